What follows belongs to an exercise in optimizing a design on an open flow for small area; a production flow would make more cautious choices. Function was checked by simulation only, so behaviour that the tests miss may differ from the original. The runs stand in the order in which they began. Some may have run side by side, so a run need not build on the results above it, and the first need not be the original design. Some runs may be left out. An edit can pass the tests and still lose a function that they never use. Power figures rest on the tool's default switching activity, not on a simulated workload.

## design/flow/design.v

```verilog
package regfile_pkg;
  localparam int DATA_W   = 32;
  localparam int ADDR_W   = 5;
  localparam int NUM_REGS = 2 ** ADDR_W;
  typedef logic [DATA_W-1:0] data_t;
  typedef logic [ADDR_W-1:0] addr_t;
  localparam addr_t REG_ZERO = 5'd0;
endpackage
module regfile_rd_port (
  input  regfile_pkg::addr_t       addr_i,
  input  regfile_pkg::data_t [regfile_pkg::NUM_REGS-1:0] mem_i,
  output regfile_pkg::data_t       data_o
);
  always_comb begin
    data_o = mem_i[addr_i];
    if (addr_i == regfile_pkg::REG_ZERO) begin
      data_o = '0;
    end
  end
endmodule
module reg_files (
  input  logic                                  CLK,
  input  logic                                  rst_n,
  input  logic [2*regfile_pkg::ADDR_W-1:0]      rs_rt,
  input  regfile_pkg::addr_t                    rwd,
  input  regfile_pkg::data_t                    wb_data,
  output regfile_pkg::data_t                    val_rs,
  output regfile_pkg::data_t                    val_rt
);
  regfile_pkg::data_t [regfile_pkg::NUM_REGS-1:0] mem_q;
  always_ff @(posedge CLK or negedge rst_n) begin
    if (!rst_n) begin
      for (int i = 0; i < regfile_pkg::NUM_REGS; i++) begin
        mem_q[i] <= '0;
      end
    end else if (rwd != regfile_pkg::REG_ZERO) begin
      mem_q[rwd] <= wb_data;
    end
  end
  regfile_rd_port u_rd_rs (
    .addr_i    (rs_rt[2*regfile_pkg::ADDR_W-1:regfile_pkg::ADDR_W]),
    .mem_i     (mem_q),
    .data_o    (val_rs)
  );
  regfile_rd_port u_rd_rt (
    .addr_i    (rs_rt[regfile_pkg::ADDR_W-1:0]),
    .mem_i     (mem_q),
    .data_o    (val_rt)
  );
endmodule
```

## design/flow/run.sh

```bash
#!/bin/bash
# synth_recipe.tcl (not shown) runs the flow's synth.tcl, then flattens the netlist and writes it again
# the make line also repeats each setting of config.mk as NAME=value (left out here)
make -C /OpenROAD-flow-scripts/flow DESIGN_CONFIG=/design/flow/config.mk WORK_HOME=/design/flow/orfs CLKGATE_MAP_FILE= SYNTH_SCRIPT=/design/flow/synth_recipe.tcl finish
```

## design/flow/config.mk

```make
export PLATFORM = sky130hd
export DESIGN_NAME = reg_files
export DESIGN_NICKNAME = reg_files
export VERILOG_FILES = /design/flow/design.v
export SDC_FILE = /design/flow/constraint.sdc
export NUM_CORES = 4
export LEC_CHECK = 0
export CAP_MARGIN = 20
export CORE_MARGIN = 2
export CORE_UTILIZATION = 40
export SLEW_MARGIN = 20
```

## design/flow/constraint.sdc

```tcl
create_clock -name core_clock -period 6.5 [get_ports {CLK}]
set_input_delay 1.3000 -clock core_clock [delete_from_list [all_inputs] [get_ports {CLK}]]
set_output_delay 1.3000 -clock core_clock [all_outputs]
set_load 0.01 [all_outputs]
```

==> impl_results.md, run 1 <==
- Post-CTS Setup Inserts: 0
- Largest net degree at the start of global routing: 150
- Worst-path fanout max: 15
- Gr ovfl total: 0
- Largest Register: mem_q
- Commonest cells after routing, fill and taps aside: dfrtp_1 (1024), mux2_2 (1021), mux4_2 (417)
- Max_slew headroom: about 25%
- CP Launch Type: input pin
- Share of cells above drive strength 1: approximately half
- CTS Buf Count: 111
- Root Driver: clkbuf_16
- Per-cell routed wire length: about 32 µm
- Ys Warns: 2
- # nets final: 3588
- Post-synth top area share: 47.18%
- DR vias/cell: 6.367
- Net Count, Synth: around 3700
- Die W: roughly 370 µm
- Longest Clk Path Bufs: 3
- Final worst-path cycle share: 91.80%
- Min Tclk post-route: between 5 and 6 ns
- Initial antenna violation count: 6
- Hold Crit Class: flop to flop
- Largest area contributor in the netlist: dfrtp_1
- Dominant cells by area after synthesis: dfrtp_1 (47%), mux2_2 (21%), mux4_2 (17%), mux2i_1 (3.5%), clkbuf_1 (1.7%)
- GP Congestion: a little under 0.8
- Synth Cell Area: about 54000 µm²
- FFs w/ async S/R, synth: 100.0%
- Fmax: around 170 MHz
- Yosys cell types: 45
- VDD IR-drop max: 0.2689 mV
- WS Path Type: input pin to output port
- #FFs+latches synth: a little over 1000
- Layout area overhead: 12.54%
- Post-synth EDFFs: 0
- Clock Latency Late Sink: around 0.73 ns
- Fin util: 45.24%
- Largest register FFs: between 1000 and 1500
- Post-Route Skew: 0 ns
- Setup TNS: 0 ns
- Avg Cell Area, Syn: between 15 and 20 µm²
- Number of hold buffers added after CTS: 0
- DRT Pass-1 Iters: 6
- Cells after Synth: 3612
- First-pass GRT wire length: about 260 mm
- Final ANT Viol Nets: 0
- Port Buffers: ~110
- Max Cap Violations: 0
- Post-DP HPWL: between 100 and 150 mm
- Clock tree from TritonCTS: built
- Commonest non-fill, non-tap cell in the layout: dfrtp_1
- Synth Flop Type: dfrtp_1
- Residual DRC: 0
- Biggest regs: mem_q: 1024 flops
- Leak: between 20 and 30 nW
- Status: complete, no violations
- Final setup viols: 0
- CTS sink cnt: a little over 1000
- CP endpoint kind: output port
- Endpoints failing hold: 0
- Die area: roughly 140000 µm²
- Site Rows: 135
- Worst-Margin Slew: between 1 and 1.5 ns
- Post_cts resized: 0
- Routed WL: about 170 mm
- Core area: 135100 µm²
- H-tree depth: 3
- RSZ-0062 raised after global routing: false
- Die height: around 370 µm
- Critical Path RT: around 5.2 ns
- Final Max Slew Viols: 0
- Crit path DAT: 4.67 ns
- Iteration-0 DRC Markers: approximately 3000
- Sequential element share of the synthesized area: between 40% and 50%
- Boundary Pins: 113
- Via count of the first global-routing pass: between 30000 and 40000
- Clock-pin transition on the worst setup and hold timing paths: 0.06 ns
- Starting Density: between 40% and 50%
- Pwr Density: about 370 nW/µm²
- Total Routing Usage GR: approximately a quarter
- Routed vias: about 34000
worst max-delay path: stages:
cell and delay, ns:
clkdlybuf4s50_1 0.54, buf_4 0.27, nand3b_1 0.45, buf_12 0.36, o221ai_1 0.16, a211oi_1 0.07
nor3_1 0.81, clkdlybuf4s50_1 0.70
cell usage after synthesis, drive strengths merged, types with 3 or more instances:
cell type  instances
a221o             32
o221ai            32
inv                5
buf              189
nand3b             3
and3              33
nand2             39
mux2            1054
nor2              12
nor3              44
o21ai             32
mux4             417
nor4               3
dfrtp           1024
a31oi             32
a22oi             64
a211oi            32
nor3b              3
a22o              32
a221oi            63
nand3             12
mux2i            192
nor4b              3
nor2b              5
clkbuf           240
power by group:
group          internal [mW]  leakage (nW)  switching, mW
clock network           3.91          1.85           2.71
registers               8.58          12.6           1.59
logic                   3.80          10.8           2.24
cells by family (layout without fill, tap and decap cells):
family | Yosys count | in the layout | share of synthesized area, %
simple gates | 165 | 165 | 1.774
xor+xnor | 4 | 4 | 0.07834
buf+inv | 434 | 447 | 3.610
other cells | 0 | 2 | 0
mux | 1663 | 1663 | 42.68
flops | 1024 | 1024 | 47.18
fa+ha+maj | 2 | 2 | 0.04606
compound gates | 320 | 320 | 4.637
per-stage QoR:
stage	area (µm²)	hold slack (ns)	power (mW)	worst slack, ns	instances
final	61130	0.3942	22.83	0.5333	5408
after global routing	61120	0.4043	23.93	0.4401	5407
after CTS	61180	0.3964	22.93	0.5738	5406
after detailed placement	57420	0.3833	16.29	0.6056	5205
after global placement	57410	0.3766	16.10	0.6047	5204
after floorplan	54320	0.4413	14.31	2.201	3612
layout make-up:
| class | instances | area, µm² |
|---|---|---|
| inverters | 5 | 21.27 |
| well taps | 1781 | 2228 |
| diodes | 2 | 5.005 |
| clock inverters | 34 | 475.5 |
| repair buffers | 241 | 2431 |
| clock buffers | 167 | 3292 |
| multi-input cells | 2154 | 27050 |
| fillers | 11980 | 74000 |
| flip-flops and latches | 1024 | 25620 |
routing by layer:
| metal | GRT usage, % | vias to the layer above | wire length (µm) |
|---|---|---|---|
| li1 | - | 13970 | - |
| met5 | 0 | - | 13 |
| met4 | 7.700 | 2 | 5726 |
| met1 | 35.43 | 18900 | 74770 |
| met2 | 40.29 | 1241 | 82520 |
| met3 | 4.630 | 327 | 11690 |
path summary, 6_finish.rpt:
check	cells after the start	startpoint	slack (ns)	endpoint
worst max-delay path	8	rs_rt[2]	0.53	val_rt[8]
worst min-delay path	0	mem_q[21]$_DFFE_PN0N_	0.39	mem_q[21]$_DFFE_PN0N_
worst max register to register	1	mem_q[392]$_DFFE_PN0N_	5.68	mem_q[392]$_DFFE_PN0N_
worst min register to register	0	mem_q[21]$_DFFE_PN0N_	0.39	mem_q[21]$_DFFE_PN0N_
max in group asynchronous	2	rst_n	4.47	mem_q[121]$_DFFE_PN0N_
min in group asynchronous	1	rst_n	0.63	mem_q[931]$_DFFE_PN0N_
==> run 2, diff against run 1 <==
==> design/flow/design.v (replaced) <==
package regfile_pkg;
  localparam int DATA_W   = 32;
  localparam int ADDR_W   = 5;
  localparam int NUM_REGS = 2 ** ADDR_W;
  typedef logic [DATA_W-1:0] data_t;
  typedef logic [ADDR_W-1:0] addr_t;
  localparam addr_t REG_ZERO = 5'd0;
endpackage
module regfile_rd_port (
  input  regfile_pkg::addr_t                                        addr_i,
  input  logic [regfile_pkg::NUM_REGS-1:1]                          valid_i,
  input  logic                                                      phase_i,
  input  logic [regfile_pkg::NUM_REGS-1:1][regfile_pkg::DATA_W-1:0] mem_i,
  output regfile_pkg::data_t                                        data_o
);
  localparam int N = regfile_pkg::NUM_REGS;
  localparam int W = regfile_pkg::DATA_W;
  logic [3:0]   dec_lo;
  logic [7:0]   dec_hi;
  logic [N-1:1] sel;
  logic         idle_n;
  for (genvar k = 0; k < 4; k++) begin : g_lo
    assign dec_lo[k] = (addr_i[1:0] == 2'(k));
  end
  for (genvar k = 0; k < 8; k++) begin : g_hi
    assign dec_hi[k] = (addr_i[4:2] == 3'(k));
  end
  for (genvar i = 1; i < N; i++) begin : g_sel
    regfile_and3 u_sel (
      .a_i (valid_i[i]),
      .b_i (dec_hi[i/4]),
      .c_i (dec_lo[i%4]),
      .y_o (sel[i])
    );
  end
  assign idle_n = ~(phase_i & ~(|sel));
  for (genvar b = 0; b < W; b++) begin : g_bit
    logic [N-1:1] col;
    for (genvar i = 1; i < N; i++) begin : g_col
      assign col[i] = mem_i[i][b];
    end
    regfile_rd_bit u_bit (
      .sel_i  (sel),
      .col_i  (col),
      .idle_ni(idle_n),
      .phase_i(phase_i),
      .data_o (data_o[b])
    );
  end
endmodule
module regfile_rd_bit (
  input  logic [regfile_pkg::NUM_REGS-1:1] sel_i,
  input  logic [regfile_pkg::NUM_REGS-1:1] col_i,
  input  logic                             idle_ni,
  input  logic                             phase_i,
  output logic                             data_o
);
  logic [10:0] grp_n;
  logic [2:0]  part;
  for (genvar g = 0; g < 10; g++) begin : g_grp
    regfile_aoi222 u_aoi (
      .a_i (sel_i[3*g+3:3*g+1]),
      .b_i (col_i[3*g+3:3*g+1]),
      .y_no(grp_n[g])
    );
  end
  regfile_nand2 u_last (
    .a_i (sel_i[31]),
    .b_i (col_i[31]),
    .y_o (grp_n[10])
  );
  regfile_nand4 u_part0 (.a_i(grp_n[3:0]), .y_o(part[0]));
  regfile_nand4 u_part1 (.a_i(grp_n[7:4]), .y_o(part[1]));
  regfile_nand4 u_part2 (.a_i({idle_ni, grp_n[10:8]}), .y_o(part[2]));
  logic any;
  regfile_or3  u_any (.a_i(part), .y_o(any));
  regfile_xor2 u_out (.a_i(any), .b_i(phase_i), .y_o(data_o));
endmodule
module regfile_aoi222 (
  input  logic [2:0] a_i,
  input  logic [2:0] b_i,
  output logic       y_no
);
  assign y_no = ~(|(a_i & b_i));
endmodule
module regfile_and3 (
  input  logic a_i,
  input  logic b_i,
  input  logic c_i,
  output logic y_o
);
  assign y_o = a_i & b_i & c_i;
endmodule
module regfile_nand2 (
  input  logic a_i,
  input  logic b_i,
  output logic y_o
);
  assign y_o = ~(a_i & b_i);
endmodule
module regfile_nand4 (
  input  logic [3:0] a_i,
  output logic       y_o
);
  assign y_o = ~(&a_i);
endmodule
module regfile_or3 (
  input  logic [2:0] a_i,
  output logic       y_o
);
  assign y_o = |a_i;
endmodule
module regfile_xor2 (
  input  logic a_i,
  input  logic b_i,
  output logic y_o
);
  assign y_o = a_i ^ b_i;
endmodule
module reg_files (
  input  logic                                  CLK,
  input  logic                                  rst_n,
  input  logic [2*regfile_pkg::ADDR_W-1:0]      rs_rt,
  input  regfile_pkg::addr_t                    rwd,
  input  regfile_pkg::data_t                    wb_data,
  output regfile_pkg::data_t                    val_rs,
  output regfile_pkg::data_t                    val_rt
);
  localparam int N = regfile_pkg::NUM_REGS;
  localparam int W = regfile_pkg::DATA_W;
  logic                 phase_q;
  logic [N-1:1]         valid_q;
  logic [N-1:1]         wr, wr_n;
  regfile_pkg::data_t   wd;
  logic [N-1:1][W-1:0]  mem_q;
  always_ff @(posedge CLK or negedge rst_n) begin
    if (!rst_n) phase_q <= 1'b0;
    else        phase_q <= ~phase_q;
  end
  assign wd = wb_data ^ {W{phase_q}};
  for (genvar i = 1; i < N; i++) begin : g_reg
    assign wr[i]   = (rwd == regfile_pkg::addr_t'(i));
    assign wr_n[i] = ~wr[i];
    always_ff @(posedge CLK or negedge rst_n) begin
      if (!rst_n) valid_q[i] <= 1'b0;
      else        valid_q[i] <= valid_q[i] | wr[i];
    end
    for (genvar b = 0; b < W; b++) begin : g_bit
      regfile_bit u_bit (
        .CLK  (CLK),
        .wr_i (wr[i]),
        .wr_ni(wr_n[i]),
        .d_i  (wd[b]),
        .q_o  (mem_q[i][b])
      );
    end
  end
  regfile_rd_port u_rd_rs (
    .addr_i  (rs_rt[2*regfile_pkg::ADDR_W-1:regfile_pkg::ADDR_W]),
    .valid_i (valid_q),
    .phase_i (phase_q),
    .mem_i   (mem_q),
    .data_o  (val_rs)
  );
  regfile_rd_port u_rd_rt (
    .addr_i  (rs_rt[regfile_pkg::ADDR_W-1:0]),
    .valid_i (valid_q),
    .phase_i (phase_q),
    .mem_i   (mem_q),
    .data_o  (val_rt)
  );
endmodule
module regfile_bit (
  input  logic CLK,
  input  logic wr_i,
  input  logic wr_ni,
  input  logic d_i,
  output logic q_o
);
  always_ff @(posedge CLK) begin
    q_o <= ~((wr_ni | d_i) & (wr_i | q_o));
  end
endmodule
==> design/flow/flow/run.sh (new file) <==
#!/bin/bash
# The standard layout (standard.sh, ORFS from synthesis to the final layout), with two
# changes: the port buffers are the smallest buffer cell, and clock tree synthesis uses
# clkbuf_8 leaf buffers on larger sink clusters without dummy loads.
set -euo pipefail
bash standard.sh \
  "BUFFER_PORTS_ARGS=-buffer_cell sky130_fd_sc_hd__buf_1" \
  "CTS_ARGS=-sink_clustering_enable -repair_clock_nets -dont_use_dummy_load -buf_list sky130_fd_sc_hd__clkbuf_8 -sink_clustering_size 16 -sink_clustering_max_diameter 40" \
  finish > standard_flow.log 2>&1
==> design/flow/standard.sh (new file) <==
#!/bin/bash
# synth_recipe.tcl (not shown) runs the flow's synth.tcl, then flattens the netlist and writes it again
# the make line also repeats each setting of config.mk as NAME=value (left out here)
make -C /OpenROAD-flow-scripts/flow DESIGN_CONFIG=/design/flow/config.mk WORK_HOME=/design/flow/orfs CLKGATE_MAP_FILE= SYNTH_SCRIPT=/design/flow/synth_recipe.tcl "${@:-finish}"
--- a/design/flow/config.mk
+++ b/design/flow/config.mk
@@ -8,4 +8,6 @@
 export CAP_MARGIN = 20
 export CORE_MARGIN = 2
-export CORE_UTILIZATION = 40
+export CORE_UTILIZATION = 35
 export SLEW_MARGIN = 20
+export SYNTH_HIERARCHICAL = 1
+export SYNTH_MINIMUM_KEEP_SIZE = 0
removed: design/flow/run.sh
==> run 2 against run 1 <==
Net effect:
- still clean on timing, DRC and antenna
- register-to-register slack worse by 2.4 ns
- worst setup slack better by 0.21 ns
- die area is 21% lower
- highest routed layer unchanged
==> impl_results.md, run 2 <==
- Core area: 106800 µm² (was 135100 µm²)
- Fill count: 10310 (was 11980)
- Largest register FFs: 992 (was 1024)
- Max Cap Violations: 0 (unchanged)
- Total Routing Usage GR: 32.30% (was 25.36%)
- Clock Latency Late Sink: 0.82 ns (was 0.73 ns)
- GP Congestion: 0.9496 (was 0.7937)
- Largest area contributor in the netlist: dfxtp_1 (was dfrtp_1)
- Placed cells: 4938 (was 5205)
- WS Path Type: input pin to output port (unchanged)
- Dominant cells by area after synthesis: dfxtp_1 (53%), a222oi_1 (17%), o22ai_1 (17%), nand4_1 (3.3%), xor2_1 (2.2%) (was dfrtp_1 (47%), mux2_2 (21%), mux4_2 (17%), mux2i_1 (3.5%), clkbuf_1 (1.7%))
- Leak: 14.83 nW (was 25.28 nW)
- Site Rows: 120 (was 135)
- Post_cts resized: 0 (unchanged)
- Largest Register: g.g_bit.u_bit.q_o (was mem_q)
- Family with the most delay on the worst path: simple AND/OR/NAND/NOR gates (was buffers and inverters)
- Number of hold buffers added after CTS: 0 (unchanged)
- Net Count, Synth: 3370 (was 3663)
- Via count of the first global-routing pass: 37200 (was 35250)
- H-tree depth: 3 (unchanged)
- #FFs+latches synth: 1024 (unchanged)
- Avg Cell Area, Syn: 11.30 µm² (was 15.04 µm²)
- Biggest regs: g.g_bit.u_bit.q_o: 992 flops, valid_q: 31 flops, phase_q: 1 flops (was mem_q: 1024 flops)
- Routed vias: 39580 (was 34430)
- Routed WL: 188.1 mm (was 174.7 mm)
- Gr ovfl total: 0 (unchanged)
- Die height: 331.4 µm (was 372.5 µm)
- Cell Area, Placed: 41330 µm² (was 57420 µm²)
- Boundary Pins: 113 (unchanged)
- Layout area overhead: 15.27% (was 12.54%)
- Share of cells above drive strength 1: 11.33% (was 50.18%)
- Max_slew headroom: 15.87% (was 25.16%)
- Worst stage delay on the critical path: 0.73 ns (was 0.81 ns)
- CTS Buf Count: 120 (was 111)
- Port Buffers: 112 (unchanged)
- Status: complete, no violations (unchanged)
- Min Tclk post-route: 5.755 ns (was 5.967 ns)
- Commonest cells after routing, fill and taps aside: o22ai_1 (992), dfxtp_1 (992), a222oi_1 (640) (was dfrtp_1 (1024), mux2_2 (1021), mux4_2 (417))
- Reg area: 20660 µm² (was 25620 µm²)
- Final Max Slew Viols: 0 (unchanged)
- Yosys cell types: 37 (was 45)
- Die W: 331.4 µm (was 372.5 µm)
- Post-synth top area share: 52.92% (was 47.18%)
- Post-CTS Setup Inserts: 0 (unchanged)
- Sequential element share of the synthesized area: 55.06% (was 47.18%)
- Cells after Synth: 3321 (was 3612)
- Clock tree from TritonCTS: built (unchanged)
- DRT Pass-1 Iters: 12 (was 6)
- Synth Flop Type: dfxtp_1 (was dfrtp_1)
- Largest net degree at the start of global routing: 37 (was 150)
- Root Driver: clkbuf_8 (was clkbuf_16)
- Final worst-path cycle share: 88.54% (was 91.80%)
- CP Launch Type: input pin (unchanged)
- Endpoints failing hold: 0 (unchanged)
- Post-Route Skew: 0.09788 ns (was 0 ns)
- DR vias/cell: 7.784 (was 6.367)
- Worst hold slack: 0.4702 ns (was 0.3942 ns)
- Initial antenna violation count: 17 (was 6)
- Clock-pin transition on the worst setup and hold timing paths: 0.04 ns (was 0.06 ns)
- CTS sink cnt: 1024 (unchanged)
- Fmax: 173.8 MHz (was 167.6 MHz)
- Crit path DAT: 4.45 ns (was 4.67 ns)
- Final Instance Count excl. Fillers: 5085 (was 5408)
- RSZ-0062 raised after global routing: false (unchanged)
- Most common cell on crit path: buf_1 (was clkdlybuf4s50_1)
- Per-cell routed wire length: 36.98 µm (was 32.31 µm)
- Synth Cell Area: 37520 µm² (was 54320 µm²)
- Combined area of the multi-input logic cells: 17510 µm² (was 27050 µm²)
- Iteration-0 DRC Markers: 8770 (was 2962)
- # nets final: 3714 (was 3588)
- Hold Crit Class: flop to flop (unchanged)
- Ys Warns: 8 (was 2)
- Residual DRC: 0 (unchanged)
- Die area: 109800 µm² (was 138800 µm²)
- Critical Path RT: 5.20 ns (about the same)
- Final instance area: 43250 µm² (was 61130 µm²)
- Final ANT Viol Nets: 0 (unchanged)
- Post-synth EDFFs: 0 (unchanged)
- Worst-Margin Slew: 1.258 ns (was 1.119 ns)
- Pre-CTS setup slack: 0.9219 ns (was 0.6056 ns)
- Starting Density: 35.15% (was 40.20%)
- VDD IR-drop max: 0.1737 mV (was 0.2689 mV)
- Final WS setup: 0.7450 ns (was 0.5333 ns)
- Setup TNS: 0 ns (unchanged)
- Worst-path fanout max: 26 (was 15)
- CP endpoint kind: output port (unchanged)
- Critical Path, Cell by Cell: buf_1 -> and2_1 -> and3_2 -> buf_4 -> a222oi_1 -> nand4_1 -> or3_1 -> xor2_1 -> buf_1 (was clkdlybuf4s50_1 -> buf_4 -> nand3b_1 -> buf_12 -> o221ai_1 -> a211oi_1 -> nor3_1 -> clkdlybuf4s50_1)
- Pwr Density: 362.8 nW/µm² (was 373.5 nW/µm²)
- Worst path bufs/invs: 3 (was 4)
- First-pass GRT wire length: 264.4 mm (was 256.0 mm)
- Slowest-stage cell, CP: nand4_1 (was nor3_1)
- Commonest cells post-synth: dfxtp_1 (992), o22ai_1 (992), a222oi_1 (640) (was dfrtp_1 (1024), mux2_2 (1021), mux4_2 (417))
- FFs w/ async S/R, synth: 3.125% (was 100.0%)
- Post-DP HPWL: 106.8 mm (was 102.0 mm)
- Longest Clk Path Bufs: 3 (unchanged)
- Final setup viols: 0 (unchanged)
run 2: cell count changes after synthesis, sizes merged, moves of 94 or more:
| cell | before | now |
|---|---|---|
| mux2 | 1054 | 0 |
| dfrtp | 1024 | 32 |
| dfxtp | 0 | 992 |
| o22ai | 0 | 992 |
| a222oi | 0 | 640 |
| mux4 | 417 | 0 |
| clkbuf | 240 | 7 |
| nand4 | 0 | 196 |
| mux2i | 192 | 0 |
| buf | 189 | 14 |
| xor2 | 2 | 96 |
run 2: final timing paths:
check / start / end / slack [ns] / cells after the start
min in group asynchronous: rst_n / phase_q$_DFF_PN0_ / 0.60 / 1
max: rs_rt[5] / val_rs[0] / 0.75 / 9
max reg2reg: phase_q$_DFF_PN0_ / g_reg[24].g_bit[11].u_bit.q_o$_DFF_P_ / 3.24 / 3
min reg2reg: g_reg[6].g_bit[15].u_bit.q_o$_DFF_P_ / g_reg[6].g_bit[15].u_bit.q_o$_DFF_P_ / 0.47 / 1
min: g_reg[6].g_bit[15].u_bit.q_o$_DFF_P_ / g_reg[6].g_bit[15].u_bit.q_o$_DFF_P_ / 0.47 / 1
max in group asynchronous: rst_n / phase_q$_DFF_PN0_ / 5.27 / 1
run 2: routing by layer:
| metal | track usage [%] | share of wire, % | vias to the layer above |
|---|---|---|---|
| li1 | - | - | 15980 |
| met2 | 44.83 | 40 | 3803 |
| met1 | 40.86 | 36 | 19070 |
| met3 | 11.71 | 16 | 724 |
| met4 | 23.60 | 7.9 | 12 |
| met5 | 1.607 | 0.16 | - |
run 2: cells by family after synthesis:
group                  count (synthesis)  share of synthesized area [%]
buffers and inverters                 22                         0.3701
flip-flops                          1024                          55.06
XOR/XNOR                              96                          2.241
AND/OR/NAND/NOR                      516                          8.099
AO/OA/AOI/OAI                       1663                          34.23
run 2: cell type report:
cell class	instances	share of cell area [%]
well taps	1403	4.058
repair buffers	243	3.740
diodes	19	0.1099
clock buffers	120	3.818
multi-input cells	2275	40.49
flip-flops and latches	1024	47.77
inverters	1	0.008678
run 2: metrics by stage:
stage | total power [mW] | util, %
3_5_place_dp | 11.77 | 38.72
2_1_floorplan | 10.60 | -
4_1_cts | 15.50 | 40.26
6_report | 15.69 | 40.52
3_3_place_gp | 11.66 | 38.64
5_1_grt | 16.26 | 40.51
run 2: power by group:
group | internal (mW) | leakage [nW] | total (mW) | switching [mW]
logic | 1.10 | 5.23 | 2.59 | 1.48
registers | 7.97 | 8.73 | 9.25 | 1.28
clock network | 1.62 | 0.863 | 3.85 | 2.24
run 2: Yosys stat by module, one instance, submodules excluded, excerpt:
module           area [µm²]  flops+latches  times used
regfile_aoi222        10.01              0         640
regfile_xor2          8.758              0          64
regfile_nand2         3.754              0          64
regfile_or3           6.256              0          64
regfile_and3          6.256              0          62
reg_files              1907             32           1
regfile_rd_port       177.7              0           2
regfile_nand4         6.256              0         192
regfile_bit           26.28              1         992
==> run 3, diff against run 2 <==
--- a/design/flow/flow/run.sh
+++ b/design/flow/flow/run.sh
@@ -6,4 +6,4 @@
 bash standard.sh \
   "BUFFER_PORTS_ARGS=-buffer_cell sky130_fd_sc_hd__buf_1" \
-  "CTS_ARGS=-sink_clustering_enable -repair_clock_nets -dont_use_dummy_load -buf_list sky130_fd_sc_hd__clkbuf_8 -sink_clustering_size 16 -sink_clustering_max_diameter 40" \
+  "CTS_ARGS=-sink_clustering_enable -repair_clock_nets -dont_use_dummy_load -buf_list sky130_fd_sc_hd__clkbuf_8 -sink_clustering_size 12 -sink_clustering_max_diameter 35" \
   finish > standard_flow.log 2>&1
==> run 3 against run 2 <==
Net effect:
- highest routed layer unchanged
- global-route usage grew 0.10 points
- worst setup slack better by 0.039 ns
- utilization grew 0.27 points
- still clean
- clock skew fell by 0.034 ns
- worst hold slack improved by 0.0011 ns
- register-to-register slack gained 0.04 ns
- routed wire length down 0.13%
- cell count increased by 0.41%
- critical endpoint is now val_rt[15]
- flip-flop and latch count stayed put
- largest cell class unchanged
==> impl_results.md, run 3 <==
- Residual DRC: 0 (unchanged)
- Worst-path fanout max: 24 (was 26)
- FF-to-FF path depth: 3 (unchanged)
- WS Path Type: input pin to output port (unchanged)
- Sequential element share of the synthesized area: 55.06% (unchanged)
- DR vias/cell: 7.778 (was 7.784)
- Synth Flop Type: dfxtp_1 (unchanged)
- # nets final: 3735 (was 3714)
- Status: complete, no violations (unchanged)
- Yosys cell types: 37 (unchanged)
- Starting Density: 35.15% (unchanged)
- Clock-pin transition on the worst setup and hold timing paths: 0.03 ns (was 0.04 ns)
- Per-cell routed wire length: 36.78 µm (was 36.98 µm)
- Routed WL: 187.8 mm (was 188.1 mm)
- Fmax: 175.0 MHz (was 173.8 MHz)
- CP endpoint kind: output port (unchanged)
- Dominant cells by area after synthesis: dfxtp_1 (53%), a222oi_1 (17%), o22ai_1 (17%), nand4_1 (3.3%), xor2_1 (2.2%) (unchanged)
- Root Driver: clkbuf_8 (unchanged)
- Avg Cell Area, Syn: 11.30 µm² (unchanged)
- Worst stage delay on the critical path: 0.49 ns (was 0.73 ns)
- First-pass GRT wire length: 264.9 mm (was 264.4 mm)
- Setup TNS: 0 ns (unchanged)
- Port Buffers: 112 (unchanged)
- Net Count, Synth: 3370 (unchanged)
- Slowest-stage cell, CP: buf_4 (was nand4_1)
- H-tree depth: 4 (was 3)
- Share of cells above drive strength 1: 11.83% (was 11.33%)
- Hold Crit Class: flop to flop (unchanged)
- Initial antenna violation count: 15 (was 17)
- Crit path DAT: 4.42 ns (was 4.45 ns)
- Ys Warns: 8 (unchanged)
- GP Congestion: 0.9496 (unchanged)
- Synth Cell Area: 37520 µm² (unchanged)
- DRT Pass-1 Iters: 13 (was 12)
- Final instance area: 43540 µm² (was 43250 µm²)
- Total chip power: 16.04 mW (was 15.69 mW)
- Largest register FFs: 992 (unchanged)
- Post-DP HPWL: 106.8 mm (unchanged)
- Post-synth top area share: 52.92% (unchanged)
- Number of hold buffers added after CTS: 0 (unchanged)
- Site Rows: 120 (unchanged)
- WHS Path Cells: 1 (unchanged)
- Post-CTS Setup Inserts: 0 (unchanged)
- Post-Route Skew: 0.06340 ns (was 0.09788 ns)
- Final worst-path cycle share: 87.93% (was 88.54%)
- Endpoints failing hold: 0 (unchanged)
- Longest Clk Path Bufs: 3 (unchanged)
- Min Tclk post-route: 5.716 ns (was 5.755 ns)
- Commonest cells post-synth: dfxtp_1 (992), o22ai_1 (992), a222oi_1 (640) (unchanged)
- Iteration-0 DRC Markers: 9029 (was 8770)
- Die area: 109800 µm² (unchanged)
- Core area: 106800 µm² (unchanged)
- CTS Buf Count: 141 (was 120)
- Die W: 331.4 µm (unchanged)
- Critical Path RT: 5.20 ns (about the same)
- Routed vias: 39710 (was 39580)
- Cells after Synth: 3321 (unchanged)
- Largest area contributor in the netlist: dfxtp_1 (unchanged)
- Largest net degree at the start of global routing: 37 (unchanged)
- Layout area overhead: 16.04% (was 15.27%)
- Boundary Pins: 113 (unchanged)
- Final Max Slew Viols: 0 (unchanged)
- Final setup viols: 0 (unchanged)
- Leak: 14.98 nW (was 14.83 nW)
- Post_cts resized: 0 (unchanged)
- Final ANT Viol Nets: 0 (unchanged)
- VDD IR-drop max: 0.1677 mV (was 0.1737 mV)
- Die height: 331.4 µm (unchanged)
- CP Launch Type: input pin (unchanged)
- Largest Register: g.g_bit.u_bit.q_o (unchanged)
- Gr ovfl total: 0 (unchanged)
- Cell Area, Placed: 41330 µm² (unchanged)
- FFs w/ async S/R, synth: 3.125% (unchanged)
- Total Routing Usage GR: 32.40% (was 32.30%)
- Max_slew headroom: 16.57% (was 15.87%)
- Worst-Margin Slew: 1.248 ns (was 1.258 ns)
- RSZ-0062 raised after global routing: false (unchanged)
- Commonest cells after routing, fill and taps aside: o22ai_1 (992), dfxtp_1 (992), a222oi_1 (640) (unchanged)
- Critical Path, Cell by Cell: buf_1 -> nor3b_1 -> and3_2 -> nor4_1 -> nand4_1 -> or2_2 -> buf_4 -> nand4_1 -> or3_1 -> xor2_1 -> buf_1 (was buf_1 -> and2_1 -> and3_2 -> buf_4 -> a222oi_1 -> nand4_1 -> or3_1 -> xor2_1 -> buf_1)
- #FFs+latches synth: 1024 (unchanged)
- CTS sink cnt: 1024 (unchanged)
- Post-synth EDFFs: 0 (unchanged)
- Max Cap Violations: 0 (unchanged)
- Via count of the first global-routing pass: 37370 (was 37200)
- Clock Latency Late Sink: 0.86 ns (was 0.82 ns)
- Biggest regs: g.g_bit.u_bit.q_o: 992 flops, valid_q: 31 flops, phase_q: 1 flops (unchanged)
- Clock tree from TritonCTS: built (unchanged)
- Pwr Density: 368.4 nW/µm² (was 362.8 nW/µm²)
-- run 3: changes by cell type in the layout (fill, tap and decap cells not counted), sizes merged --
cell	before	now
clkbuf	121	142
-- run 3: logic make-up (layout without fill, tap and decap cells) --
kind of cell    count (synthesis)  count (layout)  share of synthesized area (%)
compound gates               1663            1663                          34.23
xor+xnor                       96              96                          2.241
buf+inv                        22             385                         0.3701
flops                        1024            1024                          55.06
other cells                     0              19                              0
simple gates                  516             516                          8.099
-- run 3: critical path: cells and delay by family --
family / cells / cell delay, ns
XOR/XNOR: 1 / 0.15
AND/OR/NAND/NOR: 7 / 1.92
buffers and inverters: 3 / 0.99
-- run 3: routing by layer --
layer  GRT usage, %  vias to the layer above  part of all wire, %
li1               -                    16020                    -
met1          40.90                    19140                   36
met2          45.21                     3764                   40
met3          11.70                      783                   15
met4          23.84                        6                  8.3
met5              0                        -                0.022
-- run 3: path summary, 6_finish.rpt --
path                                                           start                                     to  slack (ns)
worst max register to register                     phase_q$_DFF_PN0_  g_reg[23].g_bit[11].u_bit.q_o$_DFF_P_        3.28
worst min-delay path            g_reg[6].g_bit[15].u_bit.q_o$_DFF_P_   g_reg[6].g_bit[15].u_bit.q_o$_DFF_P_        0.47
worst max-delay path                                        rs_rt[3]                             val_rt[15]        0.78
worst min register to register  g_reg[6].g_bit[15].u_bit.q_o$_DFF_P_   g_reg[6].g_bit[15].u_bit.q_o$_DFF_P_        0.47
max in group asynchronous                                      rst_n                      phase_q$_DFF_PN0_        5.25
min in group asynchronous                                      rst_n                  valid_q[10]$_DFF_PN0_        0.59
-- run 3: power breakdown --
part / internal [mW] / switching, mW
Sequential: 7.97 / 1.28
Combinational: 1.10 / 1.48
Clock: 1.91 / 2.29
Total: 11.0 / 5.05
-- run 3: layout make-up --
type	instances	area [µm²]
Fill cell	10270	63210
Sequential cell	1024	20660
Multi-Input combinational cell	2275	17510
Clock buffer	141	1941
Tap cell	1403	1755
Timing Repair Buffer	243	1618
Antenna cell	19	47.55
Inverter	1	3.754
-- run 3: Yosys stat by module (local to each module, per instance), excerpt --
| module | times used | cell area [µm²] | cells inside | flip-flops and latches |
|---|---|---|---|---|
| reg_files | 1 | 1907 | 203 | 32 |
| regfile_rd_port | 2 | 177.7 | 24 | 0 |
| regfile_bit | 992 | 26.28 | 2 | 1 |
| regfile_aoi222 | 640 | 10.01 | 1 | 0 |
| regfile_xor2 | 64 | 8.758 | 1 | 0 |
| regfile_and3 | 62 | 6.256 | 1 | 0 |
| regfile_nand4 | 192 | 6.256 | 1 | 0 |
| regfile_or3 | 64 | 6.256 | 1 | 0 |
| regfile_nand2 | 64 | 3.754 | 1 | 0 |
-- run 3: stage by stage --
stage	hold WS (ns)	cells	util, %	setup slack [ns]
2_1_floorplan	0.4341	3321	-	1.414
6_report	0.4712	5106	40.79	0.7843
3_3_place_gp	0.4482	4935	38.64	0.8792
3_5_place_dp	0.4594	4938	38.72	0.9219
5_1_grt	0.4800	5100	40.77	0.6761
4_1_cts	0.4680	5079	40.53	0.9199
==> run 4, diff against run 3 <==
--- a/design/flow/flow/run.sh
+++ b/design/flow/flow/run.sh
@@ -6,4 +6,4 @@
 bash standard.sh \
   "BUFFER_PORTS_ARGS=-buffer_cell sky130_fd_sc_hd__buf_1" \
-  "CTS_ARGS=-sink_clustering_enable -repair_clock_nets -dont_use_dummy_load -buf_list sky130_fd_sc_hd__clkbuf_8 -sink_clustering_size 12 -sink_clustering_max_diameter 35" \
+  "CTS_ARGS=-sink_clustering_enable -repair_clock_nets -dont_use_dummy_load -buf_list sky130_fd_sc_hd__clkbuf_8 -sink_clustering_size 14 -sink_clustering_max_diameter 60" \
   finish > standard_flow.log 2>&1
==> run 4 against run 3 <==
Net effect:
- worst hold slack better by 0.0063 ns
- design area down 1.9%
- fmax down 0.93%
- routed wire length up 0.19%
- clock skew up 0.0052 ns
- largest power group unchanged
- global-route usage down 0.092 points
- total power down 5.8%
- sequential share of layout area up 0.89 points
- combinational power about the same
==> impl_results.md, run 4 <==
- Worst-path fanout max: 28 (was 24)
- Max_slew headroom: 16.40% (was 16.57%)
- Post-synthesis xor/xnor area fraction: 2.241% (unchanged)
- Setup TNS: 0 ns (unchanged)
- Endpoints failing hold: 0 (unchanged)
- Net Count, Synth: 3370 (unchanged)
- Yosys cell types: 37 (unchanged)
- VDD IR-drop max: 0.1473 mV (was 0.1677 mV)
- Commonest cells after routing, fill and taps aside: o22ai_1 (992), dfxtp_1 (992), a222oi_1 (640) (unchanged)
- Iteration-0 DRC Markers: 8768 (was 9029)
- Crit path launch: rs_rt[6] (was rs_rt[3])
- Pre-CTS setup slack: 0.9219 ns (unchanged)
- First-pass GRT wire length: 264.4 mm (was 264.9 mm)
- WS Path Type: input pin to output port (unchanged)
- Final WS setup: 0.7306 ns (was 0.7843 ns)
- CTS sink cnt: 1024 (unchanged)
- Die W: 331.4 µm (unchanged)
- Total Routing Usage GR: 32.31% (was 32.40%)
- Largest net degree at the start of global routing: 37 (unchanged)
- Dominant cells by area after synthesis: dfxtp_1 (53%), a222oi_1 (17%), o22ai_1 (17%), nand4_1 (3.3%), xor2_1 (2.2%) (unchanged)
- Largest area contributor in the netlist: dfxtp_1 (unchanged)
- Share of cells above drive strength 1: 10.45% (was 11.83%)
- Internal Dissipation: 10.23 mW (was 10.99 mW)
- Routed vias: 39310 (was 39710)
- Slowest-stage cell, CP: and3_2 (was buf_4)
- Psw: 4.875 mW (was 5.052 mW)
- CTS Buf Count: 85 (was 141)
- Final setup viols: 0 (unchanged)
- Min Tclk post-route: 5.769 ns (was 5.716 ns)
- Post-synth top area share: 52.92% (unchanged)
- Cell Area, Placed: 41330 µm² (unchanged)
- Worst R2R End: g_reg[24].g_bit[11].u_bit.q_o$_DFF_P_ (was g_reg[23].g_bit[11].u_bit.q_o$_DFF_P_)
- Avg Cell Area, Syn: 11.30 µm² (unchanged)
- Biggest regs: g.g_bit.u_bit.q_o: 992 flops, valid_q: 31 flops, phase_q: 1 flops (unchanged)
- Critical Path RT: 5.20 ns (about the same)
- FFs w/ async S/R, synth: 3.125% (unchanged)
- Ys Warns: 8 (unchanged)
- Family with the most delay on the worst path: simple AND/OR/NAND/NOR gates (unchanged)
- Gr ovfl total: 0 (unchanged)
- Initial antenna violation count: 14 (was 15)
- Routed WL: 188.2 mm (was 187.8 mm)
- Fraction of the mapped netlist area in simple logic gates: 8.099% (unchanged)
- Sequential element share of the synthesized area: 55.06% (unchanged)
- Post-Route Skew: 0.06861 ns (was 0.06340 ns)
- Longest Clk Path Bufs: 3 (unchanged)
- # nets final: 3678 (was 3735)
- Hold_sp: g_reg[4].g_bit[16].u_bit.q_o$_DFF_P_ (was g_reg[6].g_bit[15].u_bit.q_o$_DFF_P_)
- Max Cap Violations: 0 (unchanged)
- Die height: 331.4 µm (unchanged)
- Site Rows: 120 (unchanged)
- Hold Path Sink: g_reg[4].g_bit[16].u_bit.q_o$_DFF_P_ (was g_reg[6].g_bit[15].u_bit.q_o$_DFF_P_)
- Boundary Pins: 113 (unchanged)
- Worst R2R Setup Slack: 3.24 ns (was 3.28 ns)
- #FFs+latches synth: 1024 (unchanged)
- Worst stage delay on the critical path: 0.79 ns (was 0.49 ns)
- Final worst-path cycle share: 88.76% (was 87.93%)
- Clock group share of total power: 21.8% (was 26.2%)
- Switching Share: 32.27% (was 31.50%)
- Largest Register: g.g_bit.u_bit.q_o (unchanged)
- Pwr Density: 353.5 nW/µm² (was 368.4 nW/µm²)
- Core area: 106800 µm² (unchanged)
- Final ANT Viol Nets: 0 (unchanged)
- Synth Flop Type: dfxtp_1 (unchanged)
- Hold Crit Class: flop to flop (unchanged)
- R2R Path Start: phase_q$_DFF_PN0_ (unchanged)
- Number of hold buffers added after CTS: 0 (unchanged)
- WHS Path Cells: 1 (unchanged)
- Post-synthesis adder-cell area fraction: 0% (unchanged)
- Compound-cell area share of the yosys netlist: 34.23% (unchanged)
- Largest family of logic cells by synthesized area: compound AO/OA/AOI/OAI gates (unchanged)
- Post-synthesis mux area share: 0% (unchanged)
- Clock Latency Late Sink: 0.76 ns (was 0.86 ns)
- Worst path depth: 11 (unchanged)
- Final Max Slew Viols: 0 (unchanged)
- Via count of the first global-routing pass: 36880 (was 37370)
- Root Driver: clkbuf_8 (unchanged)
- H-tree depth: 3 (was 4)
- Worst path bufs/invs: 3 (unchanged)
- Status: complete, no violations (unchanged)
- Cells after Synth: 3321 (unchanged)
- Total chip power: 15.11 mW (was 16.04 mW)
- FF-to-FF path depth: 3 (unchanged)
- Clock tree from TritonCTS: built (unchanged)
- Post-CTS Setup Inserts: 0 (unchanged)
- Leak: 14.57 nW (was 14.98 nW)
- Critical Path, Cell by Cell: buf_1 -> nor2_1 -> and3_2 -> nor4_1 -> nand4_1 -> or2_1 -> buf_4 -> nand4_1 -> or3_1 -> xor2_1 -> buf_1 (was buf_1 -> nor3b_1 -> and3_2 -> nor4_1 -> nand4_1 -> or2_2 -> buf_4 -> nand4_1 -> or3_1 -> xor2_1 -> buf_1)
- Post_cts resized: 0 (unchanged)
- Clock-pin transition on the worst setup and hold timing paths: 0.06 ns (was 0.03 ns)
- CP endpoint kind: output port (unchanged)
- Crit path DAT: 4.47 ns (was 4.42 ns)
- Starting Density: 35.15% (unchanged)
- Largest register FFs: 992 (unchanged)
- Post-synth EDFFs: 0 (unchanged)
- RSZ-0062 raised after global routing: false (unchanged)
- Commonest cells post-synth: dfxtp_1 (992), o22ai_1 (992), a222oi_1 (640) (unchanged)
- CP Launch Type: input pin (unchanged)
- GP Congestion: 0.9496 (unchanged)
- Residual DRC: 0 (unchanged)
- Per-cell routed wire length: 37.29 µm (was 36.78 µm)
- DR vias/cell: 7.790 (was 7.778)
- Comb pwr share: 17.1% (was 16.1%)
- Port Buffers: 112 (unchanged)
- Layout area overhead: 13.89% (was 16.04%)
- Sequential power share: 61.2% (was 57.7%)
- Synth Cell Area: 37520 µm² (unchanged)
- DRT Pass-1 Iters: 13 (unchanged)
- Final instance area: 42740 µm² (was 43540 µm²)
- Post-DP HPWL: 106.8 mm (unchanged)
- Die area: 109800 µm² (unchanged)
- Worst-Margin Slew: 1.251 ns (was 1.248 ns)
- Worst hold slack: 0.4775 ns (was 0.4712 ns)
- Fmax: 173.3 MHz (was 175.0 MHz)
run 4: per-layer routing:
layer	global-route usage, %	share of wire [%]	vias to the layer above
li1	-	-	15900
met1	41.17	37	19020
met2	45.53	40	3696
met3	11.38	15	686
met4	22.24	7.6	8
met5	0.1303	0.052	-
run 4: per-stage QoR:
step	util, %	cells
finish	40.03	5046
floorplan	-	3321
detailed placement	38.72	4938
global route	40.02	5042
global placement	38.64	4935
CTS	39.81	5023
run 4: cells by family (layout without fill, tap and decap cells):
| kind of cell | count (synthesis) | after routing |
|---|---|---|
| AOI/OAI and AO/OA | 1663 | 1663 |
| xor gates and xnor gates | 96 | 96 |
| buffers and inverters | 22 | 328 |
| DFF | 1024 | 1024 |
| other | 0 | 16 |
| and+or+nand+nor | 516 | 516 |
run 4: modules after synthesis (local to each module, per instance), a selection:
module | copies in the design | flops+latches
regfile_bit | 992 | 1
regfile_xor2 | 64 | 0
regfile_nand4 | 192 | 0
regfile_aoi222 | 640 | 0
reg_files | 1 | 32
regfile_rd_port | 2 | 0
regfile_and3 | 62 | 0
regfile_or3 | 64 | 0
regfile_nand2 | 64 | 0
run 4: cell type report:
class / count / area (µm²)
fill: 10350 / 64020
sequential: 1024 / 20660
multi-input combinational: 2275 / 17510
tap: 1403 / 1755
timing repair buffer: 242 / 1590
clock buffer: 85 / 1170
antenna: 16 / 40.04
inverter: 1 / 3.754
run 4: power groups by stage:
| stage | clock (mW) | combinational [mW] | sequential, mW |
|---|---|---|---|
| after floorplan | 0 | 1.61 | 8.99 |
| after global placement | 0 | 2.40 | 9.26 |
| after detailed placement | 0 | 2.49 | 9.28 |
| after CTS | 3.28 | 2.48 | 9.17 |
| after global routing | 3.51 | 2.73 | 9.43 |
| final | 3.29 | 2.58 | 9.24 |
run 4: worst register-to-register path, cell delays in order (launching register included):
cell and delay [ns]:
dfrtp_4 0.86, buf_4 0.91, xor2_4 1.02, o22ai_1 0.25
run 4: how the worst max path moves through the flow:
| stage | end | slack (ns) |
|---|---|---|
| floorplan | val_rs[0] | 1.41 |
| global placement | val_rs[5] | 0.88 |
| detailed placement | val_rs[7] | 0.92 |
| CTS | val_rs[7] | 0.92 |
| global route | val_rs[0] | 0.60 |
| finish | val_rs[12] | 0.73 |
==> run 5, diff against run 4 <==
--- a/design/flow/config.mk
+++ b/design/flow/config.mk
@@ -8,5 +8,5 @@
 export CAP_MARGIN = 20
 export CORE_MARGIN = 2
-export CORE_UTILIZATION = 35
+export CORE_UTILIZATION = 42
 export SLEW_MARGIN = 20
 export SYNTH_HIERARCHICAL = 1
==> run 5 against run 4 <==
Net effect:
- sequential power about the same
- sequential share of layout area increased by 0.51 points
- first-iteration DRC count increased by 6.7%
- synthesized area unchanged
==> impl_results.md, run 5 <==
- Post_cts resized: 0 (unchanged)
- Worst-path fanout max: 25 (was 28)
- Post-synthesis xor/xnor area fraction: 2.241% (unchanged)
- Cells after Synth: 3321 (unchanged)
- Post-synth EDFFs: 0 (unchanged)
- Die height: 302.9 µm (was 331.4 µm)
- Biggest regs: g.g_bit.u_bit.q_o: 992 flops, valid_q: 31 flops, phase_q: 1 flops (unchanged)
- Clock Latency Late Sink: 0.79 ns (was 0.76 ns)
- Leak: 14.57 nW (about the same)
- R2R Path Start: phase_q$_DFF_PN0_ (unchanged)
- Synth Flop Type: dfxtp_1 (unchanged)
- Worst R2R End: g_reg[6].g_bit[25].u_bit.q_o$_DFF_P_ (was g_reg[24].g_bit[11].u_bit.q_o$_DFF_P_)
- Worst stage delay on the critical path: 0.82 ns (was 0.79 ns)
- WS Path Type: input pin to output port (unchanged)
- Hold Crit Class: flop to flop (unchanged)
- Crit path DAT: 4.49 ns (was 4.47 ns)
- Final Max Slew Viols: 0 (unchanged)
- Share of cells above drive strength 1: 10.98% (was 10.45%)
- CTS sink cnt: 1024 (unchanged)
- Worst-Margin Slew: 1.268 ns (was 1.251 ns)
- Post-CTS Setup Inserts: 0 (unchanged)
- DRT Pass-1 Iters: 19 (was 13)
- Worst path depth: 10 (was 11)
- Fraction of the mapped netlist area in simple logic gates: 8.099% (unchanged)
- First-pass GRT wire length: 259.9 mm (was 264.4 mm)
- Die area: 91750 µm² (was 109800 µm²)
- Worst setup path end: val_rs[23] (was val_rs[12])
- Worst hold slack: 0.4732 ns (was 0.4775 ns)
- Total Routing Usage GR: 38.42% (was 32.31%)
- Port Buffers: 112 (unchanged)
- Final setup viols: 0 (unchanged)
- Routed vias: 39550 (was 39310)
- Starting Density: 42.39% (was 35.15%)
- Fin util: 47.78% (was 40.03%)
- Post-Route Skew: 0.04491 ns (was 0.06861 ns)
- Largest Register: g.g_bit.u_bit.q_o (unchanged)
- Root Driver: clkbuf_8 (unchanged)
- Via count of the first global-routing pass: 37340 (was 36880)
- Fill count: 8133 (was 10350)
- Iteration-0 DRC Markers: 9353 (was 8768)
- Crit path launch: rs_rt[5] (was rs_rt[6])
- Status: complete, no violations (unchanged)
- Max_slew headroom: 15.18% (was 16.40%)
- Largest family of logic cells by synthesized area: compound AO/OA/AOI/OAI gates (unchanged)
- Post-synthesis adder-cell area fraction: 0% (unchanged)
- Net Count, Synth: 3370 (unchanged)
- Commonest cells after routing, fill and taps aside: o22ai_1 (992), dfxtp_1 (992), a222oi_1 (640) (unchanged)
- Max Cap Violations: 0 (unchanged)
- Endpoints failing hold: 0 (unchanged)
- Worst R2R Setup Slack: 3.11 ns (was 3.24 ns)
- Layout area overhead: 12.69% (was 13.89%)
- RSZ-0062 raised after global routing: false (unchanged)
- H-tree depth: 3 (unchanged)
- Number of hold buffers added after CTS: 0 (unchanged)
- Critical Path, Cell by Cell: buf_1 -> nor2b_1 -> and3_2 -> nor4_1 -> nand4_1 -> or2_2 -> nand4_1 -> or3_1 -> xor2_1 -> buf_1 (was buf_1 -> nor2_1 -> and3_2 -> nor4_1 -> nand4_1 -> or2_1 -> buf_4 -> nand4_1 -> or3_1 -> xor2_1 -> buf_1)
- # nets final: 3685 (was 3678)
- Pwr Density: 359.0 nW/µm² (was 353.5 nW/µm²)
- Residual DRC: 0 (unchanged)
- Final ANT Viol Nets: 0 (unchanged)
- Commonest cells post-synth: dfxtp_1 (992), o22ai_1 (992), a222oi_1 (640) (unchanged)
- Ys Warns: 8 (unchanged)
- Slowest-stage cell, CP: or2_2 (was and3_2)
- Critical Path RT: 5.20 ns (about the same)
- FF-to-FF path depth: 5 (was 3)
- Fmax: 172.6 MHz (was 173.3 MHz)
- #FFs+latches synth: 1024 (unchanged)
- Setup TNS: 0 ns (unchanged)
- Longest Clk Path Bufs: 3 (unchanged)
- Compound-cell area share of the yosys netlist: 34.23% (unchanged)
- Worst path bufs/invs: 2 (was 3)
- Min Tclk post-route: 5.795 ns (was 5.769 ns)
- DR vias/cell: 8.232 (was 7.790)
- Yosys cell types: 37 (unchanged)
- Clock tree from TritonCTS: built (unchanged)
- Die W: 302.9 µm (was 331.4 µm)
- Largest net degree at the start of global routing: 42 (was 37)
- Initial antenna violation count: 7 (was 14)
- CP endpoint kind: output port (unchanged)
- Core area: 88510 µm² (was 106800 µm²)
- Avg Cell Area, Syn: 11.30 µm² (unchanged)
- GP Congestion: 0.9113 (was 0.9496)
- Post-synthesis mux area share: 0% (unchanged)
- Dominant cells by area after synthesis: dfxtp_1 (53%), a222oi_1 (17%), o22ai_1 (17%), nand4_1 (3.3%), xor2_1 (2.2%) (unchanged)
- Post-DP HPWL: 99.70 mm (was 106.8 mm)
- Site Rows: 109 (was 120)
- Final worst-path cycle share: 89.15% (was 88.76%)
- Boundary Pins: 113 (unchanged)
- FFs w/ async S/R, synth: 3.125% (unchanged)
- VDD IR-drop max: 0.1777 mV (was 0.1473 mV)
- Sequential element share of the synthesized area: 55.06% (unchanged)
- CTS Buf Count: 92 (was 85)
- Family with the most delay on the worst path: simple AND/OR/NAND/NOR gates (unchanged)
- Gr ovfl total: 0 (unchanged)
- Per-cell routed wire length: 38.23 µm (was 37.29 µm)
- Clock-pin transition on the worst setup and hold timing paths: 0.05 ns (was 0.06 ns)
- Largest area contributor in the netlist: dfxtp_1 (unchanged)
- Largest register FFs: 992 (unchanged)
- CP Launch Type: input pin (unchanged)
- Routed WL: 183.7 mm (was 188.2 mm)
- Post-synth top area share: 52.92% (unchanged)
- Synth Cell Area: 37520 µm² (unchanged)
## run 5: cell counts after synthesis
Identical to the previous run, type by type.
## run 5: modules after synthesis (local to each module, per instance), excerpt
module           times used  area (µm²)  flops+latches  cells
regfile_rd_port           2       177.7              0     24
regfile_nand4           192       6.256              0      1
reg_files                 1        1907             32    203
regfile_and3             62       6.256              0      1
regfile_aoi222          640       10.01              0      1
regfile_nand2            64       3.754              0      1
## run 5: cell type report
cell class	count	area, µm²	share of cell area [%]
repair buffers	242	1510	3.571
diodes	6	15.01	0.03551
well taps	1165	1458	3.447
inverters	1	3.754	0.008877
multi-input cells	2275	17370	41.08
flip-flops and latches	1024	20660	48.87
clock buffers	92	1266	2.994
## run 5: routing by layer
layer / track usage [%] / wire length, µm / vias up
li1: - / - / 15890
met1: 49.32 / 67610 / 19060
met2: 53.20 / 72640 / 3795
met3: 14.90 / 29180 / 804
met4: 25.30 / 14020 / 12
met5: 1.398 / 240 / -
## run 5: where the power goes
group,switching [mW],internal [mW],total [mW]
Combinational,1.44,1.10,2.54
Clock,2.15,1.26,3.41
Sequential,1.27,7.96,9.23
Total,4.86,10.3,15.2
## run 5: kinds of logic after synthesis
| group | count (synthesis) |
|---|---|
| buf+inv | 22 |
| simple gates | 516 |
| xor+xnor | 96 |
| compound gates | 1663 |
| flops | 1024 |
## run 5: how the worst min path moves through the flow
stage,endpoint,start,depth (start not counted)
global route,g_reg[2].g_bit[1].u_bit.q_o$_DFF_P_,g_reg[2].g_bit[1].u_bit.q_o$_DFF_P_,1
finish,g_reg[30].g_bit[17].u_bit.q_o$_DFF_P_,g_reg[30].g_bit[17].u_bit.q_o$_DFF_P_,1
CTS,g_reg[2].g_bit[1].u_bit.q_o$_DFF_P_,g_reg[2].g_bit[1].u_bit.q_o$_DFF_P_,1
detailed placement,g_reg[23].g_bit[5].u_bit.q_o$_DFF_P_,g_reg[23].g_bit[5].u_bit.q_o$_DFF_P_,1
floorplan,valid_q[10]$_DFF_PN0_,valid_q[10]$_DFF_PN0_,1
global placement,g_reg[19].g_bit[15].u_bit.q_o$_DFF_P_,g_reg[19].g_bit[15].u_bit.q_o$_DFF_P_,1
## run 5: per-stage QoR
stage / power [mW] / worst slack (ns) / instance area (µm²) / instances
global route: 15.73 / 0.7040 / 42270 / 4800
detailed placement: 11.71 / 0.9404 / 40890 / 4703
global placement: 11.61 / 0.9518 / 40840 / 4701
CTS: 14.98 / 0.9383 / 42160 / 4795
finish: 15.18 / 0.7052 / 42290 / 4805
floorplan: 10.60 / 1.414 / 37520 / 3321
## run 5: worst reg2reg max path, cell delays in order, from the launching register on
cell and delay, ns:
dfrtp_4 0.90, buf_4 0.81, buf_4 0.71, xor2_2 0.21, buf_4 0.41, o22ai_1 0.17
==> run 6, diff against run 5 <==
--- a/design/flow/design.v
+++ b/design/flow/design.v
@@ -19,5 +19,5 @@
   logic [7:0]   dec_hi;
   logic [N-1:1] sel;
-  logic         idle_n;
+  logic         flip;
   for (genvar k = 0; k < 4; k++) begin : g_lo
     assign dec_lo[k] = (addr_i[1:0] == 2'(k));
@@ -34,5 +34,5 @@
     );
   end
-  assign idle_n = ~(phase_i & ~(|sel));
+  assign flip = phase_i & (|sel);
   for (genvar b = 0; b < W; b++) begin : g_bit
     logic [N-1:1] col;
@@ -43,6 +43,5 @@
       .sel_i  (sel),
       .col_i  (col),
-      .idle_ni(idle_n),
-      .phase_i(phase_i),
+      .flip_i (flip),
       .data_o (data_o[b])
     );
@@ -52,6 +51,5 @@
   input  logic [regfile_pkg::NUM_REGS-1:1] sel_i,
   input  logic [regfile_pkg::NUM_REGS-1:1] col_i,
-  input  logic                             idle_ni,
-  input  logic                             phase_i,
+  input  logic                             flip_i,
   output logic                             data_o
 );
@@ -72,8 +70,8 @@
   regfile_nand4 u_part0 (.a_i(grp_n[3:0]), .y_o(part[0]));
   regfile_nand4 u_part1 (.a_i(grp_n[7:4]), .y_o(part[1]));
-  regfile_nand4 u_part2 (.a_i({idle_ni, grp_n[10:8]}), .y_o(part[2]));
+  regfile_nand3 u_part2 (.a_i(grp_n[10:8]), .y_o(part[2]));
   logic any;
   regfile_or3  u_any (.a_i(part), .y_o(any));
-  regfile_xor2 u_out (.a_i(any), .b_i(phase_i), .y_o(data_o));
+  regfile_xor2 u_out (.a_i(any), .b_i(flip_i), .y_o(data_o));
 endmodule
 module regfile_aoi222 (
@@ -98,4 +96,10 @@
 );
   assign y_o = ~(a_i & b_i);
+endmodule
+module regfile_nand3 (
+  input  logic [2:0] a_i,
+  output logic       y_o
+);
+  assign y_o = ~(&a_i);
 endmodule
 module regfile_nand4 (
--- a/design/flow/flow/run.sh
+++ b/design/flow/flow/run.sh
@@ -6,4 +6,4 @@
 bash standard.sh \
   "BUFFER_PORTS_ARGS=-buffer_cell sky130_fd_sc_hd__buf_1" \
-  "CTS_ARGS=-sink_clustering_enable -repair_clock_nets -dont_use_dummy_load -buf_list sky130_fd_sc_hd__clkbuf_8 -sink_clustering_size 14 -sink_clustering_max_diameter 60" \
+  "CTS_ARGS=-sink_clustering_enable -repair_clock_nets -dont_use_dummy_load -buf_list sky130_fd_sc_hd__clkbuf_8 -sink_clustering_size 15 -sink_clustering_max_diameter 70" \
   finish > standard_flow.log 2>&1
==> run 6 against run 5 <==
Net effect:
- clock skew grew 0.011 ns
- synthesized cell count unchanged
- non-clock buffer count is 20 lower
- critical path depth decreased by 1
- cell count down 0.62%
- total power is 0.47% lower
- die area is 0.32% lower
- flip-flop and latch count unchanged
- design area is 0.35% lower
- clock power fell by 6.2%
- largest cell class unchanged
==> impl_results.md, run 6 <==
- H-tree depth: 3 (unchanged)
- Number of hold buffers added after CTS: 0 (unchanged)
- Crit path launch: rs_rt[0] (was rs_rt[5])
- Clock tree from TritonCTS: built (unchanged)
- Routed vias: 38680 (was 39550)
- WHS Path Cells: 1 (unchanged)
- Final Instance Count excl. Fillers: 4775 (was 4805)
- CP Launch Type: input pin (unchanged)
- Final Max Slew Viols: 0 (unchanged)
- Largest register FFs: 992 (unchanged)
- Worst-Margin Slew: 1.247 ns (was 1.268 ns)
- WS Path Type: input pin to output port (unchanged)
- Ys Warns: 8 (unchanged)
- Sequential element share of the synthesized area: 55.24% (was 55.06%)
- Post-Route Skew: 0.05617 ns (was 0.04491 ns)
- Per-cell routed wire length: 37.37 µm (was 38.23 µm)
- Total chip power: 15.11 mW (was 15.18 mW)
- Routed WL: 178.4 mm (was 183.7 mm)
- Critical Path RT: 5.20 ns (about the same)
- #FFs+latches synth: 1024 (unchanged)
- Site Rows: 109 (unchanged)
- Clock group share of total power: 21.2% (was 22.5%)
- Largest area contributor in the netlist: dfxtp_1 (unchanged)
- RSZ-0062 raised after global routing: false (unchanged)
- Post-DP HPWL: 102.6 mm (was 99.70 mm)
- Initial antenna violation count: 5 (was 7)
- Min Tclk post-route: 5.959 ns (was 5.795 ns)
- Die height: 302.4 µm (was 302.9 µm)
- Synth Flop Type: dfxtp_1 (unchanged)
- Avg Cell Area, Syn: 11.26 µm² (was 11.30 µm²)
- Total Routing Usage GR: 37.37% (was 38.42%)
- Post_cts resized: 0 (unchanged)
- Reg area: 20660 µm² (unchanged)
- Endpoints failing hold: 0 (unchanged)
- Clock-pin transition on the worst setup and hold timing paths: 0.10 ns (was 0.05 ns)
- Combined area of the multi-input logic cells: 17220 µm² (was 17370 µm²)
- Post-CTS Setup Inserts: 0 (unchanged)
- Worst-path fanout max: 33 (was 25)
- VDD IR-drop max: 0.1634 mV (was 0.1777 mV)
- Crit path DAT: 4.66 ns (was 4.49 ns)
- Fmax: 167.8 MHz (was 172.6 MHz)
- Largest Register: g.g_bit.u_bit.q_o (unchanged)
- Boundary Pins: 113 (unchanged)
- Clock Latency Late Sink: 0.75 ns (was 0.79 ns)
- Gr ovfl total: 0 (unchanged)
- Fin util: 47.68% (was 47.78%)
- Core area: 88370 µm² (was 88510 µm²)
- Cells after Synth: 3321 (unchanged)
- Leak: 14.98 nW (was 14.57 nW)
- Longest Clk Path Bufs: 3 (unchanged)
- DR vias/cell: 8.099 (was 8.232)
- CP endpoint kind: output port (unchanged)
- Comb pwr share: 17.6% (was 16.7%)
- Cell Area, Placed: 40780 µm² (was 40890 µm²)
- Hold_sp: g_reg[14].g_bit[2].u_bit.q_o$_DFF_P_ (was g_reg[30].g_bit[17].u_bit.q_o$_DFF_P_)
- Die area: 91450 µm² (was 91750 µm²)
- Largest net degree at the start of global routing: 36 (was 42)
- Starting Density: 42.32% (was 42.39%)
- Port Buffers: 112 (unchanged)
- Die W: 302.4 µm (was 302.9 µm)
- Post-synth top area share: 53.10% (was 52.92%)
- Internal Dissipation: 10.21 mW (was 10.32 mW)
- Iteration-0 DRC Markers: 9173 (was 9353)
- Root Driver: clkbuf_8 (unchanged)
- Final setup viols: 0 (unchanged)
- FF-to-FF path depth: 3 (was 5)
- Status: complete, no violations (unchanged)
- Layout area overhead: 12.66% (was 12.69%)
- Via count of the first global-routing pass: 36390 (was 37340)
- Psw: 4.900 mW (was 4.858 mW)
- Fill count: 8230 (was 8133)
- DRT Pass-1 Iters: 14 (was 19)
- Final instance area: 42140 µm² (was 42290 µm²)
- Commonest cells after routing, fill and taps aside: o22ai_1 (992), dfxtp_1 (992), a222oi_1 (640) (unchanged)
- Pwr Density: 358.6 nW/µm² (was 359.0 nW/µm²)
- Residual DRC: 0 (unchanged)
- Max Cap Violations: 0 (unchanged)
- Switching Share: 32.43% (was 32.00%)
- Placed cells: 4678 (was 4703)
- CTS Buf Count: 80 (was 92)
- GP Congestion: 0.9535 (was 0.9113)
- Commonest cells post-synth: dfxtp_1 (992), o22ai_1 (992), a222oi_1 (640) (unchanged)
- Dominant cells by area after synthesis: dfxtp_1 (53%), a222oi_1 (17%), o22ai_1 (17%), xor2_1 (2.2%), nand4_1 (2.2%) (was dfxtp_1 (53%), a222oi_1 (17%), o22ai_1 (17%), nand4_1 (3.3%), xor2_1 (2.2%))
- Final worst-path cycle share: 91.67% (was 89.15%)
- Share of cells above drive strength 1: 9.967% (was 10.98%)
- # nets final: 3653 (was 3685)
- Synth Cell Area: 37400 µm² (was 37520 µm²)
- FFs w/ async S/R, synth: 3.125% (unchanged)
- Net Count, Synth: 3370 (unchanged)
- Sequential power share: 61.2% (was 60.8%)
- CTS sink cnt: 1024 (unchanged)
- First-pass GRT wire length: 253.0 mm (was 259.9 mm)
- Setup TNS: 0 ns (unchanged)
- Max_slew headroom: 16.66% (was 15.18%)
- Post-synth EDFFs: 0 (unchanged)
- R2R Path Start: phase_q$_DFF_PN0_ (unchanged)
- Hold Crit Class: flop to flop (unchanged)
- Biggest regs: g.g_bit.u_bit.q_o: 992 flops, valid_q: 31 flops, phase_q: 1 flops (unchanged)
- Yosys cell types: 36 (was 37)
- Final ANT Viol Nets: 0 (unchanged)
run 6: stage by stage:
step           hold WS, ns  setup WS (ns)
6_report            0.4794         0.5412
3_3_place_gp        0.4488         0.9523
5_1_grt             0.4899         0.6382
3_5_place_dp        0.4590         0.8826
4_1_cts             0.4777         0.8835
2_1_floorplan       0.4341          1.344
run 6: power groups by stage:
stage	clock network, mW	registers [mW]	logic [mW]
global placement	0	9.28	2.49
floorplan	0	8.99	1.69
global route	3.42	9.43	2.83
detailed placement	0	9.28	2.60
finish	3.20	9.25	2.66
CTS	3.19	9.17	2.58
run 6: cell type report:
type,count,area share (%)
inverters,1,0.008908
clock buffers,80,2.613
flip-flops and latches,1024,49.04
repair buffers,222,3.970
multi-input cells,2275,40.86
well taps,1165,3.459
diodes,8,0.04751
run 6: cells by family after synthesis:
group | count (synthesis) | synth area share [%]
buffers and inverters | 22 | 0.3713
AO/OA/AOI/OAI | 1665 | 34.38
flip-flops | 1024 | 55.24
AND/OR/NAND/NOR | 514 | 7.758
XOR/XNOR | 96 | 2.248
run 6: final timing paths:
kind | to | slack, ns
max reg2reg | g_reg[22].g_bit[10].u_bit.q_o$_DFF_P_ | 4.35
max | val_rt[17] | 0.54
min | g_reg[14].g_bit[2].u_bit.q_o$_DFF_P_ | 0.48
max in group asynchronous | phase_q$_DFF_PN0_ | 5.13
min in group asynchronous | valid_q[31]$_DFF_PN0_ | 0.68
min reg2reg | g_reg[14].g_bit[2].u_bit.q_o$_DFF_P_ | 0.48
run 6: critical path, cell delays in order:
cell and delay (ns):
buf_1 0.14, nor2b_1 0.55, and3_2 1.14, nor4_1 0.17, nand4_1 0.17, o21a_2 0.14, buf_4 0.33, xor2_1 0.51
buf_1 0.21
run 6: modules after synthesis, one instance, submodules excluded, a selection:
module	copies in the design	flip-flops and latches
reg_files	1	32
regfile_rd_port	2	0
regfile_bit	992	1
regfile_aoi222	640	0
regfile_xor2	64	0
regfile_and3	62	0
regfile_nand4	128	0
regfile_or3	64	0
regfile_nand3	64	0
regfile_nand2	64	0
run 6: routing by layer:
| layer | wire length, µm | GRT usage (%) | up-vias | share of wire [%] |
|---|---|---|---|---|
| met1 | 65090 | 48.67 | 18550 | 36 |
| met4 | 14380 | 26.47 | 6 | 8.1 |
| li1 | - | - | 15770 | - |
| met2 | 71030 | 51.56 | 3600 | 40 |
| met3 | 27750 | 12.62 | 749 | 16 |
| met5 | 186 | 1.190 | - | 0.10 |
==> run 7, diff against run 6 <==
--- a/design/flow/flow/run.sh
+++ b/design/flow/flow/run.sh
@@ -6,4 +6,4 @@
 bash standard.sh \
   "BUFFER_PORTS_ARGS=-buffer_cell sky130_fd_sc_hd__buf_1" \
-  "CTS_ARGS=-sink_clustering_enable -repair_clock_nets -dont_use_dummy_load -buf_list sky130_fd_sc_hd__clkbuf_8 -sink_clustering_size 15 -sink_clustering_max_diameter 70" \
+  "CTS_ARGS=-sink_clustering_enable -repair_clock_nets -dont_use_dummy_load -buf_list sky130_fd_sc_hd__clkbuf_8 -sink_clustering_size 16 -sink_clustering_max_diameter 80" \
   finish > standard_flow.log 2>&1
--- a/design/flow/config.mk
+++ b/design/flow/config.mk
@@ -8,5 +8,5 @@
 export CAP_MARGIN = 20
 export CORE_MARGIN = 2
-export CORE_UTILIZATION = 42
+export CORE_UTILIZATION = 40
 export SLEW_MARGIN = 20
 export SYNTH_HIERARCHICAL = 1
==> run 7 against run 6 <==
Net effect:
- clock-buffer cell count decreased by 6
- routed wire length increased by 1.9%
- sequential power about the same
- highest routed layer unchanged
- cell count rose by 2.2%
- synthesized area stayed put
- non-clock buffer count up 23
- critical endpoint is now val_rt[29]
- critical path type unchanged
- total power shrank 0.59%
==> impl_results.md, run 7 <==
- Via count of the first global-routing pass: 36530 (was 36390)
- WHS Path Cells: 1 (unchanged)
- CP Launch Type: input pin (unchanged)
- Post-CTS Setup Inserts: 0 (unchanged)
- Post-synthesis adder-cell area fraction: 0% (unchanged)
- Routed vias: 38950 (was 38680)
- Hold Crit Class: flop to flop (unchanged)
- Ys Warns: 8 (unchanged)
- Port Buffers: 112 (unchanged)
- Total Routing Usage GR: 36.14% (was 37.37%)
- Post-synth EDFFs: 0 (unchanged)
- DRT Pass-1 Iters: 17 (was 14)
- Final ANT Viol Nets: 0 (unchanged)
- FF-to-FF path depth: 4 (was 3)
- Crit path DAT: 4.61 ns (was 4.66 ns)
- Post_cts resized: 0 (unchanged)
- Clock Latency Late Sink: 0.76 ns (was 0.75 ns)
- Core area: 93050 µm² (was 88370 µm²)
- # nets final: 3670 (was 3653)
- #FFs+latches synth: 1024 (unchanged)
- Fill count: 8813 (was 8230)
- Largest register FFs: 992 (unchanged)
- Iteration-0 DRC Markers: 8933 (was 9173)
- Gr ovfl total: 0 (unchanged)
- Clock tree from TritonCTS: built (unchanged)
- Yosys cell types: 36 (unchanged)
- Min Tclk post-route: 5.907 ns (was 5.959 ns)
- CTS sink cnt: 1024 (unchanged)
- RSZ-0062 raised after global routing: false (unchanged)
- Die W: 309.8 µm (was 302.4 µm)
- Compound-cell area share of the yosys netlist: 34.38% (unchanged)
- WS Path Type: input pin to output port (unchanged)
- First-pass GRT wire length: 255.6 mm (was 253.0 mm)
- GP Congestion: 0.9328 (was 0.9535)
- CTS Buf Count: 74 (was 80)
- Leak: 14.97 nW (was 14.98 nW)
- H-tree depth: 3 (unchanged)
- Synth Flop Type: dfxtp_1 (unchanged)
- Hold_sp: g_reg[17].g_bit[28].u_bit.q_o$_DFF_P_ (was g_reg[14].g_bit[2].u_bit.q_o$_DFF_P_)
- Per-cell routed wire length: 37.25 µm (was 37.37 µm)
- Post-synthesis xor/xnor area fraction: 2.248% (unchanged)
- Critical Path RT: 5.20 ns (about the same)
- Pwr Density: 357.5 nW/µm² (was 358.6 nW/µm²)
- VDD IR-drop max: 0.1399 mV (was 0.1634 mV)
- Synth Cell Area: 37400 µm² (unchanged)
- Boundary Pins: 113 (unchanged)
- Avg Cell Area, Syn: 11.26 µm² (unchanged)
- Post-Route Skew: 0.05567 ns (was 0.05617 ns)
- Cells after Synth: 3321 (unchanged)
- Status: complete, no violations (unchanged)
- Worst R2R Setup Slack: 4.17 ns (was 4.35 ns)
- Final setup viols: 0 (unchanged)
- Worst R2R End: g_reg[13].g_bit[10].u_bit.q_o$_DFF_P_ (was g_reg[22].g_bit[10].u_bit.q_o$_DFF_P_)
- Worst-path fanout max: 33 (unchanged)
- Max Cap Violations: 0 (unchanged)
- Net Count, Synth: 3370 (unchanged)
- Reg area: 20660 µm² (unchanged)
- Combined area of the multi-input logic cells: 17200 µm² (was 17220 µm²)
- Share of cells above drive strength 1: 10.06% (was 9.967%)
- Fmax: 169.3 MHz (was 167.8 MHz)
- FFs w/ async S/R, synth: 3.125% (unchanged)
- Sequential element share of the synthesized area: 55.24% (unchanged)
- Routed WL: 181.7 mm (was 178.4 mm)
- Site Rows: 112 (was 109)
- Root Driver: clkbuf_8 (unchanged)
- Hold Path Sink: g_reg[17].g_bit[28].u_bit.q_o$_DFF_P_ (was g_reg[14].g_bit[2].u_bit.q_o$_DFF_P_)
- R2R Path Start: phase_q$_DFF_PN0_ (unchanged)
- Initial antenna violation count: 5 (unchanged)
- Fraction of the mapped netlist area in simple logic gates: 7.758% (unchanged)
- Layout area overhead: 12.33% (was 12.66%)
- Largest family of logic cells by synthesized area: compound AO/OA/AOI/OAI gates (unchanged)
- Setup TNS: 0 ns (unchanged)
- Die height: 309.8 µm (was 302.4 µm)
- Dominant cells by area after synthesis: dfxtp_1 (53%), a222oi_1 (17%), o22ai_1 (17%), xor2_1 (2.2%), nand4_1 (2.2%) (unchanged)
- Commonest cells after routing, fill and taps aside: o22ai_1 (992), dfxtp_1 (992), a222oi_1 (640) (unchanged)
- Max_slew headroom: 15.11% (was 16.66%)
- Starting Density: 40.19% (was 42.32%)
- Clock-pin transition on the worst setup and hold timing paths: 0.05 ns (was 0.10 ns)
- Residual DRC: 0 (unchanged)
- Final worst-path cycle share: 90.88% (was 91.67%)
- Largest net degree at the start of global routing: 34 (was 36)
- Endpoints failing hold: 0 (unchanged)
- CP endpoint kind: output port (unchanged)
- Post-synthesis mux area share: 0% (unchanged)
- Worst hold slack: 0.4751 ns (was 0.4794 ns)
- Commonest cells post-synth: dfxtp_1 (992), o22ai_1 (992), a222oi_1 (640) (unchanged)
- Number of hold buffers added after CTS: 0 (unchanged)
- Total chip power: 15.02 mW (was 15.11 mW)
- Longest Clk Path Bufs: 3 (unchanged)
- Biggest regs: g.g_bit.u_bit.q_o: 992 flops, valid_q: 31 flops, phase_q: 1 flops (unchanged)
- Largest Register: g.g_bit.u_bit.q_o (unchanged)
- DR vias/cell: 7.983 (was 8.099)
- Worst-Margin Slew: 1.269 ns (was 1.247 ns)
- Final Max Slew Viols: 0 (unchanged)
- Post-DP HPWL: 106.4 mm (was 102.6 mm)
- Post-synth top area share: 53.10% (unchanged)
- Largest area contributor in the netlist: dfxtp_1 (unchanged)
- Die area: 95960 µm² (was 91450 µm²)
-- run 7: cell counts after synthesis --
Identical to the previous run, type by type.
-- run 7: stage by stage --
| stage | setup slack, ns | area, µm² | util (%) | instances |
|---|---|---|---|---|
| after global routing | 0.6047 | 42000 | 45.14 | 4874 |
| after CTS | 0.8273 | 41910 | 45.04 | 4870 |
| after global placement | 0.8690 | 40790 | 43.84 | 4792 |
| after detailed placement | 0.8380 | 40890 | 43.95 | 4796 |
| after floorplan | 1.344 | 37400 | - | 3321 |
| final | 0.5928 | 42010 | 45.15 | 4879 |
-- run 7: cell type report --
| type | count | area share [%] |
|---|---|---|
| antenna | 6 | 0.03574 |
| clock buffer | 74 | 2.424 |
| inverter | 1 | 0.008934 |
| multi-input combinational | 2275 | 40.93 |
| sequential | 1024 | 49.18 |
| tap | 1254 | 3.735 |
| timing repair buffer | 245 | 3.678 |
-- run 7: worst max path at each step --
| stage | slack (ns) | end | start |
|---|---|---|---|
| floorplan | 1.34 | val_rs[0] | rs_rt[9] |
| global placement | 0.87 | val_rt[29] | rs_rt[0] |
| detailed placement | 0.84 | val_rt[29] | rs_rt[0] |
| CTS | 0.83 | val_rt[29] | rs_rt[0] |
| global route | 0.60 | val_rt[29] | rs_rt[0] |
| finish | 0.59 | val_rt[29] | rs_rt[1] |
-- run 7: cell families after synthesis --
logic type                Yosys count
and+or+nand+nor                   514
xor gates and xnor gates           96
DFF                              1024
buffers and inverters              22
AOI/OAI and AO/OA                1665
-- run 7: power breakdown --
group	internal [mW]	total, mW	switching, mW
clock	1.03	3.09	2.06
sequential	7.96	9.25	1.29
combinational	1.14	2.68	1.54
-- run 7: critical path, stage by stage --
cell and delay (ns):
buf_1 0.14, nor2_1 0.41, and3_2 1.05, nor4_1 0.18
nand4_1 0.15, o21a_2 0.42, buf_4 0.44, xor2_1 0.32
buf_1 0.19
-- run 7: per-module statistics from Yosys (local to each module, per instance), excerpt --
module	times used	flip-flops and latches	cell area [µm²]
regfile_aoi222	640	0	10.01
regfile_nand4	128	0	6.256
regfile_nand3	64	0	5.005
regfile_rd_port	2	0	156.4
regfile_or3	64	0	6.256
regfile_and3	62	0	6.256
regfile_bit	992	1	26.28
regfile_xor2	64	0	8.758
reg_files	1	32	1907
-- run 7: metal layers --
layer,global-route usage [%],vias up,routed length (µm)
li1,-,15780,-
met1,45.98,18750,65800
met3,14.17,794,28910
met4,25.27,14,14860
met5,0.9100,-,172
met2,49.68,3609,72000

afterwards: timing with drivers on the ports:
No port has a modelled driver above. Below, the same layouts with a new extraction and two added sets of constraints.
Step 1 (the two cells are an assumption about what drives the block):
set clk [get_ports {CLK}]
set_driving_cell -lib_cell sky130_fd_sc_hd__clkbuf_16 $clk
set_driving_cell -lib_cell sky130_fd_sc_hd__buf_2 [delete_from_list [all_inputs] $clk]
Step 2 adds t to the input delays and takes it off the output delays; t is the mean of the earliest and latest rising clock arrival at the registers after step 1. Input paths then give back, and output paths get back, about the clock's delay inside the block.
Three values: ideal ports, drivers, drivers and shift; two values: the first two.
run	shift t [ns]	setup slack, ns	hold WS [ns]	latest minus earliest clock arrival (ns)	worst data-port slew with drivers (ns)
run 1	0.797	0.533 / 0.499 / 0.499	0.394 / 0.394 / 0.394	0.041 / 0.041	0.17
run 2	0.851	0.745 / 0.687 / 0.687	0.470 / 0.470 / 0.470	0.127 / 0.128	0.08
run 3	0.870	0.784 / 0.725 / 0.725	0.471 / 0.471 / 0.471	0.106 / 0.106	0.08
run 4	0.804	0.731 / 0.673 / 0.673	0.477 / 0.477 / 0.477	0.083 / 0.083	0.08
run 5	0.808	0.705 / 0.677 / 0.677	0.473 / 0.473 / 0.473	0.081 / 0.081	0.05
run 6	0.775	0.541 / 0.501 / 0.501	0.479 / 0.479 / 0.479	0.080 / 0.080	0.05
run 7	0.792	0.593 / 0.569 / 0.569	0.475 / 0.475 / 0.475	0.070 / 0.069	0.07
After both steps every run listed still meets setup and hold. For run 3, which loses most, drivers alone change the setup slack by -0.059 ns; drivers and shift together by -0.059 ns.
